This design comes from an exercise in tuning for small area on the open sky130 flow, not from production work. Where RTL was checked, it was by simulation tests only, not by an equivalence proof against the original. Order is by start time. A run may have started before the one above it ended, and the first run may already hold edits. The series may have gaps, and a smaller design here may also do less where the tests do not look. No functional check of the RTL was part of run 4. Power figures rest on the tool's default switching activity, not on a simulated workload. The flow treats the clock pin as an ideal source, which a real chip does not have.

==> flow/design.v <==
`default_nettype none
package multi_pwm_pkg;
    localparam int NCH_DEFAULT   = 24;
    localparam int WIDTH_DEFAULT = 10;
    function automatic integer ch_idx_width(input integer nch);
        if (nch > 1) ch_idx_width = $clog2(nch);
        else         ch_idx_width = 1;
    endfunction
    typedef logic [WIDTH_DEFAULT-1:0] count_t;
endpackage
`default_nettype wire
`default_nettype none
module pwm_chan_cmp
#(
    parameter int WIDTH = multi_pwm_pkg::WIDTH_DEFAULT
) (
    input  logic             clk,
    input  logic             reset_n,
    input  logic             load_i,
    input  logic [WIDTH-1:0] ton_s_i,
    input  logic [WIDTH-1:0] phase_s_i,
    input  logic [WIDTH-1:0] cnt_i,
    input  logic [WIDTH-1:0] period_i,
    input  logic             oe_i,
    output logic             pwm_o
);
    logic [WIDTH-1:0] ton_a_q;
    logic [WIDTH-1:0] phase_a_q;
    logic             pwm_q;
    logic [WIDTH-1:0] w_ph;
    logic [WIDTH:0]   w_diff;
    logic [WIDTH:0]   w_dist;
    logic             w_raw;
    always_comb begin
        w_ph   = (phase_a_q < period_i) ? phase_a_q : '0;
        w_diff = {1'b0, cnt_i} - {1'b0, w_ph};
        w_dist = w_diff[WIDTH] ? (w_diff + {1'b0, period_i}) : w_diff;
        w_raw  = (period_i != '0) && (w_dist < {1'b0, ton_a_q});
    end
    always_ff @(posedge clk or negedge reset_n) begin
        if (!reset_n) begin
            ton_a_q   <= '0;
            phase_a_q <= '0;
            pwm_q     <= 1'b0;
        end else begin
            if (load_i) begin
                ton_a_q   <= ton_s_i;
                phase_a_q <= phase_s_i;
            end
            pwm_q <= w_raw & oe_i;
        end
    end
    assign pwm_o = pwm_q;
endmodule
`default_nettype wire
`default_nettype none
module multi_pwm_dbuf
#(
    parameter int NCH   = multi_pwm_pkg::NCH_DEFAULT,
    parameter int WIDTH = multi_pwm_pkg::WIDTH_DEFAULT
) (
    input  logic                           clk,
    input  logic                           reset_n,
    input  logic                           wr_en,
    input  logic [multi_pwm_pkg::ch_idx_width(NCH)-1:0]   wr_ch,
    input  logic [WIDTH-1:0]               wr_ton,
    input  logic [WIDTH-1:0]               wr_phase,
    input  logic                           period_wr,
    input  logic [WIDTH-1:0]               period_in,
    input  logic                           commit,
    input  logic [NCH-1:0]                 oe,
    output logic [NCH-1:0]                 pwm_out,
    output logic                           period_start,
    output logic                           update_pending,
    output logic                           update_done
);
    localparam int CHW = multi_pwm_pkg::ch_idx_width(NCH);
    logic [WIDTH-1:0] period_a_q;
    logic [WIDTH-1:0] period_s_q;
    logic [WIDTH-1:0] cnt_q;
    logic [WIDTH-1:0] cnt_d;
    logic             pending_q;
    logic             pending_d;
    logic             period_start_q;
    logic             update_done_q;
    logic             w_running;
    logic             w_boundary;
    logic             w_xfer;
    always_comb begin
        w_running  = (period_a_q != '0);
        w_boundary = w_running && (cnt_q == (period_a_q - WIDTH'(1)));
        w_xfer     = pending_q && (w_boundary || !w_running);
        pending_d  = w_xfer ? 1'b0 : (pending_q | commit);
        if (w_xfer || w_boundary || !w_running) begin
            cnt_d = '0;
        end else begin
            cnt_d = cnt_q + WIDTH'(1);
        end
    end
    always_ff @(posedge clk or negedge reset_n) begin
        if (!reset_n) begin
            period_a_q     <= '0;
            period_s_q     <= '0;
            cnt_q          <= '0;
            pending_q      <= 1'b0;
            period_start_q <= 1'b0;
            update_done_q  <= 1'b0;
        end else begin
            if (w_xfer) begin
                period_a_q <= period_s_q;
            end
            if (period_wr) begin
                period_s_q <= period_in;
            end
            cnt_q          <= cnt_d;
            pending_q      <= pending_d;
            period_start_q <= w_running && (cnt_q == '0);
            update_done_q  <= w_xfer;
        end
    end
    generate
        for (genvar c = 0; c < NCH; c++) begin : g_chan
            logic [WIDTH-1:0] ton_s_q;
            logic [WIDTH-1:0] phase_s_q;
            logic             w_wr;
            assign w_wr = wr_en && (wr_ch == CHW'(c));
            always_ff @(posedge clk or negedge reset_n) begin
                if (!reset_n) begin
                    ton_s_q   <= '0;
                    phase_s_q <= '0;
                end else if (w_wr) begin
                    ton_s_q   <= wr_ton;
                    phase_s_q <= wr_phase;
                end
            end
            pwm_chan_cmp #(
                .WIDTH (WIDTH)
            ) u_cmp (
                .clk       (clk),
                .reset_n   (reset_n),
                .load_i    (w_xfer),
                .ton_s_i   (ton_s_q),
                .phase_s_i (phase_s_q),
                .cnt_i     (cnt_q),
                .period_i  (period_a_q),
                .oe_i      (oe[c]),
                .pwm_o     (pwm_out[c])
            );
        end
    endgenerate
    assign period_start   = period_start_q;
    assign update_pending = pending_q;
    assign update_done    = update_done_q;
endmodule
`default_nettype wire
==> flow/run.sh <==
#!/bin/bash
# synth_recipe.tcl (not shown) runs the flow's synth.tcl, then flattens the netlist and writes it again
# the make line also repeats each setting of config.mk as NAME=value (left out here)
make -C /OpenROAD-flow-scripts/flow DESIGN_CONFIG=/design/flow/config.mk WORK_HOME=/design/flow/orfs CLKGATE_MAP_FILE= SYNTH_SCRIPT=/design/flow/synth_recipe.tcl finish
==> flow/config.mk <==
export PLATFORM = sky130hd
export DESIGN_NAME = multi_pwm_dbuf
export DESIGN_NICKNAME = multi_pwm_dbuf
export VERILOG_FILES = /design/flow/design.v
export SDC_FILE = /design/flow/constraint.sdc
export NUM_CORES = 4
export LEC_CHECK = 0
export CAP_MARGIN = 20
export CORE_MARGIN = 2
export CORE_UTILIZATION = 40
export SLEW_MARGIN = 20
==> flow/constraint.sdc <==
create_clock -name core_clock -period 10.0 [get_ports {clk}]
set_input_delay 2.0000 -clock core_clock [delete_from_list [all_inputs] [get_ports {clk}]]
set_output_delay 2.0000 -clock core_clock [all_outputs]
set_load 0.01 [all_outputs]
==> flow_summary_export.csv, run 1 <==
group,metric,value,unit
die,coreArea,0.178,mm^2
synthesis,synth_fa_ha_area_share,17.7,%
finish,nFillCells,16700,
routing,viasPerCell,5.61,
setup_path,cp_max_fo,28,
clock_network,cts_resized,0,
sta,rsz0062_at_grt,"no",
sta,finalSetupViolCount,0,
die,ios,91,
finish,multiInputGateArea,0.0437,mm^2
synthesis,synthCells,6786,
setup_path,reg2reg_depth,27,
clock_network,cts_max_level,3,
die,design.die.area,0.183,mm^2
synthesis,synth_xor_area_share,4.14,%
grt,grt_usage,22.2,%
synthesis,synth_comb_area_leader,"adder cells",
setup_path,crit_arrival,8.20,ns
routing,first_iter_violations,3481,
sta,hold_viol,0,
setup_path,regToRegStartpoint,"period_a_q[1]",
synthesis,synth_top_area_cell,"dfrtp_1",
synthesis,syn-num-nets,7837,
place,gp_congestion,0.864,
outcome,status,"finished clean",
die,die_x,428,um
routing,antenna_left,0,
clock_network,cts_max_path_buffers,3,
grt,grt_pass1_vias,52100,
setup_path,critPathCapture,"g_chan[7].u_cmp.pwm_q",
sta,fin_crit,7.53,ns
routing,wl_per_cell,21.9,um
setup_path,cp.required,10.67,ns
grt,grt_max_degree,170,
clock_network,cts_buffers,114,
synthesis,synthSimpleGateAreaFrac,9.46,%
sta,slew_viol_final,0,
setup_path,start_kind,"flop",
routing,vias,52300,
clock_network,cts_setup_buffers,0,
place,io_buffer_count,90,
grt,grt_pass1_wl,312,mm
synthesis,ys_seq_elements,1017,
sta,clock.fmax,0.133,GHz
sta,setup-tns-final,0,ns
die,rows,155,
sta,slew_headroom,28.3,%
synthesis,ys_types,81,
clock_network,hold_buffers,0,
synthesis,synth_compound_area_share,12.1,%
setup_path,critPathLaunch,"period_a_q[1]",
finish,ff_latch_area,0.0255,mm^2
grt,antenna_found_initial,27,
setup_path,criticalPathCategory,"flop to flop",
synthesis,dominantRegCellSynth,"dfrtp_1",
setup_path,r2r_slack,2.47,ns
place,hpwl,130,mm
clock_network,cts.sinks,1017,
worst_hold_path,min_path_type,"flop to flop",
routing,dr.pass1.iters,5,
synthesis,synth.area.top_cells,"dfrtp_1, ha_1, mux2_2",
synthesis,synth_edf_count,0,
finish,drive_gt1_share,16.7,%
sta,fin_crit_sh,75.3,%
synthesis,synth_top_cell_area_share,35.5,%
die,die_h,428,um
job,cap_violations,0,
sta,worst_pin_slew,1.08,ns
synthesis,yosysWarnings,2,
finish,fin_cells,9324,
setup_path,end_kind,"flop",
die,initial_core_util,40.2,%
place,place_inst,9097,
synthesis,async_flop_share,100,%
synthesis,syn_avg_cell_area,10.6,um^2
synthesis,yosysMostFrequentCell,"dfrtp_1",
clock_network,cts_tree,"built",
sta,fin_skew,0.0546,ns
routing,drc,0,
routing,routed_wl,204,mm
clock_network,clk_latency,0.78,ns
place,post_dp_cell_area,0.0751,mm^2
synthesis,synthTopCellsByCount,"dfrtp_1, ha_1, mux2_2, nand2_1, inv_1",
clock_network,cts_root_buffer,"clkbuf_16",
synthesis,synth.area.mux_share,17.4,%
finish,postLayoutCellArea,0.0793,mm^2
synthesis,ys_seq_area_share,35.5,%
finish,layout.nets,7912,
grt,overflow,0,
synthesis,synth_area,0.0718,mm^2
setup_path,r2r_end,"g_chan[7].u_cmp.pwm_q",
finish,syn2layout_area_growth,10.5,%
clock_network,clkTransAtPathRegs,0.06,ns
-- layer usage --
| layer | GRT usage [%] | vias up | share of wire [%] |
|---|---|---|---|
| met5 | 0 | - | 0 |
| met4 | 7.08 | 0 | 3.0 |
| met3 | 2.57 | 310 | 5.0 |
| met2 | 37.8 | 1139 | 48 |
| met1 | 29.4 | 26100 | 44 |
| li1 | - | 24800 | - |
-- how the worst min path moves through the flow --
stage / from / end / slack (ns) / cells past startpoint
floorplan: g_chan[0].u_cmp.ton_a_q[1] / g_chan[0].u_cmp.ton_a_q[1] / 0.46 / 1
global route: g_chan[9].ton_s_q[9] / g_chan[9].u_cmp.ton_a_q[9] / 0.49 / 1
global placement: g_chan[2].ton_s_q[4] / g_chan[2].u_cmp.ton_a_q[4] / 0.46 / 1
CTS: g_chan[3].phase_s_q[2] / g_chan[3].u_cmp.phase_a_q[2] / 0.47 / 1
finish: g_chan[0].phase_s_q[1] / g_chan[0].u_cmp.phase_a_q[1] / 0.47 / 1
detailed placement: g_chan[0].phase_s_q[1] / g_chan[0].u_cmp.phase_a_q[1] / 0.47 / 1
-- layout make-up --
type	count	share of cell area, %
inverter	398	1.90
clock buffer	163	4.17
multi-input combinational	5162	55.1
antenna	13	0.0410
clock inverter	48	1.01
timing repair buffer	168	1.94
tap	2355	3.72
sequential	1017	32.1
-- layout by cell type, fill, tap and decap left out, types with 105 or more instances in the layout --
master and instances:
o21a_1 120, nor3_1 157, o21ai_0 204, dfrtp_1 998
ha_1 939, o211ai_1 105, a21o_1 153, mux2_1 300
nor2_1 289, xor2_1 128, nand2_1 442, xnor2_1 211
mux2_2 798, nand3_1 136, inv_1 385, clkbuf_16 115
a21oi_1 349
-- registers in the layout, summed over array words and instances, names as in the netlist --
name,cells
g_chan.phase_s_q,240
g_chan.ton_s_q,240
g_chan.u_cmp.phase_a_q,240
g_chan.u_cmp.ton_a_q,240
g_chan.u_cmp.pwm_q,24
cnt_q,10
period_a_q,10
period_s_q,10
pending_q,1
period_start_q,1
update_done_q,1
-- per-stage QoR --
step | hold WS (ns) | utilization [%] | setup slack [ns]
CTS | 0.472 | 44.4 | 2.44
finish | 0.469 | 44.5 | 2.47
detailed placement | 0.472 | 42.1 | 2.46
floorplan | 0.458 | - | 2.43
global route | 0.492 | 44.4 | 1.82
global placement | 0.464 | 42.1 | 2.68
-- cell families (layout without fill, tap and decap cells) --
group,Yosys count,in the layout
XOR/XNOR,339,339
AND/OR/NAND/NOR,1414,1414
flip-flops,1017,1017
multiplexers,1107,1107
adder cells (fa/ha/maj),987,987
buffers and inverters,607,777
other,0,13
AO/OA/AOI/OAI,1315,1315
-- worst max-delay path: stages, from the launching register on --
cell	delay [ns]
dfrtp_2	0.42
inv_4	0.46
buf_4	0.75
ha_1	0.35
a21o_1	0.15
a21oi_1	0.13
o21ai_0	0.08
a211oi_1	0.81
o211a_1	0.28
ha_1	0.15
inv_1	0.05
fa_1	0.40
a21o_1	0.20
a21oi_1	0.18
xnor2_1	0.18
ha_1	0.33
nand3_1	0.10
o211ai_1	0.12
o41ai_1	0.52
nor4bb_1	0.12
o31ai_1	0.23
a21bo_2	0.25
ha_1	0.28
nand3_1	0.13
nor3_1	0.07
nor4b_1	0.27
o211ai_1	0.14
a211oi_1	0.23
Power of run 1 is not shown: default switching activity piles up to over one toggle a cycle in this logic, so the estimate is an artifact.
==> run 2, diff against run 1 <==
--- a/flow/design.v
+++ b/flow/design.v
@@ -17,3 +17,2 @@
     input  logic             clk,
-    input  logic             reset_n,
     input  logic             load_i,
@@ -22,5 +21,4 @@
     input  logic [WIDTH-1:0] cnt_i,
-    input  logic [WIDTH-1:0] period_i,
-    input  logic             oe_i,
-    output logic             pwm_o
+    input  logic [WIDTH:0]   cntp_i,      
+    output logic             raw_o        
 );
@@ -28,27 +26,39 @@
     logic [WIDTH-1:0] phase_a_q;
-    logic             pwm_q;
-    logic [WIDTH-1:0] w_ph;
-    logic [WIDTH:0]   w_diff;
-    logic [WIDTH:0]   w_dist;
-    logic             w_raw;
+    logic [WIDTH:0]   w_end;
+    function automatic gt_f(input logic [WIDTH:0] a, input logic [WIDTH:0] b);
+        integer i;
+        logic   c;
+        begin
+            c = 1'b0;
+            for (i = 0; i <= WIDTH; i = i + 1) begin
+                c = (a[i] & ~b[i]) | (a[i] & c) | (~b[i] & c);
+            end
+            gt_f = c;
+        end
+    endfunction
+    function automatic [WIDTH:0] add_f(input logic [WIDTH-1:0] a, input logic [WIDTH-1:0] b);
+        integer     i;
+        logic       c;
+        logic [WIDTH:0] s;
+        begin
+            c = 1'b0;
+            for (i = 0; i < WIDTH; i = i + 1) begin
+                s[i] = a[i] ^ b[i] ^ c;
+                c    = (a[i] & b[i]) | (a[i] & c) | (b[i] & c);
+            end
+            s[WIDTH] = c;
+            add_f = s;
+        end
+    endfunction
     always_comb begin
-        w_ph   = (phase_a_q < period_i) ? phase_a_q : '0;
-        w_diff = {1'b0, cnt_i} - {1'b0, w_ph};
-        w_dist = w_diff[WIDTH] ? (w_diff + {1'b0, period_i}) : w_diff;
-        w_raw  = (period_i != '0) && (w_dist < {1'b0, ton_a_q});
+        w_end = add_f(phase_a_q, ton_a_q);
+        raw_o = (!gt_f({1'b0, phase_a_q}, {1'b0, cnt_i}) && gt_f(w_end, {1'b0, cnt_i}))
+             || (gt_f(w_end, cntp_i) && gt_f({1'b0, ton_a_q}, {1'b0, cnt_i}));
     end
-    always_ff @(posedge clk or negedge reset_n) begin
-        if (!reset_n) begin
-            ton_a_q   <= '0;
-            phase_a_q <= '0;
-            pwm_q     <= 1'b0;
-        end else begin
-            if (load_i) begin
-                ton_a_q   <= ton_s_i;
-                phase_a_q <= phase_s_i;
-            end
-            pwm_q <= w_raw & oe_i;
+    always_ff @(posedge clk) begin
+        if (load_i) begin
+            ton_a_q   <= ton_s_i;
+            phase_a_q <= phase_s_i;
         end
     end
-    assign pwm_o = pwm_q;
 endmodule
@@ -81,2 +91,3 @@
     logic [WIDTH-1:0] cnt_d;
+    logic [WIDTH:0]   cntp;
     logic             pending_q;
@@ -85,2 +96,3 @@
     logic             update_done_q;
+    logic [NCH-1:0]   pwm_q;
     logic             w_running;
@@ -98,2 +110,3 @@
         end
+        cntp = {1'b0, cnt_q} + {1'b0, period_a_q};
     end
@@ -125,2 +138,3 @@
             logic             w_wr;
+            logic             w_raw;
             assign w_wr = wr_en && (wr_ch == CHW'(c));
@@ -128,6 +142,9 @@
                 if (!reset_n) begin
-                    ton_s_q   <= '0;
-                    phase_s_q <= '0;
+                    ton_s_q <= '0;
                 end else if (w_wr) begin
-                    ton_s_q   <= wr_ton;
+                    ton_s_q <= wr_ton;
+                end
+            end
+            always_ff @(posedge clk) begin
+                if (w_wr) begin
                     phase_s_q <= wr_phase;
@@ -139,3 +156,2 @@
                 .clk       (clk),
-                .reset_n   (reset_n),
                 .load_i    (w_xfer),
@@ -144,8 +160,15 @@
                 .cnt_i     (cnt_q),
-                .period_i  (period_a_q),
-                .oe_i      (oe[c]),
-                .pwm_o     (pwm_out[c])
+                .cntp_i    (cntp),
+                .raw_o     (w_raw)
             );
+            always_ff @(posedge clk or negedge reset_n) begin
+                if (!reset_n) begin
+                    pwm_q[c] <= 1'b0;
+                end else begin
+                    pwm_q[c] <= w_raw & w_running & oe[c];
+                end
+            end
         end
     endgenerate
+    assign pwm_out        = pwm_q;
     assign period_start   = period_start_q;
==> run 2 against run 1 <==
  * Still clean on timing, DRC and antenna
  * Worst setup slack better by 1.6 ns
  * Cell count is 31% lower
  * Utilization is 1.1 points higher
  * First-iteration DRC count is 29% higher
  * Via count is 30% lower
  * Design area is 24% lower
  * Clock-buffer cell count is 25 lower
  * Register-to-register slack better by 1.6 ns
  * Clock skew is 0.029 ns lower
  * Largest cell class is now registers
  * Highest routed layer is now met5
==> flow_summary_export.csv, run 2 <==
group,metric,value,unit
grt,overflow,0,
setup_path,r2r_end,"pwm_q[2]",
grt,grt_max_degree,155,
routing,antenna_left,0,
setup_path,cp.required,10.59,ns
finish,postLayoutCellArea,0.0599,mm^2
setup_path,cp_top_family,"adder cells",
routing,first_iter_violations,4488,
grt,grt_usage,24.3,%
place,place_inst,6175,
outcome,status,"finished clean",
routing,viasPerCell,5.74,
clock_network,hold_buffers,0,
pwr,p_int,10.5,mW
setup_path,r2r_slack,4.03,ns
synthesis,synth.area.top_cells,"edfxtp_1, dfrtp_1, fa_1",
finish,final_cell_mix,"edfxtp_1, nand2_1, inv_1",
pwr,ir_worst_vdd,0.000317,V
die,ios,91,
synthesis,synthTopCellsByCount,"edfxtp_1, nand2_1, inv_1, dfrtp_1, maj3_1",
sta,slew_headroom,27.4,%
clock_network,cts_buffers,105,
synthesis,dominantRegCellSynth,"edfxtp_1",
place,hpwl,99.7,mm
die,die_x,368,um
setup_path,crit_arrival,6.56,ns
clock_network,cts.sinks,1017,
setup_path,regToRegStartpoint,"g_chan[2].u_cmp.phase_a_q[0]",
place,gp_congestion,0.878,
worst_hold_path,min_from,"g_chan[17].phase_s_q[1]",
clock_network,clk_latency,0.74,ns
job,cap_violations,0,
sta,rsz0062_at_grt,"no",
setup_path,path_cells,"ha_1 > inv_1 > fa_1 > fa_1 > fa_1 > fa_1 > fa_1 > fa_1 > fa_1 > fa_1 > inv_1 > fa_1 > inv_1 > o22ai_1 > a211o_1 > o221ai_1 > o311ai_0 > o211a_1",
sta,hold_viol,0,
setup_path,cpMaxStageDelayCell,"fa_1",
synthesis,synth_compound_area_share,10.7,%
sta,slew_viol_final,0,
sta,fin_crit_sh,59.7,%
setup_path,start_kind,"flop",
sta,finalSetupViolCount,0,
pwr,total_power,17.6,mW
setup_path,cp_max_fo,4,
clock_network,cts_max_path_buffers,3,
sta,worst_pin_slew,1.08,ns
grt,grt_pass1_vias,36300,
pwr,power_frac_comb,44.9,%
grt,antenna_found_initial,20,
setup_path,crit_buf_inv,3,
clock_network,cts_tree,"built",
synthesis,synth_xor_area_share,0.429,%
routing,wl_met1,70.6,mm
routing,wl_per_cell,25.9,um
pwr,p_per_area,294,mW/mm^2
routing,wl_met3,16.3,mm
synthesis,synth_top_cell_area_share,40.7,%
synthesis,syn-num-nets,4800,
synthesis,yosysWarnings,2,
sta,setup-tns-final,0,ns
synthesis,synth_fa_ha_area_share,16.3,%
worst_hold_path,whs_path_depth,0,
synthesis,ys_types,78,
finish,drive_gt1_share,12.7,%
synthesis,synthCells,4482,
place,io_buffer_count,90,
die,initial_core_util,40.3,%
routing,vias,36700,
pwr,p_leak,23.1,nW
sta,clock.fmax,0.168,GHz
finish,final_common_cell,"edfxtp_1",
routing,dr.max_layer_used,"met5",
clock_network,clkTransAtPathRegs,0.06,ns
worst_hold_path,hold_end,"g_chan[17].u_cmp.phase_a_q[1]",
pwr,p_sw,7.16,mW
pwr,power_frac_clock,23.6,%
synthesis,synth_top_area_cell,"edfxtp_1",
die,coreArea,0.132,mm^2
synthesis,ys_seq_elements,1017,
setup_path,criticalPathCategory,"flop to flop",
synthesis,yosysMostFrequentCell,"edfxtp_1",
routing,routed_wl,165,mm
sta,fin_crit,5.97,ns
die,design.die.area,0.136,mm^2
setup_path,reg2reg_depth,18,
worst_hold_path,min_path_type,"flop to flop",
finish,layout.nets,4847,
setup_path,slowest_delay,0.47,ns
synthesis,ys_seq_area_share,54.7,%
synthesis,synth_area,0.0531,mm^2
synthesis,async_flop_share,29.2,%
synthesis,synth_edf_count,720,
clock_network,cts_resized,0,
grt,grt_pass1_wl,241,mm
finish,fin_cells,6388,
clock_network,cts_max_level,3,
setup_path,end_kind,"flop",
routing,wl_met2,72.0,mm
sta,fin_skew,0.0259,ns
die,die_h,368,um
finish,syn2layout_area_growth,12.9,%
synthesis,synth.area.mux_share,2.60,%
synthesis,synth_comb_area_leader,"adder cells",
die,rows,133,
place,post_dp_cell_area,0.0562,mm^2
synthesis,synthSimpleGateAreaFrac,9.68,%
clock_network,cts_setup_buffers,0,
synthesis,syn_avg_cell_area,11.8,um^2
routing,dr.pass1.iters,7,
sta,whs,0.411,ns
clock_network,cts_root_buffer,"clkbuf_16",
pwr,switching_share,40.6,%
routing,drc,0,
pwr,power.share.sequential,31.5,%
setup_path,crit_path_frequent_cell,"fa_1",
## run 2: how the worst max path moves through the flow
stage	slack, ns	endpoint	depth (start not counted)	startpoint
6_report	4.03	pwm_q[2]	18	g_chan[2].u_cmp.phase_a_q[0]
5_1_grt	3.80	pwm_q[2]	18	g_chan[2].u_cmp.phase_a_q[0]
4_1_cts	4.04	pwm_q[2]	18	g_chan[2].u_cmp.phase_a_q[0]
3_5_place_dp	4.06	pwm_q[2]	18	g_chan[2].u_cmp.phase_a_q[0]
3_3_place_gp	4.08	pwm_q[2]	18	g_chan[2].u_cmp.phase_a_q[0]
2_1_floorplan	0.37	g_chan[0].u_cmp.phase_a_q[0]	9	period_a_q[5]
## run 2: stage by stage
stage                     setup WS [ns]  utilization, %
after floorplan                   0.370               -
after global placement             4.08            42.7
after detailed placement           4.06            42.7
after CTS                          4.04            45.5
after global routing               3.80            45.5
final                              4.03            45.5
## run 2: per-layer routing
metal  vias to the layer above  GRT usage [%]
li1                      16100              -
met4                         4           9.02
met5                         -              0
met1                     18500           34.7
met2                      1767           36.8
met3                       326           4.75
## run 2: cell families after synthesis
group	Yosys count
AO/OA/AOI/OAI	777
AND/OR/NAND/NOR	1143
buffers and inverters	773
flip-flops	1017
XOR/XNOR	26
multiplexers	123
adder cells (fa/ha/maj)	623
## run 2: power by group through the flow
stage	clock (mW)	sequential [mW]	combinational, mW
2_1_floorplan	0	5.56	5.12
3_3_place_gp	0	5.63	7.60
3_5_place_dp	0	5.64	7.72
4_1_cts	4.24	5.56	7.76
5_1_grt	4.39	5.62	8.48
6_report	4.17	5.56	7.92
## run 2: cell type report
type,count,area [um^2]
Timing Repair Buffer,195,1740
Tap cell,1755,2200
Multi-Input combinational cell,2692,21300
Antenna cell,13,32.5
Inverter,518,1950
Clock buffer,138,2950
Sequential cell,1017,29100
Fill cell,11900,71700
Clock inverter,60,738
## run 2: worst register-to-register path: stages (launching register included)
cell,delay [ns]
edfxtp_1,0.35
ha_1,0.15
inv_1,0.05
fa_1,0.44
fa_1,0.46
fa_1,0.47
fa_1,0.46
fa_1,0.46
fa_1,0.46
fa_1,0.46
fa_1,0.43
inv_1,0.09
fa_1,0.44
inv_1,0.10
o22ai_1,0.09
a211o_1,0.27
o221ai_1,0.22
o311ai_0,0.18
o211a_1,0.25
==> run 3, diff against run 2 <==
--- a/flow/design.v
+++ b/flow/design.v
@@ -12,2 +12,53 @@
 `default_nettype none
+module pwm_maj (
+    input  logic a,
+    input  logic b,
+    input  logic c,
+    output logic y
+);
+    assign y = (a & b) | (a & c) | (b & c);
+endmodule
+module pwm_fa (
+    input  logic a,
+    input  logic b,
+    input  logic ci,
+    output logic s,
+    output logic co
+);
+    assign s  = a ^ b ^ ci;
+    assign co = (a & b) | (a & ci) | (b & ci);
+endmodule
+module pwm_ha (
+    input  logic a,
+    input  logic b,
+    output logic s,
+    output logic co
+);
+    assign s  = a ^ b;
+    assign co = a & b;
+endmodule
+module pwm_sel (
+    input  logic d,
+    input  logic en,
+    input  logic q,
+    input  logic en_n,
+    output logic y
+);
+    assign y = (d & en) | (q & en_n);
+endmodule
+module pwm_gt
+#(
+    parameter int N = 10
+) (
+    input  logic [N-1:0] a,
+    input  logic [N-1:0] nb,
+    output logic         gt
+);
+    logic [N:0] c;
+    assign c[1] = a[0] & nb[0];
+    for (genvar i = 1; i < N; i++) begin : g_bit
+        pwm_maj u_maj (.a(a[i]), .b(nb[i]), .c(c[i]), .y(c[i+1]));
+    end
+    assign gt = c[N];
+endmodule
 module pwm_chan_cmp
@@ -17,48 +68,58 @@
     input  logic             clk,
-    input  logic             load_i,
-    input  logic [WIDTH-1:0] ton_s_i,
-    input  logic [WIDTH-1:0] phase_s_i,
-    input  logic [WIDTH-1:0] cnt_i,
-    input  logic [WIDTH:0]   cntp_i,      
-    output logic             raw_o        
-);
-    logic [WIDTH-1:0] ton_a_q;
-    logic [WIDTH-1:0] phase_a_q;
+    input  logic             reset_n,
+    input  logic             wr_i,        
+    input  logic             wr_n_i,      
+    input  logic [WIDTH-1:0] wr_ton_i,
+    input  logic [WIDTH-1:0] wr_phase_i,
+    input  logic             load_i,      
+    input  logic             load_n_i,    
+    input  logic [WIDTH-1:0] ncnt_i,      
+    input  logic [WIDTH:0]   ncntp_i,     
+    input  logic             run_i,       
+    input  logic             oe_i,
+    output logic             pwm_o
+);
+    logic [WIDTH-1:0] ton_s_q, phase_s_q;
+    logic [WIDTH-1:0] ton_a_q, phase_a_q;
+    logic [WIDTH-1:0] ton_s_d, phase_s_d, ton_a_d, phase_a_d;
     logic [WIDTH:0]   w_end;
-    function automatic gt_f(input logic [WIDTH:0] a, input logic [WIDTH:0] b);
-        integer i;
-        logic   c;
-        begin
-            c = 1'b0;
-            for (i = 0; i <= WIDTH; i = i + 1) begin
-                c = (a[i] & ~b[i]) | (a[i] & c) | (~b[i] & c);
-            end
-            gt_f = c;
-        end
-    endfunction
-    function automatic [WIDTH:0] add_f(input logic [WIDTH-1:0] a, input logic [WIDTH-1:0] b);
-        integer     i;
-        logic       c;
-        logic [WIDTH:0] s;
-        begin
-            c = 1'b0;
-            for (i = 0; i < WIDTH; i = i + 1) begin
-                s[i] = a[i] ^ b[i] ^ c;
-                c    = (a[i] & b[i]) | (a[i] & c) | (b[i] & c);
-            end
-            s[WIDTH] = c;
-            add_f = s;
-        end
-    endfunction
-    always_comb begin
-        w_end = add_f(phase_a_q, ton_a_q);
-        raw_o = (!gt_f({1'b0, phase_a_q}, {1'b0, cnt_i}) && gt_f(w_end, {1'b0, cnt_i}))
-             || (gt_f(w_end, cntp_i) && gt_f({1'b0, ton_a_q}, {1'b0, cnt_i}));
+    logic [WIDTH:0]   w_ec;
+    logic             w_ph_gt, w_end_gt, w_endp_gt, w_ton_gt, w_raw;
+    logic             pwm_q;
+    for (genvar i = 0; i < WIDTH; i++) begin : g_sel
+        pwm_sel u_ton_s   (.d(wr_ton_i[i]),   .en(wr_i),   .q(ton_s_q[i]),   .en_n(wr_n_i),   .y(ton_s_d[i]));
+        pwm_sel u_phase_s (.d(wr_phase_i[i]), .en(wr_i),   .q(phase_s_q[i]), .en_n(wr_n_i),   .y(phase_s_d[i]));
+        pwm_sel u_ton_a   (.d(ton_s_q[i]),    .en(load_i), .q(ton_a_q[i]),   .en_n(load_n_i), .y(ton_a_d[i]));
+        pwm_sel u_phase_a (.d(phase_s_q[i]),  .en(load_i), .q(phase_a_q[i]), .en_n(load_n_i), .y(phase_a_d[i]));
+    end
+    always_ff @(posedge clk or negedge reset_n) begin
+        if (!reset_n) begin
+            ton_s_q <= '0;
+        end else begin
+            ton_s_q <= ton_s_d;
+        end
     end
     always_ff @(posedge clk) begin
-        if (load_i) begin
-            ton_a_q   <= ton_s_i;
-            phase_a_q <= phase_s_i;
-        end
-    end
+        phase_s_q <= phase_s_d;
+        ton_a_q   <= ton_a_d;
+        phase_a_q <= phase_a_d;
+    end
+    pwm_ha u_ha (.a(phase_a_q[0]), .b(ton_a_q[0]), .s(w_end[0]), .co(w_ec[1]));
+    for (genvar i = 1; i < WIDTH; i++) begin : g_add
+        pwm_fa u_fa (.a(phase_a_q[i]), .b(ton_a_q[i]), .ci(w_ec[i]), .s(w_end[i]), .co(w_ec[i+1]));
+    end
+    assign w_end[WIDTH] = w_ec[WIDTH];
+    pwm_gt #(.N(WIDTH))   u_ph   (.a(phase_a_q), .nb(ncnt_i),          .gt(w_ph_gt));
+    pwm_gt #(.N(WIDTH+1)) u_end  (.a(w_end),     .nb({1'b1, ncnt_i}),  .gt(w_end_gt));
+    pwm_gt #(.N(WIDTH+1)) u_endp (.a(w_end),     .nb(ncntp_i),         .gt(w_endp_gt));
+    pwm_gt #(.N(WIDTH))   u_ton  (.a(ton_a_q),   .nb(ncnt_i),          .gt(w_ton_gt));
+    assign w_raw = (!w_ph_gt && w_end_gt) || (w_endp_gt && w_ton_gt);
+    always_ff @(posedge clk or negedge reset_n) begin
+        if (!reset_n) begin
+            pwm_q <= 1'b0;
+        end else begin
+            pwm_q <= w_raw & run_i & oe_i;
+        end
+    end
+    assign pwm_o = pwm_q;
 endmodule
@@ -96,3 +157,2 @@
     logic             update_done_q;
-    logic [NCH-1:0]   pwm_q;
     logic             w_running;
@@ -135,19 +195,4 @@
         for (genvar c = 0; c < NCH; c++) begin : g_chan
-            logic [WIDTH-1:0] ton_s_q;
-            logic [WIDTH-1:0] phase_s_q;
-            logic             w_wr;
-            logic             w_raw;
+            logic w_wr;
             assign w_wr = wr_en && (wr_ch == CHW'(c));
-            always_ff @(posedge clk or negedge reset_n) begin
-                if (!reset_n) begin
-                    ton_s_q <= '0;
-                end else if (w_wr) begin
-                    ton_s_q <= wr_ton;
-                end
-            end
-            always_ff @(posedge clk) begin
-                if (w_wr) begin
-                    phase_s_q <= wr_phase;
-                end
-            end
             pwm_chan_cmp #(
@@ -155,20 +200,18 @@
             ) u_cmp (
-                .clk       (clk),
-                .load_i    (w_xfer),
-                .ton_s_i   (ton_s_q),
-                .phase_s_i (phase_s_q),
-                .cnt_i     (cnt_q),
-                .cntp_i    (cntp),
-                .raw_o     (w_raw)
+                .clk        (clk),
+                .reset_n    (reset_n),
+                .wr_i       (w_wr),
+                .wr_n_i     (!w_wr),
+                .wr_ton_i   (wr_ton),
+                .wr_phase_i (wr_phase),
+                .load_i     (w_xfer),
+                .load_n_i   (!w_xfer),
+                .ncnt_i     (~cnt_q),
+                .ncntp_i    (~cntp),
+                .run_i      (w_running),
+                .oe_i       (oe[c]),
+                .pwm_o      (pwm_out[c])
             );
-            always_ff @(posedge clk or negedge reset_n) begin
-                if (!reset_n) begin
-                    pwm_q[c] <= 1'b0;
-                end else begin
-                    pwm_q[c] <= w_raw & w_running & oe[c];
-                end
-            end
         end
     endgenerate
-    assign pwm_out        = pwm_q;
     assign period_start   = period_start_q;
--- a/flow/config.mk
+++ b/flow/config.mk
@@ -11 +11,3 @@
 export SLEW_MARGIN = 20
+export SYNTH_HIERARCHICAL = 1
+export SYNTH_MINIMUM_KEEP_SIZE = 0
==> run 3 against run 2 <==
  * Register-to-register slack improved by 0.57 ns
  * Combinational power grew about 50%
  * Non-clock buffer count fell by 35
  * Cell count fell by 13%
  * Fmax is 11% higher
  * Synthesized cell count fell by 20%
  * Utilization grew 0.73 points
  * Largest cell class is now multi-input combinational cells
==> flow_summary_export.csv, run 3 <==
group,metric,value,unit
outcome,status,"finished clean",
synthesis,synth_top_cell_area_share,30.1,%
pwr,power_frac_clock,18.3,%
place,place_inst,5352,
die,ios,91,
place,gp_congestion,0.764,
worst_hold_path,min_path_type,"flop to flop",
finish,drive_gt1_share,31.4,%
sta,hold_viol,0,
synthesis,dominantRegCellSynth,"dfxtp_1",
setup_path,crit_path_frequent_cell,"buf_4",
routing,drc,0,
synthesis,async_flop_share,29.2,%
sta,setup-tns-final,0,ns
synthesis,syn-num-nets,3909,
clock_network,cts_resized,0,
sta,fin_crit_sh,54.0,%
sta,fin_skew,0.0340,ns
clock_network,cts_max_level,3,
grt,overflow,0,
setup_path,cp.required,10.58,ns
grt,busiest_layer,"met2",
finish,layout.nets,4167,
pwr,power_frac_comb,51.9,%
sta,worst_pin_slew,1.16,ns
sta,rsz0062_at_grt,"no",
setup_path,end_kind,"flop",
setup_path,slowest_delay,0.62,ns
die,die_h,350,um
routing,vias,32400,
pwr,p_per_area,416,mW/mm^2
synthesis,synthTopCellsByCount,"a22o_1, maj3_2, dfxtp_1, dfrtp_1, fa_1",
clock_network,cts_setup_buffers,0,
pwr,p_int,14.6,mW
clock_network,clkTransAtPathRegs,0.07,ns
die,design.die.area,0.123,mm^2
sta,fin_crit,5.40,ns
place,post_dp_cell_area,0.0515,mm^2
finish,fin_cells,5555,
place,hpwl,75.9,mm
clock_network,cts_tree,"built",
routing,viasPerCell,5.84,
grt,met2_usage,36.3,%
grt,met1_usage,33.0,%
grt,grt_util_met3,3.02,%
die,rows,127,
synthesis,synth.area.top_cells,"dfxtp_1, maj3_2, a22o_1",
setup_path,path_cells,"inv_1 > ha_1 > nor3b_1 > nand2_1 > nor4_1 > inv_2 > o31ai_4 > buf_4 > nand2_8 > buf_4 > buf_4 > a22o_1",
synthesis,ys_seq_area_share,45.6,%
synthesis,syn_avg_cell_area,13.3,um^2
die,initial_core_util,40.2,%
grt,grt_pass1_vias,32900,
pwr,p_leak,24.0,nW
setup_path,cp_max_fo,101,
finish,final_common_cell,"a22o_1",
synthesis,ys_seq_elements,1017,
routing,first_iter_violations,2481,
pwr,total_power,23.0,mW
clock_network,cts_root_buffer,"clkbuf_16",
setup_path,criticalPathCategory,"flop to flop",
synthesis,yosysWarnings,8,
sta,slew_headroom,22.4,%
pwr,ir_worst_vdd,0.000418,V
routing,antenna_left,0,
setup_path,start_kind,"flop",
setup_path,cpMaxStageDelayCell,"buf_4",
sta,clock.fmax,0.185,GHz
sta,finalSetupViolCount,0,
finish,syn2layout_area_growth,15.2,%
grt,grt_pass1_wl,214,mm
clock_network,cts_buffers,107,
clock_network,clk_latency,0.71,ns
sta,slew_viol_final,0,
finish,final_cell_mix,"a22o_1, maj3_2, dfxtp_1",
grt,grt_usage,22.9,%
synthesis,synthCells,3591,
die,die_x,350,um
routing,routed_wl,141,mm
job,cap_violations,0,
setup_path,crit_arrival,5.98,ns
synthesis,yosysMostFrequentCell,"a22o_1",
clock_network,hold_buffers,0,
pwr,switching_share,36.4,%
synthesis,ys_types,48,
grt,grt_max_degree,192,
synthesis,synth_edf_count,0,
routing,dr.pass1.iters,5,
pwr,p_sw,8.36,mW
grt,antenna_found_initial,6,
clock_network,cts.sinks,1017,
pwr,power.share.sequential,29.8,%
synthesis,synth_top_area_cell,"dfxtp_1",
sta,whs,0.457,ns
routing,wl_per_cell,25.3,um
synthesis,synth_area,0.0479,mm^2
die,coreArea,0.119,mm^2
finish,postLayoutCellArea,0.0552,mm^2
place,io_buffer_count,90,
clock_network,cts_max_path_buffers,3,
finish,antenna_cells,0,
## run 3: modules after synthesis (local to each module, per instance), a selection
module	area [um^2]	copies in the design	flip-flops and latches
pwm_sel	8.76	960	0
multi_pwm_dbuf	2390	1	33
pwm_maj	11.3	912	0
pwm_ha	12.5	24	0
pwm_fa	20.0	216	0
## run 3: kinds of logic (layout without fill, tap and decap cells)
kind of cell,after synthesis,after routing,synth area share [%]
AND/OR/NAND/NOR,271,271,3.03
flip-flops,1017,1017,45.6
buffers and inverters,56,408,0.444
XOR/XNOR,26,26,0.475
AO/OA/AOI/OAI,1019,1019,18.6
adder cells (fa/ha/maj),1166,1166,31.4
multiplexers,12,12,0.277
other,24,24,0.188
## run 3: power by group through the flow
stage	Clock [mW]	Combinational (mW)	Sequential, mW
after CTS	4.28	12.0	6.85
after floorplan	0	9.45	6.56
after detailed placement	0	12.0	6.90
after global placement	0	11.8	6.90
final	4.22	11.9	6.85
after global routing	4.45	12.9	7.07
## run 3: critical path: cells and delay by family (launching register included)
kind            cells  cell delay (ns)
simple gates        4             1.72
compound gates      2             0.49
buf+inv             5             2.19
fa+ha+maj           1             0.22
flops               1             0.48
## run 3: path summary, 6_finish.rpt
kind | startpoint | endpoint | slack [ns] | depth (start not counted)
max | period_a_q[1] | g_chan[19].u_cmp.phase_a_q[6] | 4.60 | 12
min | g_chan[8].u_cmp.phase_s_q[0] | g_chan[8].u_cmp.phase_a_q[0] | 0.46 | 1
max reg2reg | period_a_q[1] | g_chan[19].u_cmp.phase_a_q[6] | 4.60 | 12
min reg2reg | g_chan[8].u_cmp.phase_s_q[0] | g_chan[8].u_cmp.phase_a_q[0] | 0.46 | 1
max in group asynchronous | reset_n | g_chan[4].u_cmp.ton_s_q[5] | 7.35 | 2
min in group asynchronous | reset_n | g_chan[13].u_cmp.ton_s_q[8] | 1.31 | 1
## run 3: cell type report
type	count	area (um^2)
tap	1612	2020
sequential	1017	21800
multi-input combinational	2518	26000
inverter	45	191
clock buffer	165	3300
fill	10700	64100
clock inverter	38	440
timing repair buffer	160	1370
## run 3: per-layer routing
metal  vias to the layer above  routed length, um
li1                      14400                  -
met1                     16800              66100
met2                       969              63700
met3                       168               8030
met4                         6               2910
met5                         -                 31
## run 3: stage by stage
| stage | setup slack [ns] | utilization, % |
|---|---|---|
| after global routing | 4.10 | 46.3 |
| after detailed placement | 4.57 | 43.1 |
| after global placement | 4.60 | 43.1 |
| after floorplan | 2.05 | - |
| after CTS | 4.56 | 46.3 |
| final | 4.60 | 46.3 |
==> run 4, diff against run 3 <==
--- a/flow/design.v
+++ b/flow/design.v
@@ -48,2 +48,21 @@
 endmodule
+module pwm_cmp2 (
+    input  logic [1:0] a,
+    input  logic [1:0] nb,
+    input  logic       c,
+    output logic       y
+);
+    logic t;
+    assign t = (a[0] & nb[0]) | (a[0] & c) | (nb[0] & c);
+    assign y = (a[1] & nb[1]) | (a[1] & t) | (nb[1] & t);
+endmodule
+module pwm_cmp2s (
+    input  logic [1:0] a,
+    input  logic [1:0] nb,
+    output logic       y
+);
+    logic t;
+    assign t = a[0] & nb[0];
+    assign y = (a[1] & nb[1]) | (a[1] & t) | (nb[1] & t);
+endmodule
 module pwm_gt
@@ -56,8 +75,13 @@
 );
-    logic [N:0] c;
-    assign c[1] = a[0] & nb[0];
-    for (genvar i = 1; i < N; i++) begin : g_bit
-        pwm_maj u_maj (.a(a[i]), .b(nb[i]), .c(c[i]), .y(c[i+1]));
-    end
-    assign gt = c[N];
+    localparam int NP = N / 2;
+    logic [NP:1] c;
+    pwm_cmp2s u_c0 (.a(a[1:0]), .nb(nb[1:0]), .y(c[1]));
+    for (genvar i = 1; i < NP; i++) begin : g_pair
+        pwm_cmp2 u_c (.a(a[2*i+1:2*i]), .nb(nb[2*i+1:2*i]), .c(c[i]), .y(c[i+1]));
+    end
+    if (N % 2) begin : g_odd
+        pwm_maj u_maj (.a(a[N-1]), .b(nb[N-1]), .c(c[NP]), .y(gt));
+    end else begin : g_even
+        assign gt = c[NP];
+    end
 endmodule
@@ -86,2 +110,3 @@
     logic [WIDTH:0]   w_ec;
+    logic             w_end_lo_gt;
     logic             w_ph_gt, w_end_gt, w_endp_gt, w_ton_gt, w_raw;
@@ -112,3 +137,4 @@
     pwm_gt #(.N(WIDTH))   u_ph   (.a(phase_a_q), .nb(ncnt_i),          .gt(w_ph_gt));
-    pwm_gt #(.N(WIDTH+1)) u_end  (.a(w_end),     .nb({1'b1, ncnt_i}),  .gt(w_end_gt));
+    pwm_gt #(.N(WIDTH))   u_end  (.a(w_end[WIDTH-1:0]), .nb(ncnt_i), .gt(w_end_lo_gt));
+    assign w_end_gt = w_end[WIDTH] | w_end_lo_gt;
     pwm_gt #(.N(WIDTH+1)) u_endp (.a(w_end),     .nb(ncntp_i),         .gt(w_endp_gt));
--- a/flow/config.mk
+++ b/flow/config.mk
@@ -9,3 +9,4 @@
 export CORE_MARGIN = 2
-export CORE_UTILIZATION = 40
+export CORE_UTILIZATION = 70
+export CTS_BUF_LIST = sky130_fd_sc_hd__clkbuf_4
 export SLEW_MARGIN = 20
==> run 4 against run 3 <==
  * Still clean on timing, DRC and antenna
  * Design area down 5.6%
  * Synthesized area down 3.4%
  * Non-clock buffer count fell by 22
==> flow_summary_export.csv, run 4 <==
group,metric,value,unit
synthesis,async_flop_share,29.2,%
die,die_h,261,um
clock_network,cts_buffers,275,
synthesis,ys_seq_elements,1017,
place,hpwl,75.2,mm
sta,hold_viol,0,
setup_path,start_kind,"flop",
sta,fin_crit,5.16,ns
setup_path,reg2reg_depth,9,
die,initial_core_util,70.6,%
setup_path,regToRegStartpoint,"period_a_q[1]",
sta,worst_pin_slew,1.27,ns
die,coreArea,0.0656,mm^2
clock_network,cts_setup_buffers,0,
synthesis,synth_top_cell_area_share,31.1,%
sta,setup-tns-final,0,ns
grt,grt_usage,40.2,%
synthesis,syn-num-nets,4725,
setup_path,r2r_end,"g_chan[10].u_cmp.ton_a_q[4]",
clock_network,cts_max_level,5,
sta,whs,0.460,ns
synthesis,synth.area.top_cells,"dfxtp_1, a22o_1, dfrtp_1",
finish,syn2layout_area_growth,12.5,%
sta,fin_crit_sh,51.6,%
clock_network,cts_max_path_buffers,4,
grt,grt_pass1_vias,39000,
finish,fin_cells,5871,
routing,routed_wl,139,mm
die,die_x,261,um
clock_network,cts_resized,0,
place,place_inst,5398,
clock_network,cts_tree,"built",
finish,nFillCells,4335,
synthesis,dominantRegCellSynth,"dfxtp_1",
routing,drc,0,
place,gp_congestion,0.836,
synthesis,synth_area,0.0463,mm^2
synthesis,ys_seq_area_share,47.2,%
synthesis,yosysWarnings,8,
routing,vias,41300,
setup_path,end_kind,"flop",
synthesis,ys_types,47,
setup_path,crit_arrival,6.17,ns
finish,drive_gt1_share,11.2,%
clock_network,cts.sinks,1017,
synthesis,synthTopCellsByCount,"a22o_1, dfxtp_1, a21oi_1, nand2_1, o21ai_1",
grt,antenna_found_initial,4,
grt,grt_pass1_wl,214,mm
finish,final_cell_mix,"a22o_1, dfxtp_1, a21oi_1",
setup_path,criticalPathCategory,"flop to flop",
die,ios,91,
synthesis,synth_top_area_cell,"dfxtp_1",
synthesis,synthCells,4407,
sta,rsz0062_at_grt,"no",
sta,clock.fmax,0.194,GHz
clock_network,cts_root_buffer,"clkbuf_4",
outcome,status,"finished clean",
setup_path,critPathCapture,"g_chan[10].u_cmp.ton_a_q[4]",
setup_path,r2r_slack,4.84,ns
sta,slew_headroom,15.4,%
clock_network,clkTransAtPathRegs,0.07,ns
finish,final_common_cell,"a22o_1",
job,cap_violations,0,
die,rows,94,
routing,viasPerCell,7.03,
finish,layout.nets,5129,
worst_hold_path,min_path_type,"flop to flop",
routing,dr.pass1.iters,6,
synthesis,synth_edf_count,0,
setup_path,cp.required,11.01,ns
place,io_buffer_count,90,
grt,grt_max_degree,181,
routing,first_iter_violations,4312,
sta,fin_skew,0.0880,ns
clock_network,hold_buffers,0,
routing,wl_per_cell,23.6,um
clock_network,clk_latency,1.11,ns
synthesis,yosysMostFrequentCell,"a22o_1",
setup_path,critPathLaunch,"period_a_q[1]",
routing,antenna_left,0,
grt,overflow,0,
die,design.die.area,0.0682,mm^2
sta,slew_viol_final,0,
setup_path,cp_max_fo,95,
synthesis,syn_avg_cell_area,10.5,um^2
sta,finalSetupViolCount,0,
run 4: routing by layer:
metal	track usage (%)	wire [um]	share of wire, %
met1	55.2	55400	40
met2	62.2	61800	45
met5	0	0	0
met4	18.2	5360	3.9
met3	8.22	16200	12
run 4: metrics by stage:
step / cell area [um^2] / util (%) / setup WS [ns]
after detailed placement: 48700 / 74.3 / 4.89
after global routing: 52100 / 79.4 / 4.69
after floorplan: 46300 / - / 1.42
final: 52100 / 79.4 / 4.84
after CTS: 52100 / 79.4 / 4.90
after global placement: 48700 / 74.2 / 4.23
run 4: how the worst min path moves through the flow:
stage / from / end / slack (ns) / cells past startpoint
3_5_place_dp: g_chan[0].u_cmp.phase_s_q[0] / g_chan[0].u_cmp.phase_s_q[0] / 0.46 / 1
3_3_place_gp: g_chan[7].u_cmp.phase_s_q[1] / g_chan[7].u_cmp.phase_s_q[1] / 0.46 / 1
5_1_grt: g_chan[19].u_cmp.ton_s_q[2] / g_chan[19].u_cmp.ton_a_q[2] / 0.46 / 1
6_report: g_chan[15].u_cmp.phase_s_q[7] / g_chan[15].u_cmp.phase_a_q[7] / 0.46 / 1
2_1_floorplan: g_chan[0].u_cmp.phase_s_q[0] / g_chan[0].u_cmp.phase_s_q[0] / 0.44 / 1
4_1_cts: g_chan[19].u_cmp.ton_s_q[2] / g_chan[19].u_cmp.ton_a_q[2] / 0.45 / 1
run 4: area by class of cell:
| type | count | area [um^2] | area share [%] |
|---|---|---|---|
| sequential | 1017 | 21800 | 41.9 |
| antenna | 7 | 17.5 | 0.0336 |
| multi-input combinational | 3334 | 24400 | 46.9 |
| tap | 864 | 1080 | 2.07 |
| inverter | 45 | 186 | 0.358 |
| clock inverter | 47 | 209 | 0.401 |
| timing repair buffer | 138 | 1200 | 2.31 |
| clock buffer | 419 | 3150 | 6.04 |
run 4: critical path: stages, from the launching register on:
cell	delay (ns)
dfrtp_1	0.48
inv_1	0.12
ha_1	0.20
nor3b_1	0.61
nand4b_1	0.17
a221o_1	0.41
o31ai_4	0.93
and2_4	0.87
buf_4	0.94
a22o_1	0.29
run 4: Yosys stat by module (local to each module, per instance), excerpt:
module	flip-flops and latches	cells inside	times used	area [um^2]
pwm_fa	0	1	216	20.0
pwm_cmp2	0	4	384	20.0
pwm_ha	0	1	24	12.5
pwm_sel	0	1	960	8.76
multi_pwm_dbuf	33	279	1	2390
pwm_cmp2s	0	3	96	15.0
pwm_maj	0	1	24	11.3
run 4: logic make-up after synthesis:
logic type	count (synthesis)	synth area share, %
AO/OA/AOI/OAI	2387	35.2
AND/OR/NAND/NOR	631	5.41
adder cells (fa/ha/maj)	278	11.0
flip-flops	1017	47.2
XOR/XNOR	26	0.492
buffers and inverters	56	0.459
multiplexers	12	0.286
Power of run 4 is not shown: the default activity estimate is doubtful for this run.
==> run 5, diff against run 4 <==
--- a/flow/design.v
+++ b/flow/design.v
@@ -186,5 +186,7 @@
     logic             w_xfer;
+    logic [WIDTH-1:0] cnt_inc;
     always_comb begin
+        cnt_inc    = cnt_q + WIDTH'(1);
         w_running  = (period_a_q != '0);
-        w_boundary = w_running && (cnt_q == (period_a_q - WIDTH'(1)));
+        w_boundary = w_running && (cnt_inc == period_a_q);
         w_xfer     = pending_q && (w_boundary || !w_running);
@@ -194,3 +196,3 @@
         end else begin
-            cnt_d = cnt_q + WIDTH'(1);
+            cnt_d = cnt_inc;
         end
@@ -202,3 +204,2 @@
             period_s_q     <= '0;
-            cnt_q          <= '0;
             pending_q      <= 1'b0;
@@ -213,3 +214,2 @@
             end
-            cnt_q          <= cnt_d;
             pending_q      <= pending_d;
@@ -218,2 +218,5 @@
         end
+    end
+    always_ff @(posedge clk) begin
+        cnt_q <= cnt_d;
     end
--- a/flow/config.mk
+++ b/flow/config.mk
@@ -10,3 +10,4 @@
 export CORE_UTILIZATION = 70
-export CTS_BUF_LIST = sky130_fd_sc_hd__clkbuf_4
+export CTS_CLUSTER_DIAMETER = 100
+export CTS_CLUSTER_SIZE = 30
 export SLEW_MARGIN = 20
==> run 5 against run 4 <==
  * Clock skew fell by 0.044 ns
  * Non-clock buffer count fell by 5
  * Routed wire length fell by 3.2%
  * First-iteration DRC count rose by 4.6%
  * Utilization fell by 3.5 points
  * Synthesized area rose by 0.16%
  * Sequential cell count did not move
  * Largest cell class unchanged
==> flow_summary_export.csv, run 5 <==
group,metric,value,unit
sta,worst_pin_slew,1.22,ns
die,die_h,261,um
sta,clock.fmax,0.194,GHz
synthesis,dominantRegCellSynth,"dfxtp_1",
place,gp_congestion,0.836,
pwr,ir_worst_vdd,0.000415,V
setup_path,path_cells,"inv_4 > ha_1 > xnor2_1 > nand2_1 > nor3_1 > nand4_2 > o21ai_2 > and2_4 > buf_12 > buf_4 > a22o_1",
pwr,power.share.sequential,37.1,%
setup_path,cpMaxStageDelayCell,"o21ai_2",
synthesis,synth_area,0.0464,mm^2
setup_path,crit_buf_inv,3,
routing,first_iter_violations,4510,
routing,vias,39400,
die,design.die.area,0.0684,mm^2
sta,setup-tns-final,0,ns
synthesis,synth.area.top_cells,"dfxtp_1, a22o_1, dfrtp_1",
place,hpwl,73.7,mm
die,ios,91,
sta,whs,0.488,ns
sta,slew_headroom,18.9,%
clock_network,cts_max_level,2,
routing,dr.pass1.iters,6,
routing,routed_wl,134,mm
sta,hold_viol,0,
outcome,status,"finished clean",
setup_path,crit_arrival,5.72,ns
synthesis,yosysWarnings,8,
clock_network,hold_buffers,0,
synthesis,syn-num-nets,4709,
setup_path,slowest_delay,0.71,ns
place,io_buffer_count,90,
clock_network,cts_buffers,40,
synthesis,ys_seq_elements,1017,
finish,layout.nets,4876,
clock_network,cts_resized,0,
synthesis,synth_edf_count,0,
synthesis,synthCells,4392,
grt,overflow,0,
finish,final_common_cell,"a22o_1",
clock_network,cts_setup_buffers,0,
synthesis,synthTopCellsByCount,"a22o_1, dfxtp_1, a21oi_1, nand2_1, o21ai_1",
pwr,p_leak,21.4,nW
setup_path,criticalPathCategory,"flop to flop",
synthesis,async_flop_share,28.2,%
routing,drc,0,
sta,fin_crit,5.16,ns
clock_network,cts_tree,"built",
finish,postLayoutCellArea,0.0499,mm^2
synthesis,synth_top_area_cell,"dfxtp_1",
place,post_dp_cell_area,0.0487,mm^2
sta,fin_crit_sh,51.6,%
clock_network,clkTransAtPathRegs,0.11,ns
setup_path,start_kind,"flop",
routing,antenna_left,0,
pwr,power_frac_clock,13.0,%
routing,viasPerCell,7.22,
clock_network,clk_latency,0.63,ns
finish,syn2layout_area_growth,7.58,%
die,initial_core_util,70.6,%
pwr,p_per_area,318,mW/mm^2
die,die_x,261,um
grt,antenna_found_initial,4,
grt,grt_pass1_wl,205,mm
setup_path,cp.required,10.56,ns
sta,finalSetupViolCount,0,
pwr,p_sw,7.01,mW
synthesis,syn_avg_cell_area,10.6,um^2
pwr,switching_share,44.1,%
clock_network,cts.sinks,1017,
worst_hold_path,min_path_type,"flop to flop",
grt,grt_pass1_vias,36200,
synthesis,synth_top_cell_area_share,31.5,%
synthesis,yosysMostFrequentCell,"a22o_1",
pwr,power_frac_comb,49.9,%
grt,grt_usage,38.4,%
clock_network,cts_max_path_buffers,3,
finish,final_cell_mix,"a22o_1, dfxtp_1, a21oi_1",
synthesis,ys_types,54,
grt,grt_max_degree,189,
setup_path,end_kind,"flop",
sta,fin_skew,0.0436,ns
clock_network,cts_root_buffer,"clkbuf_16",
setup_path,cp_max_fo,188,
setup_path,cp_top_family,"buffers and inverters",
die,rows,94,
synthesis,ys_seq_area_share,47.0,%
sta,slew_viol_final,0,
finish,drive_gt1_share,4.29,%
sta,rsz0062_at_grt,"no",
pwr,p_int,8.89,mW
routing,wl_per_cell,24.6,um
die,coreArea,0.0657,mm^2
job,cap_violations,0,
## run 5: worst paths after layout
| kind | slack (ns) | from | end | cells past startpoint |
|---|---|---|---|---|
| setup reg to reg | 4.84 | cnt_q[0] | g_chan[14].u_cmp.ton_a_q[4] | 11 |
| min in group asynchronous | 1.35 | reset_n | g_chan[1].u_cmp.pwm_q | 1 |
| setup / recovery | 4.84 | cnt_q[0] | g_chan[14].u_cmp.ton_a_q[4] | 11 |
| hold / removal | 0.49 | g_chan[15].u_cmp.phase_s_q[3] | g_chan[15].u_cmp.phase_s_q[3] | 1 |
| hold reg to reg | 0.49 | g_chan[15].u_cmp.phase_s_q[3] | g_chan[15].u_cmp.phase_s_q[3] | 1 |
| max in group asynchronous | 6.83 | reset_n | g_chan[9].u_cmp.ton_s_q[6] | 3 |
## run 5: power groups by stage
stage | sequential [mW] | clock, mW | combinational, mW
6_report | 5.90 | 2.06 | 7.94
5_1_grt | 6.03 | 2.21 | 8.60
4_1_cts | 5.88 | 2.07 | 7.71
3_5_place_dp | 5.95 | 0 | 7.68
3_3_place_gp | 5.93 | 0 | 7.38
2_1_floorplan | 5.74 | 0 | 5.62
## run 5: metrics by stage
step | instances | power (mW) | worst slack, ns | utilization (%)
after floorplan | 4392 | 11.4 | 1.56 | -
final | 5453 | 15.9 | 4.84 | 75.9
after global placement | 5381 | 13.3 | 4.97 | 74.1
after detailed placement | 5381 | 13.6 | 4.93 | 74.1
after CTS | 5452 | 15.7 | 4.91 | 75.9
after global routing | 5452 | 16.8 | 4.59 | 75.9
## run 5: modules after synthesis, one instance, submodules excluded, excerpt
module          cells  cell area [um^2]  flip-flops and latches  times used
multi_pwm_dbuf    264              2460                      33           1
pwm_cmp2            4              20.0                       0         384
pwm_fa              1              20.0                       0         216
pwm_cmp2s           3              15.0                       0          96
pwm_ha              1              12.5                       0          24
pwm_maj             1              11.3                       0          24
## run 5: layout make-up
cell class | instances | area [um^2]
repair buffers | 133 | 1180
diodes | 1 | 2.50
multi-input cells | 3324 | 24500
inverters | 43 | 203
well taps | 864 | 1080
flip-flops and latches | 1017 | 21800
fillers | 4529 | 15800
clock buffers | 69 | 1130
clock inverters | 2 | 37.5
## run 5: worst reg2reg max path: cells and delay by family (launching register included)
kind | cells | cell delay, ns
buf+inv | 3 | 2.07
fa+ha+maj | 1 | 0.38
flops | 1 | 0.40
simple gates | 4 | 1.10
xor+xnor | 1 | 0.16
compound gates | 2 | 0.99
## run 5: kinds of logic after synthesis
family	synth area share, %
AOI/OAI and AO/OA	35.2
xor gates and xnor gates	0.682
adders and majority gates	10.9
buffers and inverters	0.526
DFF	47.0
muxes	0.267
and+or+nand+nor	5.42
## run 5: layer usage
metal	track usage, %	up-vias	wire length (um)
met4	14.7	6	5780
li1	-	17700	-
met5	0	-	32
met1	54.6	19300	54500
met3	6.91	355	15100
met2	59.2	2023	58900
==> run 6, diff against run 5 <==
--- a/flow/design.v
+++ b/flow/design.v
@@ -113,16 +113,20 @@
     logic             pwm_q;
-    for (genvar i = 0; i < WIDTH; i++) begin : g_sel
-        pwm_sel u_ton_s   (.d(wr_ton_i[i]),   .en(wr_i),   .q(ton_s_q[i]),   .en_n(wr_n_i),   .y(ton_s_d[i]));
-        pwm_sel u_phase_s (.d(wr_phase_i[i]), .en(wr_i),   .q(phase_s_q[i]), .en_n(wr_n_i),   .y(phase_s_d[i]));
-        pwm_sel u_ton_a   (.d(ton_s_q[i]),    .en(load_i), .q(ton_a_q[i]),   .en_n(load_n_i), .y(ton_a_d[i]));
-        pwm_sel u_phase_a (.d(phase_s_q[i]),  .en(load_i), .q(phase_a_q[i]), .en_n(load_n_i), .y(phase_a_d[i]));
-    end
+    logic written_q;
+    logic w_load_ton;
     always_ff @(posedge clk or negedge reset_n) begin
         if (!reset_n) begin
-            ton_s_q <= '0;
+            written_q <= 1'b0;
         end else begin
-            ton_s_q <= ton_s_d;
-        end
+            written_q <= written_q | wr_i;
+        end
+    end
+    assign w_load_ton = load_i & written_q;
+    for (genvar i = 0; i < WIDTH; i++) begin : g_sel
+        pwm_sel u_ton_s   (.d(wr_ton_i[i]),   .en(wr_i),       .q(ton_s_q[i]),   .en_n(wr_n_i),   .y(ton_s_d[i]));
+        pwm_sel u_phase_s (.d(wr_phase_i[i]), .en(wr_i),       .q(phase_s_q[i]), .en_n(wr_n_i),   .y(phase_s_d[i]));
+        pwm_sel u_ton_a   (.d(ton_s_q[i]),    .en(w_load_ton), .q(ton_a_q[i]),   .en_n(load_n_i), .y(ton_a_d[i]));
+        pwm_sel u_phase_a (.d(phase_s_q[i]),  .en(load_i),     .q(phase_a_q[i]), .en_n(load_n_i), .y(phase_a_d[i]));
     end
     always_ff @(posedge clk) begin
+        ton_s_q   <= ton_s_d;
         phase_s_q <= phase_s_d;
@@ -174,7 +178,10 @@
     localparam int CHW = multi_pwm_pkg::ch_idx_width(NCH);
-    logic [WIDTH-1:0] period_a_q;
-    logic [WIDTH-1:0] period_s_q;
+    logic [WIDTH-1:0] period_a_q, period_a_d;
+    logic [WIDTH-1:0] period_s_q, period_s_d;
     logic [WIDTH-1:0] cnt_q;
     logic [WIDTH-1:0] cnt_d;
+    logic [WIDTH-1:0] cnt_inc;
     logic [WIDTH:0]   cntp;
+    logic [WIDTH:0]   w_ic;
+    logic [WIDTH:0]   w_pc;
     logic             pending_q;
@@ -186,5 +193,13 @@
     logic             w_xfer;
-    logic [WIDTH-1:0] cnt_inc;
+    logic             w_clr;
+    assign w_ic[0] = 1'b1;
+    for (genvar i = 0; i < WIDTH; i++) begin : g_inc
+        pwm_ha u_ha (.a(cnt_q[i]), .b(w_ic[i]), .s(cnt_inc[i]), .co(w_ic[i+1]));
+    end
+    pwm_ha u_pha (.a(cnt_q[0]), .b(period_a_q[0]), .s(cntp[0]), .co(w_pc[1]));
+    for (genvar i = 1; i < WIDTH; i++) begin : g_cntp
+        pwm_fa u_fa (.a(cnt_q[i]), .b(period_a_q[i]), .ci(w_pc[i]), .s(cntp[i]), .co(w_pc[i+1]));
+    end
+    assign cntp[WIDTH] = w_pc[WIDTH];
     always_comb begin
-        cnt_inc    = cnt_q + WIDTH'(1);
         w_running  = (period_a_q != '0);
@@ -192,9 +207,9 @@
         w_xfer     = pending_q && (w_boundary || !w_running);
+        w_clr      = w_boundary || !w_running;
         pending_d  = w_xfer ? 1'b0 : (pending_q | commit);
-        if (w_xfer || w_boundary || !w_running) begin
-            cnt_d = '0;
-        end else begin
-            cnt_d = cnt_inc;
-        end
-        cntp = {1'b0, cnt_q} + {1'b0, period_a_q};
+        cnt_d      = cnt_inc & {WIDTH{!w_clr}};
+    end
+    for (genvar i = 0; i < WIDTH; i++) begin : g_per
+        pwm_sel u_ps (.d(period_in[i]),  .en(period_wr), .q(period_s_q[i]), .en_n(!period_wr), .y(period_s_d[i]));
+        pwm_sel u_pa (.d(period_s_q[i]), .en(w_xfer),    .q(period_a_q[i]), .en_n(!w_xfer),    .y(period_a_d[i]));
     end
@@ -208,8 +223,4 @@
         end else begin
-            if (w_xfer) begin
-                period_a_q <= period_s_q;
-            end
-            if (period_wr) begin
-                period_s_q <= period_in;
-            end
+            period_a_q     <= period_a_d;
+            period_s_q     <= period_s_d;
             pending_q      <= pending_d;
@@ -222,2 +233,8 @@
     end
+    logic [3:0] w_dec_hi;
+    logic [7:0] w_dec_lo;
+    always_comb begin
+        for (int h = 0; h < 4; h++) w_dec_hi[h] = wr_en && (wr_ch[CHW-1:3] == 2'(h));
+        for (int l = 0; l < 8; l++) w_dec_lo[l] = (wr_ch[2:0] == 3'(l));
+    end
     generate
@@ -225,3 +242,3 @@
             logic w_wr;
-            assign w_wr = wr_en && (wr_ch == CHW'(c));
+            assign w_wr = w_dec_hi[c / 8] && w_dec_lo[c % 8];
             pwm_chan_cmp #(
==> flow/flow/run.sh (new file) <==
#!/bin/bash
# Layout flow: the standard flow (standard.sh, with the standard
# synthesis), with three changes to how the layout is made:
#  - the port buffers are the smallest buffer, sky130_fd_sc_hd__buf_1;
#  - clock tree synthesis adds no dummy loads;
#  - after global routing, cells on paths with positive slack are sized
#    down (ORFS's RECOVER_POWER step).
# The make output goes to flow_make.log here; each step's own log is under
# orfs/logs/.
set -euo pipefail
bash standard.sh \
    "BUFFER_PORTS_ARGS=-buffer_cell sky130_fd_sc_hd__buf_1" \
    "CTS_ARGS=-sink_clustering_enable -repair_clock_nets -sink_clustering_size 30 -sink_clustering_max_diameter 100 -dont_use_dummy_load" \
    "RECOVER_POWER=100" \
    finish > flow_make.log 2>&1
==> flow/standard.sh (new file) <==
#!/bin/bash
# synth_recipe.tcl (not shown) runs the flow's synth.tcl, then flattens the netlist and writes it again
# the make line also repeats each setting of config.mk as NAME=value (left out here)
make -C /OpenROAD-flow-scripts/flow DESIGN_CONFIG=/design/flow/config.mk WORK_HOME=/design/flow/orfs CLKGATE_MAP_FILE= SYNTH_SCRIPT=/design/flow/synth_recipe.tcl "${@:-finish}"
removed: flow/run.sh
==> run 6 against run 5 <==
  * The layout now fails its checks (capacitance limit, slew limit)
  * Sequential power grew 6.3%
  * Sequential share of layout area increased by 0.16 points
  * Fmax down 35%
  * Clock power decreased by 4%
  * Register-to-register slack worse by 2.7 ns
  * Design area fell by 3.1%
  * Clock-buffer cell count shrank 29
  * First-iteration DRC count is 1.7% lower
  * Utilization is 0.76 points lower
  * Largest cell class unchanged
==> flow_summary_export.csv, run 6 <==
group,metric,value,unit
routing,wl_per_cell,25.6,um
synthesis,synth_edf_count,0,
pwr,power_frac_clock,12.1,%
synthesis,yosysMostFrequentCell,"a22o_1",
setup_path,cp_top_family,"adder cells",
routing,dr.pass1.iters,6,
synthesis,syn-num-nets,4721,
synthesis,synth.area.top_cells,"dfxtp_1, a22o_1, fa_1",
sta,rsz0062_at_grt,"no",
sta,clock.fmax,0.127,GHz
setup_path,cpMaxStageDelayCell,"clkbuf_1",
clock_network,cts_tree,"built",
synthesis,yosysWarnings,8,
finish,postLayoutCellArea,0.0484,mm^2
place,gp_congestion,0.846,
synthesis,synthCells,4397,
pwr,p_int,9.28,mW
setup_path,path_cells,"ha_1 > fa_1 > fa_1 > fa_1 > fa_1 > fa_1 > fa_1 > fa_1 > fa_1 > fa_1 > inv_1 > clkbuf_1 > o22ai_1 > o21ai_0 > maj3_2 > nand2_1 > a21oi_1",
grt,antenna_found_initial,2,
setup_path,r2r_slack,2.12,ns
die,coreArea,0.0643,mm^2
finish,nFillCells,4627,
die,ios,91,
setup_path,cp.required,10.56,ns
clock_network,cts.sinks,1041,
grt,grt_pass1_vias,37300,
pwr,switching_share,43.3,%
clock_network,cts_resized,0,
grt,overflow,0,
sta,fin_crit,7.88,ns
routing,viasPerCell,7.26,
grt,grt_max_degree,168,
die,die_x,259,um
pwr,power_frac_comb,49.6,%
synthesis,async_flop_share,6.82,%
finish,final_cell_mix,"a22o_1, dfxtp_1, a21oi_1",
worst_hold_path,min_path_type,"flop to flop",
routing,routed_wl,139,mm
synthesis,synthTopCellsByCount,"a22o_1, dfxtp_1, a21oi_1, nand2_1",
pwr,ir_worst_vdd,0.000403,V
pwr,p_sw,7.08,mW
setup_path,end_kind,"flop",
finish,layout.nets,4900,
clock_network,clk_latency,0.63,ns
clock_network,cts_max_path_buffers,3,
synthesis,synth_top_area_cell,"dfxtp_1",
finish,drive_gt1_share,3.85,%
setup_path,criticalPathCategory,"flop to flop",
die,rows,93,
clock_network,clkTransAtPathRegs,0.11,ns
routing,antenna_left,0,
routing,vias,39400,
sta,fin_crit_sh,78.8,%
sta,hold_viol,0,
synthesis,synth_area,0.0455,mm^2
sta,worst_pin_slew,4.52,ns
setup_path,crit_arrival,8.44,ns
routing,drc,0,
place,post_dp_cell_area,0.0474,mm^2
grt,grt_usage,40.8,%
die,die_h,259,um
place,io_buffer_count,90,
die,design.die.area,0.0671,mm^2
routing,first_iter_violations,4435,
outcome,violatedChecks,"capacitance limit, slew limit",
pwr,power.share.sequential,38.3,%
setup_path,crit_path_frequent_cell,"fa_1",
setup_path,start_kind,"flop",
place,hpwl,75.9,mm
grt,grt_pass1_wl,213,mm
setup_path,crit_buf_inv,2,
job,cap_violations,8,
sta,slew_viol_final,352,
clock_network,cts_setup_buffers,0,
sta,fin_skew,0.0334,ns
synthesis,ys_seq_area_share,46.5,%
setup_path,cp_max_fo,25,
synthesis,ys_seq_elements,1041,
place,pre_cts_ws,3.86,ns
outcome,status,"finished with violations",
sta,slew_headroom,-202,%
synthesis,ys_types,32,
sta,finalSetupViolCount,0,
die,initial_core_util,70.8,%
clock_network,cts_root_buffer,"clkbuf_16",
synthesis,dominantRegCellSynth,"dfxtp_1",
finish,syn2layout_area_growth,6.18,%
sta,fin_ws,2.12,ns
pwr,p_per_area,338,mW/mm^2
finish,final_common_cell,"a22o_1",
setup_path,slowest_delay,1.45,ns
sta,setup-tns-final,0,ns
clock_network,cts_max_level,2,
pwr,p_leak,20.6,nW
clock_network,hold_buffers,0,
synthesis,synth_top_cell_area_share,42.6,%
synthesis,syn_avg_cell_area,10.4,um^2
clock_network,cts_buffers,40,
run 6: changes by cell type in the layout (fill, tap and decap cells not counted), sizes merged, moves of 20 or more:
cell           before  now
a22o              960  980
and2                2   35
buf                64  105
clkdlybuf4s50      69    0
dfrtp             287   71
dfxtp             730  970
or2                 1   24
run 6: metrics by stage:
| step | hold slack (ns) | instances | total power [mW] | utilization (%) |
|---|---|---|---|---|
| floorplan | 0.427 | 4397 | 12.2 | - |
| global placement | 0.440 | 5388 | 13.9 | 73.7 |
| detailed placement | 0.441 | 5388 | 14.2 | 73.7 |
| CTS | 0.468 | 5428 | 16.1 | 75.2 |
| global route | 0.477 | 5429 | 17.4 | 75.1 |
| finish | 0.462 | 5432 | 16.4 | 75.2 |
run 6: layout make-up:
type | instances | area (um^2) | area share (%)
antenna | 3 | 7.51 | 0.0155
timing repair buffer | 140 | 751 | 1.55
inverter | 47 | 195 | 0.404
sequential | 1041 | 21200 | 43.8
multi-input combinational | 3306 | 24100 | 49.9
tap | 855 | 1070 | 2.21
clock buffer | 40 | 1000 | 2.07
run 6: cells by family (layout without fill, tap and decap cells):
| kind of cell | count (synthesis) | in the layout | synth area share [%] |
|---|---|---|---|
| muxes | 1 | 1 | 0.0247 |
| DFF | 1041 | 1041 | 46.5 |
| AOI/OAI and AO/OA | 2373 | 2373 | 35.6 |
| other | 1 | 4 | 0.00823 |
| xor gates and xnor gates | 10 | 10 | 0.192 |
| buffers and inverters | 50 | 227 | 0.429 |
| and+or+nand+nor | 637 | 637 | 5.76 |
| adders and majority gates | 284 | 284 | 11.4 |
run 6: worst paths after layout:
kind | startpoint | to | cells past startpoint
worst max-delay path | period_a_q[0] | g_chan[14].u_cmp.pwm_q | 17
worst min-delay path | g_chan[12].u_cmp.written_q | g_chan[12].u_cmp.written_q | 1
worst max register to register | period_a_q[0] | g_chan[14].u_cmp.pwm_q | 17
worst min register to register | g_chan[12].u_cmp.written_q | g_chan[12].u_cmp.written_q | 1
max in group asynchronous | reset_n | g_chan[1].u_cmp.written_q | 2
min in group asynchronous | reset_n | g_chan[17].u_cmp.written_q | 1
run 6: worst register-to-register path: cells and delay by family, from the launching register on:
family,cells,cell delay (ns)
adder cells (fa/ha/maj),11,4.10
buffers and inverters,2,2.59
AO/OA/AOI/OAI,3,0.64
flip-flops,1,0.43
AND/OR/NAND/NOR,1,0.05
run 6: per-module statistics from Yosys (local to each module, per instance), a selection:
module | times used | flops+latches
multi_pwm_dbuf | 1 | 33
pwm_fa | 225 | 0
pwm_cmp2 | 384 | 0
pwm_maj | 24 | 0
pwm_cmp2s | 96 | 0
pwm_ha | 35 | 0
pwm_sel | 980 | 0
run 6: power by group through the flow:
stage	combinational, mW	sequential (mW)	clock (mW)
2_1_floorplan	6.08	6.07	0
4_1_cts	7.92	6.24	1.98
3_3_place_gp	7.56	6.30	0
6_report	8.12	6.27	1.97
5_1_grt	8.87	6.42	2.12
3_5_place_dp	7.89	6.31	0
run 6: layer usage:
layer | vias to the layer above | part of all wire [%] | track usage, % | routed length (um)
met3 | 406 | 11 | 8.90 | 15800
met5 | - | 0 | 0 | 0
met4 | 0 | 5.0 | 18.3 | 6890
met2 | 2147 | 44 | 63.2 | 61300
li1 | 17600 | - | - | -
met1 | 19300 | 40 | 55.2 | 55200
==> run 7, diff against run 6 <==
==> flow/run.sh (new file) <==
#!/bin/bash
# synth_recipe.tcl (not shown) runs the flow's synth.tcl, then flattens the netlist and writes it again
# the make line also repeats each setting of config.mk as NAME=value (left out here)
make -C /OpenROAD-flow-scripts/flow DESIGN_CONFIG=/design/flow/config.mk WORK_HOME=/design/flow/orfs CLKGATE_MAP_FILE= SYNTH_SCRIPT=/design/flow/synth_recipe.tcl finish
removed: flow/flow/run.sh
removed: flow/standard.sh
==> run 7 against run 6 <==
  * Now clean on timing, DRC and antenna
  * Synthesized area stayed put
  * Cell count increased by 0.42%
  * Sequential power about the same
  * Highest routed layer is now met5
==> flow_summary_export.csv, run 7 <==
group,metric,value,unit
outcome,status,"finished clean",
synthesis,synthSimpleGateAreaFrac,5.76,%
place,gp_congestion,0.849,
place,io_buffer_count,90,
finish,syn2layout_area_growth,7.50,%
synthesis,synth_area,0.0455,mm^2
finish,final_common_cell,"a22o_1",
pwr,p_per_area,338,mW/mm^2
sta,worst_pin_slew,1.27,ns
clock_network,hold_buffers,0,
clock_network,cts.sinks,1041,
die,initial_core_util,70.8,%
routing,antenna_left,0,
sta,setup-tns-final,0,ns
synthesis,ys_seq_elements,1041,
synthesis,async_flop_share,6.82,%
sta,fin_crit,6.25,ns
clock_network,cts_root_buffer,"clkbuf_16",
sta,clock.fmax,0.160,GHz
finish,final_cell_mix,"a22o_1, dfxtp_1, a21oi_1",
finish,postLayoutCellArea,0.0490,mm^2
pwr,ir_worst_vdd,0.000301,V
synthesis,synthCells,4397,
synthesis,synth_top_area_cell,"dfxtp_1",
synthesis,dominantRegCellSynth,"dfxtp_1",
synthesis,synth_edf_count,0,
setup_path,crit_path_frequent_cell,"fa_1",
setup_path,end_kind,"flop",
finish,fin_cells,5455,
setup_path,cpMaxStageDelayCell,"inv_2",
grt,grt_pass1_wl,214,mm
routing,routed_wl,140,mm
die,coreArea,0.0643,mm^2
die,design.die.area,0.0671,mm^2
setup_path,cp_max_fo,26,
synthesis,syn_avg_cell_area,10.4,um^2
die,rows,93,
die,ios,91,
grt,grt_max_degree,201,
synthesis,synth_fa_ha_area_share,11.4,%
routing,vias,39400,
sta,slew_viol_final,0,
sta,finalSetupViolCount,0,
clock_network,clk_latency,0.64,ns
clock_network,cts_setup_buffers,0,
synthesis,synthTopCellsByCount,"a22o_1, dfxtp_1, a21oi_1, nand2_1",
synthesis,syn-num-nets,4721,
job,cap_violations,0,
die,die_h,259,um
synthesis,synth_top_cell_area_share,42.6,%
pwr,total_power,16.6,mW
sta,fin_skew,0.0223,ns
clock_network,clkTransAtPathRegs,0.11,ns
worst_hold_path,whs_path_depth,1,
synthesis,yosysWarnings,8,
pwr,p_leak,20.9,nW
worst_hold_path,min_path_type,"flop to flop",
worst_hold_path,hold_end,"g_chan[7].u_cmp.written_q",
synthesis,synth_xor_area_share,0.192,%
grt,antenna_found_initial,2,
routing,dr.pass1.iters,6,
synthesis,synth_comb_area_leader,"compound AO/OA/AOI/OAI gates",
finish,layout.nets,4899,
setup_path,critPathLaunch,"period_a_q[0]",
place,post_dp_cell_area,0.0478,mm^2
setup_path,cp.required,10.55,ns
setup_path,reg2reg_depth,17,
setup_path,crit_arrival,6.80,ns
sta,whs,0.464,ns
clock_network,cts_resized,0,
setup_path,r2r_end,"g_chan[3].u_cmp.pwm_q",
clock_network,cts_max_path_buffers,3,
sta,slew_headroom,15.3,%
routing,drc,0,
setup_path,r2r_slack,3.75,ns
grt,grt_pass1_vias,36900,
clock_network,cts_buffers,40,
place,pre_cts_ws,3.93,ns
sta,fin_ws,3.75,ns
clock_network,cts_max_level,2,
routing,wl_per_cell,25.6,um
setup_path,path_cells,"ha_1 > fa_1 > fa_1 > fa_1 > fa_1 > fa_1 > fa_1 > fa_1 > fa_1 > fa_1 > inv_2 > buf_4 > o22ai_1 > o21ai_1 > maj3_2 > nand2_1 > a21oi_1",
grt,grt_usage,40.9,%
routing,first_iter_violations,4432,
sta,rsz0062_at_grt,"no",
clock_network,cts_tree,"built",
synthesis,synth_compound_area_share,35.6,%
synthesis,yosysMostFrequentCell,"a22o_1",
sta,fin_crit_sh,62.5,%
grt,overflow,0,
finish,drive_gt1_share,4.18,%
sta,hold_viol,0,
place,hpwl,76.3,mm
place,place_inst,5388,
setup_path,slowest_delay,0.61,ns
synthesis,ys_seq_area_share,46.5,%
setup_path,criticalPathCategory,"flop to flop",
worst_hold_path,min_from,"g_chan[7].u_cmp.written_q",
finish,final_util,76.1,%
synthesis,synth.area.top_cells,"dfxtp_1, a22o_1, fa_1",
synthesis,synth.area.mux_share,0.0247,%
routing,viasPerCell,7.22,
die,die_x,259,um
setup_path,regToRegStartpoint,"period_a_q[0]",
setup_path,start_kind,"flop",
synthesis,ys_types,32,
[run 7: cell counts after synthesis]
No cell type changed its count.
[run 7: logic make-up (layout without fill, tap and decap cells)]
| kind of cell | after synthesis | in the layout |
|---|---|---|
| mux | 1 | 1 |
| fa+ha+maj | 284 | 284 |
| simple gates | 637 | 637 |
| compound gates | 2373 | 2373 |
| flops | 1041 | 1041 |
| buf+inv | 50 | 251 |
| xor+xnor | 10 | 10 |
| other cells | 1 | 3 |
[run 7: Yosys stat by module (local to each module, per instance), excerpt]
module          flip-flops and latches  cell area, um^2  times used
pwm_cmp2                             0             20.0         384
pwm_ha                               0             12.5          35
pwm_sel                              0             8.76         980
pwm_cmp2s                            0             15.0          96
pwm_fa                               0             20.0         225
pwm_maj                              0             11.3          24
multi_pwm_dbuf                      33             1420           1
[run 7: cell type report]
type,count,area (um^2)
well taps,855,1070
diodes,2,5.00
inverters,47,195
clock buffers,64,1110
fillers,4479,15400
clock inverters,1,11.3
multi-input cells,3306,24200
flip-flops and latches,1041,21200
repair buffers,139,1210
[run 7: worst max-delay path by stage]
stage                       endpoint  slack, ns  cells after the start
4_1_cts        g_chan[3].u_cmp.pwm_q       3.86                     17
6_report       g_chan[3].u_cmp.pwm_q       3.75                     17
2_1_floorplan          period_a_q[0]       2.23                     15
3_5_place_dp   g_chan[3].u_cmp.pwm_q       3.93                     17
3_3_place_gp   g_chan[2].u_cmp.pwm_q       4.10                     17
5_1_grt        g_chan[3].u_cmp.pwm_q       3.56                     17
[run 7: metal layers]
metal  vias up  share of wire [%]  GRT usage, %
met1     19300                 39          56.5
met4         4                4.8          17.5
met5         -              0.019             0
met3       417                 11          7.00
li1      17600                  -             -
met2      2080                 45          63.9
[run 7: power breakdown]
| part | switching (mW) | leakage (nW) | internal, mW | total, mW |
|---|---|---|---|---|
| registers | 1.06 | 8.89 | 5.20 | 6.26 |
| clock network | 1.29 | 0.538 | 0.783 | 2.07 |
| logic | 4.81 | 11.5 | 3.42 | 8.23 |
| total | 7.16 | 20.9 | 9.40 | 16.6 |
[run 7: worst max-delay path, delay by kind of cell, from the launching register on]
family	cells	cell delay, ns
flops	1	0.46
buf+inv	2	1.16
simple gates	1	0.05
fa+ha+maj	11	4.01
compound gates	3	0.46
==> run 8, diff against run 7 <==
==> flow/flow/run.sh (new file) <==
#!/bin/bash
# Layout flow: the standard flow (standard.sh, with the standard
# synthesis), with two changes to how the layout is made:
#  - the port buffers are the smallest buffer, sky130_fd_sc_hd__buf_1;
#  - clock tree synthesis adds no dummy loads;

# The make output goes to flow_make.log here; each step's own log is under
# orfs/logs/.
set -euo pipefail
bash standard.sh \
    "BUFFER_PORTS_ARGS=-buffer_cell sky130_fd_sc_hd__buf_1" \
    "CTS_ARGS=-sink_clustering_enable -repair_clock_nets -sink_clustering_size 30 -sink_clustering_max_diameter 100 -dont_use_dummy_load" \
    finish > flow_make.log 2>&1
==> flow/standard.sh (new file) <==
#!/bin/bash
# synth_recipe.tcl (not shown) runs the flow's synth.tcl, then flattens the netlist and writes it again
# the make line also repeats each setting of config.mk as NAME=value (left out here)
make -C /OpenROAD-flow-scripts/flow DESIGN_CONFIG=/design/flow/config.mk WORK_HOME=/design/flow/orfs CLKGATE_MAP_FILE= SYNTH_SCRIPT=/design/flow/synth_recipe.tcl "${@:-finish}"
removed: flow/run.sh
==> run 8 against run 7 <==
  * Highest routed layer is now met4
  * First-iteration DRC count is 4.0% lower
  * Critical endpoint is now g_chan[22].u_cmp.pwm_q
  * Clock-buffer cell count is 24 lower
  * Sequential power hardly changed
==> flow_summary_export.csv, run 8 <==
group,metric,value,unit
pwr,switching_share,43.3,%
setup_path,cp.required,10.54,ns
pwr,p_leak,20.7,nW
clock_network,cts_max_path_buffers,3,
synthesis,async_flop_share,6.82,%
job,cap_violations,0,
setup_path,r2r_slack,3.68,ns
die,initial_core_util,70.8,%
grt,met1_usage,55.2,%
pwr,p_per_area,339,mW/mm^2
synthesis,yosysWarnings,8,
routing,drc,0,
clock_network,hold_buffers,0,
routing,routed_wl,139,mm
grt,grt_pass1_vias,37300,
sta,clock.fmax,0.158,GHz
sta,finalSetupViolCount,0,
synthesis,ys_seq_elements,1041,
synthesis,synthCells,4397,
clock_network,clk_latency,0.64,ns
grt,busiest_layer,"met2",
sta,slew_headroom,15.7,%
finish,final_common_cell,"a22o_1",
place,io_buffer_count,90,
synthesis,synth_edf_count,0,
clock_network,cts_setup_buffers,0,
worst_hold_path,min_path_type,"flop to flop",
setup_path,critPathLaunch,"period_a_q[0]",
synthesis,ys_types,32,
synthesis,yosysMostFrequentCell,"a22o_1",
routing,first_iter_violations,4253,
sta,worst_pin_slew,1.26,ns
finish,final_util,75.3,%
sta,fin_crit_sh,63.2,%
routing,antenna_left,0,
sta,fin_crit,6.32,ns
setup_path,start_kind,"flop",
die,ios,91,
pwr,power_frac_clock,12.1,%
sta,slew_viol_final,0,
finish,final_cell_mix,"a22o_1, dfxtp_1, a21oi_1",
synthesis,dominantRegCellSynth,"dfxtp_1",
synthesis,ys_seq_area_share,46.5,%
clock_network,cts_resized,0,
routing,dr.pass1.iters,7,
clock_network,cts_root_buffer,"clkbuf_16",
setup_path,criticalPathCategory,"flop to flop",
die,coreArea,0.0643,mm^2
pwr,p_int,9.29,mW
setup_path,cp_max_fo,25,
sta,rsz0062_at_grt,"no",
clock_network,clkTransAtPathRegs,0.11,ns
sta,whs,0.462,ns
grt,grt_util_met3,8.90,%
die,die_h,259,um
place,gp_congestion,0.846,
pwr,power_frac_comb,49.7,%
pwr,p_sw,7.10,mW
synthesis,syn-num-nets,4721,
synthesis,syn_avg_cell_area,10.4,um^2
sta,hold_viol,0,
finish,drive_gt1_share,4.18,%
synthesis,synthTopCellsByCount,"a22o_1, dfxtp_1, a21oi_1, nand2_1",
synthesis,synth_area,0.0455,mm^2
grt,met2_usage,63.2,%
clock_network,cts_max_level,2,
place,post_dp_cell_area,0.0474,mm^2
grt,grt_pass1_wl,213,mm
setup_path,end_kind,"flop",
finish,layout.nets,4900,
setup_path,r2r_end,"g_chan[22].u_cmp.pwm_q",
routing,vias,39500,
setup_path,regToRegStartpoint,"period_a_q[0]",
clock_network,cts_buffers,40,
routing,viasPerCell,7.27,
die,die_x,259,um
pwr,ir_worst_vdd,0.000403,V
grt,antenna_found_initial,2,
clock_network,cts.sinks,1041,
outcome,status,"finished clean",
grt,overflow,0,
finish,syn2layout_area_growth,6.32,%
synthesis,synth.area.top_cells,"dfxtp_1, a22o_1, fa_1",
grt,grt_max_degree,168,
setup_path,reg2reg_depth,17,
die,rows,93,
pwr,power.share.sequential,38.2,%
die,design.die.area,0.0671,mm^2
sta,setup-tns-final,0,ns
setup_path,critPathCapture,"g_chan[22].u_cmp.pwm_q",
synthesis,synth_top_area_cell,"dfxtp_1",
synthesis,synth_top_cell_area_share,42.6,%
grt,grt_usage,40.8,%
clock_network,cts_tree,"built",
sta,fin_skew,0.0364,ns
finish,postLayoutCellArea,0.0484,mm^2
place,hpwl,75.9,mm
routing,wl_per_cell,25.7,um
setup_path,crit_arrival,6.86,ns
==> run 8: cell count changes in the layout (fill, tap and decap cells not counted), moves of 20 or more <==
cell,delta
buf_1,+69
buf_2,-20
clkbuf_1,-23
clkbuf_2,+20
clkdlybuf4s50_1,-69
==> run 8: power groups by stage <==
stage	combinational [mW]	clock, mW	sequential, mW
global route	8.90	2.12	6.42
floorplan	6.08	0	6.07
CTS	7.92	1.98	6.24
global placement	7.56	0	6.30
finish	8.15	1.98	6.27
detailed placement	7.89	0	6.31
==> run 8: how the worst min path moves through the flow <==
stage	start	endpoint	slack [ns]	cells past startpoint
after detailed placement	g_chan[18].u_cmp.written_q	g_chan[18].u_cmp.written_q	0.44	1
final	g_chan[12].u_cmp.written_q	g_chan[12].u_cmp.written_q	0.46	1
after global routing	g_chan[9].u_cmp.written_q	g_chan[9].u_cmp.written_q	0.48	1
after CTS	g_chan[11].u_cmp.written_q	g_chan[11].u_cmp.written_q	0.47	1
after floorplan	g_chan[0].u_cmp.written_q	g_chan[0].u_cmp.written_q	0.43	1
after global placement	g_chan[6].u_cmp.written_q	g_chan[6].u_cmp.written_q	0.44	1
==> run 8: layout make-up <==
type,count,area [um^2]
inverters,47,195
well taps,855,1070
repair buffers,140,792
multi-input cells,3306,24200
fillers,4620,15900
clock buffers,40,1000
flip-flops and latches,1041,21200
diodes,2,5.00
==> run 8: Yosys stat by module (local to each module, per instance), excerpt <==
| module | times used | cells | flip-flops and latches |
|---|---|---|---|
| pwm_maj | 24 | 1 | 0 |
| pwm_fa | 225 | 1 | 0 |
| multi_pwm_dbuf | 1 | 157 | 33 |
| pwm_sel | 980 | 1 | 0 |
| pwm_cmp2 | 384 | 4 | 0 |
| pwm_cmp2s | 96 | 3 | 0 |
| pwm_ha | 35 | 1 | 0 |
==> run 8: worst max-delay path, cell delays in order (launching register included) <==
cell     delay (ns)
dfrtp_1        0.43
ha_1           0.21
fa_1           0.39
fa_1           0.40
fa_1           0.39
fa_1           0.39
fa_1           0.39
fa_1           0.40
fa_1           0.42
fa_1           0.41
fa_1           0.48
inv_2          0.65
buf_4          0.55
o22ai_1        0.16
o21ai_1        0.15
maj3_2         0.21
nand2_1        0.05
a21oi_1        0.13
==> run 8: logic make-up (layout without fill, tap and decap cells) <==
| logic type | Yosys count | in the layout | share of synthesized area, % |
|---|---|---|---|
| buffers and inverters | 50 | 227 | 0.429 |
| and+or+nand+nor | 637 | 637 | 5.76 |
| DFF | 1041 | 1041 | 46.5 |
| adders and majority gates | 284 | 284 | 11.4 |
| other | 1 | 3 | 0.00823 |
| AOI/OAI and AO/OA | 2373 | 2373 | 35.6 |
| muxes | 1 | 1 | 0.0247 |
| xor gates and xnor gates | 10 | 10 | 0.192 |
==> run 8: metrics by stage <==
stage | total power [mW] | cells | setup slack [ns]
after global routing | 17.4 | 5429 | 3.49
final | 16.4 | 5431 | 3.68
after floorplan | 12.2 | 4397 | 2.23
after CTS | 16.1 | 5428 | 3.82
after global placement | 13.9 | 5388 | 4.02
after detailed placement | 14.2 | 5388 | 3.86
==> run 8: metal layers <==
metal,share of wire (%),up-vias
li1,-,17600
met1,39,19300
met2,44,2181
met3,12,434
met4,4.9,0
met5,0,-
==> run 9, diff against run 8 <==
--- a/flow/config.mk
+++ b/flow/config.mk
@@ -7,3 +7,3 @@
 export LEC_CHECK = 0
-export CAP_MARGIN = 20
+export CAP_MARGIN = 5
 export CORE_MARGIN = 2
@@ -12,3 +12,4 @@
 export CTS_CLUSTER_SIZE = 30
-export SLEW_MARGIN = 20
+export GPL_TIMING_DRIVEN = 0
+export SLEW_MARGIN = 5
 export SYNTH_HIERARCHICAL = 1
==> run 9 against run 8 <==
  * Clock skew fell by 0.0089 ns
  * Highest routed layer unchanged
  * Clock-buffer cell count unchanged
  * Power is 2.3% higher
  * Still clean
  * Synthesized area stayed put
==> flow_summary_export.csv, run 9 <==
group,metric,value,unit
sta,hold_viol,0,
synthesis,syn_avg_cell_area,10.4,um^2
clock_network,cts.sinks,1041,
setup_path,path_cells,"ha_1 > fa_1 > fa_1 > fa_1 > fa_1 > fa_1 > fa_1 > fa_1 > fa_1 > fa_1 > inv_2 > buf_12 > o22ai_1 > o21ai_1 > maj3_2 > nand2_1 > a21oi_1",
die,ios,91,
place,hpwl,88.5,mm
pwr,ir_worst_vdd,0.000324,V
grt,antenna_found_initial,0,
setup_path,crit_arrival,6.71,ns
setup_path,crit_buf_inv,2,
die,die_h,259,um
routing,vias,39700,
outcome,status,"finished clean",
synthesis,synth_top_area_cell,"dfxtp_1",
grt,grt_pass1_vias,37600,
routing,antenna_left,0,
synthesis,async_flop_share,6.82,%
setup_path,regToRegStartpoint,"period_a_q[0]",
routing,routed_wl,140,mm
job,cap_violations,0,
synthesis,dominantRegCellSynth,"dfxtp_1",
sta,clock.fmax,0.161,GHz
grt,grt_pass1_wl,212,mm
clock_network,cts_resized,0,
place,io_buffer_count,90,
pwr,p_per_area,340,mW/mm^2
clock_network,cts_max_path_buffers,3,
setup_path,cp.required,10.51,ns
synthesis,synth_area,0.0455,mm^2
routing,viasPerCell,7.30,
synthesis,synth_edf_count,0,
sta,fin_crit_sh,62.0,%
routing,first_iter_violations,4566,
grt,grt_usage,40.4,%
synthesis,synthTopCellsByCount,"a22o_1, dfxtp_1, a21oi_1, nand2_1",
sta,worst_pin_slew,1.22,ns
die,initial_core_util,70.8,%
sta,fin_crit,6.20,ns
clock_network,hold_buffers,0,
setup_path,slowest_delay,0.48,ns
clock_network,cts_root_buffer,"clkbuf_16",
clock_network,cts_tree,"built",
finish,final_common_cell,"a22o_1",
sta,finalSetupViolCount,0,
setup_path,cpMaxStageDelayCell,"inv_2",
finish,drive_gt1_share,4.34,%
grt,grt_max_degree,103,
synthesis,yosysWarnings,8,
synthesis,synthCells,4397,
clock_network,cts_buffers,40,
clock_network,clkTransAtPathRegs,0.11,ns
sta,slew_viol_final,0,
setup_path,end_kind,"flop",
worst_hold_path,min_path_type,"flop to flop",
worst_hold_path,min_from,"g_chan[17].u_cmp.written_q",
grt,overflow,0,
pwr,p_leak,21.1,nW
synthesis,ys_seq_elements,1041,
die,die_x,259,um
synthesis,yosysMostFrequentCell,"a22o_1",
routing,drc,0,
synthesis,ys_seq_area_share,46.5,%
die,design.die.area,0.0671,mm^2
sta,slew_headroom,18.4,%
setup_path,crit_path_frequent_cell,"fa_1",
synthesis,synth.area.top_cells,"dfxtp_1, a22o_1, fa_1",
setup_path,start_kind,"flop",
place,gp_congestion,0.821,
synthesis,synth_top_cell_area_share,42.6,%
setup_path,cp_top_family,"adder cells",
die,rows,93,
clock_network,cts_max_level,2,
finish,layout.nets,4909,
sta,fin_skew,0.0275,ns
setup_path,critPathLaunch,"period_a_q[0]",
sta,rsz0062_at_grt,"no",
synthesis,ys_types,32,
die,coreArea,0.0643,mm^2
routing,dr.pass1.iters,7,
setup_path,criticalPathCategory,"flop to flop",
finish,final_cell_mix,"a22o_1, dfxtp_1, a21oi_1",
routing,wl_per_cell,25.7,um
clock_network,cts_setup_buffers,0,
clock_network,clk_latency,0.63,ns
pwr,total_power,16.8,mW
finish,syn2layout_area_growth,8.36,%
setup_path,cp_max_fo,28,
finish,final_util,76.7,%
synthesis,syn-num-nets,4721,
## run 9: modules after synthesis (local to each module, per instance), a selection
module	cell area, um^2	flip-flops and latches	cells inside
pwm_ha	12.5	0	1
pwm_cmp2s	15.0	0	3
pwm_fa	20.0	0	1
pwm_sel	8.76	0	1
multi_pwm_dbuf	1420	33	157
pwm_maj	11.3	0	1
pwm_cmp2	20.0	0	4
## run 9: final timing paths
| check | depth (start not counted) | slack (ns) | endpoint |
|---|---|---|---|
| max | 17 | 3.80 | g_chan[16].u_cmp.pwm_q |
| min | 1 | 0.47 | g_chan[17].u_cmp.written_q |
| max reg2reg | 17 | 3.80 | g_chan[16].u_cmp.pwm_q |
| min reg2reg | 1 | 0.47 | g_chan[17].u_cmp.written_q |
| max in group asynchronous | 3 | 7.85 | g_chan[6].u_cmp.pwm_q |
| min in group asynchronous | 1 | 1.34 | g_chan[20].u_cmp.written_q |
## run 9: layer usage
metal  vias up  part of all wire [%]  wire [um]  GRT usage [%]
li1      17600                     -          -              -
met1     19400                    39      55000           55.2
met2      2210                    45      62900           63.6
met3       454                    10      14600           5.93
met4         0                   5.2       7210           18.9
met5         -                     0          0              0
## run 9: logic make-up (layout without fill, tap and decap cells)
kind of cell | after synthesis | after routing | synth area share, %
fa+ha+maj | 284 | 284 | 11.4
buf+inv | 50 | 236 | 0.429
xor+xnor | 10 | 10 | 0.192
simple gates | 637 | 637 | 5.76
compound gates | 2373 | 2373 | 35.6
mux | 1 | 1 | 0.0247
other cells | 1 | 2 | 0.00823
flops | 1041 | 1041 | 46.5
## run 9: stage by stage
| stage | setup TNS (ns) | area (um^2) | hold slack, ns | setup slack [ns] | std cells |
|---|---|---|---|---|---|
| finish | 0 | 49400 | 0.466 | 3.80 | 5439 |
| global route | 0 | 49400 | 0.478 | 3.75 | 5438 |
| CTS | 0 | 49400 | 0.468 | 3.93 | 5438 |
| detailed placement | 0 | 48400 | 0.440 | 3.97 | 5398 |
| global placement | -887.80 | 47000 | 0.439 | -2.06 | 5342 |
| floorplan | 0 | 45500 | 0.427 | 2.23 | 4397 |
## run 9: cell type report
class                           count  area, um^2
Antenna cell                        1        2.50
Buffer                              3        18.8
Clock buffer                       40        1000
Fill cell                        4374       15000
Inverter                           47         214
Multi-Input combinational cell   3306       24200
Sequential cell                  1041       21200
Tap cell                          855        1070
Timing Repair Buffer              146        1690
## run 9: power breakdown
group	switching (mW)	total [mW]	internal, mW
registers	1.06	6.26	5.20
logic	4.94	8.53	3.59
clock network	1.25	1.98	0.728
total	7.26	16.8	9.52
## run 9: worst reg2reg max path, stage by stage, from the launching register on
cell and delay (ns):
dfrtp_1 0.47, ha_1 0.23, fa_1 0.38, fa_1 0.42, fa_1 0.41, fa_1 0.43, fa_1 0.43, fa_1 0.41
fa_1 0.39, fa_1 0.39, fa_1 0.46, inv_2 0.48, buf_12 0.33, o22ai_1 0.16, o21ai_1 0.15, maj3_2 0.21
nand2_1 0.06, a21oi_1 0.28
==> run 10, diff against run 9 <==
--- a/flow/design.v
+++ b/flow/design.v
@@ -114,3 +114,3 @@
     logic written_q;
-    logic w_load_ton;
+    logic w_load;
     always_ff @(posedge clk or negedge reset_n) begin
@@ -122,3 +122,3 @@
     end
-    assign w_load_ton = load_i & written_q;
+    assign w_load = load_i & written_q;
     for (genvar i = 0; i < WIDTH; i++) begin : g_sel
@@ -126,4 +126,4 @@
         pwm_sel u_phase_s (.d(wr_phase_i[i]), .en(wr_i),       .q(phase_s_q[i]), .en_n(wr_n_i),   .y(phase_s_d[i]));
-        pwm_sel u_ton_a   (.d(ton_s_q[i]),    .en(w_load_ton), .q(ton_a_q[i]),   .en_n(load_n_i), .y(ton_a_d[i]));
-        pwm_sel u_phase_a (.d(phase_s_q[i]),  .en(load_i),     .q(phase_a_q[i]), .en_n(load_n_i), .y(phase_a_d[i]));
+        pwm_sel u_ton_a   (.d(ton_s_q[i]),    .en(w_load)    , .q(ton_a_q[i]),   .en_n(load_n_i), .y(ton_a_d[i]));
+        pwm_sel u_phase_a (.d(phase_s_q[i]),  .en(w_load),     .q(phase_a_q[i]), .en_n(load_n_i), .y(phase_a_d[i]));
     end
--- a/flow/config.mk
+++ b/flow/config.mk
@@ -7,3 +7,3 @@
 export LEC_CHECK = 0
-export CAP_MARGIN = 5
+export CAP_MARGIN = 20
 export CORE_MARGIN = 2
@@ -12,4 +12,3 @@
 export CTS_CLUSTER_SIZE = 30
-export GPL_TIMING_DRIVEN = 0
-export SLEW_MARGIN = 5
+export SLEW_MARGIN = 20
 export SYNTH_HIERARCHICAL = 1
==> run 10 against run 9 <==
  * Still clean
  * Power is 2.2% lower
  * Sequential share of layout area is 0.86 points higher
  * Die area stayed put
  * Combinational power is 4.5% lower
  * Largest power group unchanged
==> flow_summary_export.csv, run 10 <==
group,metric,value,unit
outcome,status,"finished clean",
finish,final_util,75.2,%
clock_network,cts_resized,0,
routing,vias,39300,
setup_path,slowest_delay,0.55,ns
routing,dr.pass1.iters,9,
setup_path,cp_max_fo,25,
synthesis,yosysWarnings,8,
setup_path,end_kind,"flop",
clock_network,clk_latency,0.62,ns
sta,rsz0062_at_grt,"no",
pwr,total_power,16.4,mW
sta,fin_crit,6.17,ns
grt,grt_pass1_vias,35800,
setup_path,path_cells,"ha_1 > fa_1 > fa_1 > fa_1 > fa_1 > fa_1 > fa_1 > fa_1 > fa_1 > fa_1 > inv_2 > buf_4 > o22ai_1 > o21ai_1 > maj3_2 > nand2_1 > a21oi_1",
synthesis,syn-num-nets,4721,
setup_path,start_kind,"flop",
clock_network,cts_root_buffer,"clkbuf_16",
die,ios,91,
sta,fin_crit_sh,61.7,%
routing,antenna_left,0,
synthesis,synth.area.top_cells,"dfxtp_1, a22o_1, fa_1",
sta,finalSetupViolCount,0,
grt,grt_max_degree,162,
clock_network,cts_max_path_buffers,3,
worst_hold_path,whs_path_depth,1,
finish,final_cell_mix,"a22o_1, dfxtp_1, a21oi_1",
sta,slew_headroom,15.8,%
setup_path,r2r_slack,3.83,ns
synthesis,ys_seq_elements,1041,
place,io_buffer_count,90,
clock_network,cts_max_level,2,
finish,syn2layout_area_growth,6.23,%
synthesis,ys_types,32,
synthesis,async_flop_share,6.82,%
synthesis,synth_area,0.0455,mm^2
synthesis,synth_top_area_cell,"dfxtp_1",
clock_network,cts_tree,"built",
clock_network,cts_setup_buffers,0,
synthesis,synthCells,4397,
routing,first_iter_violations,4796,
worst_hold_path,min_path_type,"flop to flop",
synthesis,synth_edf_count,0,
clock_network,hold_buffers,0,
setup_path,cpMaxStageDelayCell,"inv_2",
sta,slew_viol_final,0,
grt,grt_usage,39.3,%
routing,viasPerCell,7.24,
pwr,ir_worst_vdd,0.000417,V
pwr,p_leak,20.6,nW
grt,overflow,0,
worst_hold_path,hold_end,"g_chan[19].u_cmp.written_q",
setup_path,crit_path_frequent_cell,"fa_1",
die,initial_core_util,70.8,%
die,design.die.area,0.0671,mm^2
setup_path,cp.required,10.54,ns
job,cap_violations,0,
routing,routed_wl,136,mm
sta,setup-tns-final,0,ns
sta,hold_viol,0,
place,hpwl,75.0,mm
routing,drc,0,
sta,whs,0.465,ns
synthesis,synthTopCellsByCount,"a22o_1, dfxtp_1, a21oi_1, nand2_1",
die,die_h,259,um
finish,drive_gt1_share,4.11,%
routing,wl_per_cell,25.1,um
sta,worst_pin_slew,1.26,ns
synthesis,yosysMostFrequentCell,"a22o_1",
finish,final_common_cell,"a22o_1",
clock_network,clkTransAtPathRegs,0.11,ns
setup_path,regToRegStartpoint,"period_a_q[0]",
synthesis,ys_seq_area_share,46.5,%
clock_network,cts_buffers,40,
grt,grt_pass1_wl,206,mm
sta,clock.fmax,0.162,GHz
synthesis,syn_avg_cell_area,10.4,um^2
place,gp_congestion,0.868,
setup_path,reg2reg_depth,17,
die,coreArea,0.0643,mm^2
pwr,p_per_area,339,mW/mm^2
setup_path,criticalPathCategory,"flop to flop",
die,die_x,259,um
synthesis,dominantRegCellSynth,"dfxtp_1",
synthesis,synth_top_cell_area_share,42.6,%
sta,fin_skew,0.0213,ns
setup_path,r2r_end,"g_chan[23].u_cmp.pwm_q",
die,rows,93,
finish,layout.nets,4896,
grt,antenna_found_initial,3,
setup_path,crit_arrival,6.71,ns
worst_hold_path,min_from,"g_chan[19].u_cmp.written_q",
clock_network,cts.sinks,1041,
[run 10: cell counts after synthesis]
No cell type changed its count.
[run 10: how the worst max path moves through the flow]
stage / to / slack [ns] / start
after floorplan: period_a_q[0] / 2.23 / cnt_q[0]
after global placement: g_chan[23].u_cmp.pwm_q / 4.10 / period_a_q[0]
after detailed placement: g_chan[9].u_cmp.pwm_q / 3.91 / period_a_q[0]
after CTS: g_chan[23].u_cmp.pwm_q / 3.90 / period_a_q[0]
after global routing: g_chan[2].u_cmp.pwm_q / 3.65 / period_a_q[0]
final: g_chan[23].u_cmp.pwm_q / 3.83 / period_a_q[0]
[run 10: cell type report]
cell class | instances | area (um^2)
diodes | 4 | 10.0
multi-input cells | 3306 | 24200
repair buffers | 136 | 744
fillers | 4572 | 16000
inverters | 47 | 195
flip-flops and latches | 1041 | 21200
clock buffers | 40 | 1000
well taps | 855 | 1070
[run 10: modules after synthesis, one instance, submodules excluded, excerpt]
| module | area (um^2) | copies in the design | flops+latches |
|---|---|---|---|
| pwm_maj | 11.3 | 24 | 0 |
| pwm_cmp2s | 15.0 | 96 | 0 |
| pwm_ha | 12.5 | 35 | 0 |
| multi_pwm_dbuf | 1420 | 1 | 33 |
| pwm_sel | 8.76 | 980 | 0 |
| pwm_fa | 20.0 | 225 | 0 |
| pwm_cmp2 | 20.0 | 384 | 0 |
[run 10: worst max-delay path, delay by kind of cell, from the launching register on]
kind	cells	cell delay, ns
adder cells (fa/ha/maj)	11	4.08
buffers and inverters	2	1.05
flip-flops	1	0.44
AND/OR/NAND/NOR	1	0.05
AO/OA/AOI/OAI	3	0.44
[run 10: where the power goes]
part	internal [mW]	switching, mW
Combinational	3.38	4.77
Clock	0.727	1.25
Sequential	5.21	1.07
Total	9.32	7.08
[run 10: layer usage]
layer  global-route usage (%)  wire [um]  up-vias
met5                        0         31        -
met1                     56.4      55200    19300
li1                         -          -    17600
met4                     17.0       6410        4
met2                     59.2      58400     2123
met3                     6.19      16100      351
[run 10: cells by family (layout without fill, tap and decap cells)]
kind of cell               after synthesis  after routing  share of synthesized area [%]
AOI/OAI and AO/OA                     2373           2373                           35.6
xor gates and xnor gates                10             10                          0.192
adders and majority gates              284            284                           11.4
buffers and inverters                   50            223                          0.429
DFF                                   1041           1041                           46.5
muxes                                    1              1                         0.0247
other                                    1              5                        0.00823
and+or+nand+nor                        637            637                           5.76
[run 10: stage by stage]
step,cells,setup WS (ns),instance area [um^2]
2_1_floorplan,4397,2.23,45500
3_3_place_gp,5384,4.10,47300
3_5_place_dp,5384,3.91,47300
4_1_cts,5424,3.90,48300
5_1_grt,5425,3.65,48400
6_report,5429,3.83,48400
==> run 11, diff against run 10 <==
--- a/flow/config.mk
+++ b/flow/config.mk
@@ -12,2 +12,3 @@
 export CTS_CLUSTER_SIZE = 30
+export PLACE_DENSITY = 0.85
 export SLEW_MARGIN = 20
==> run 11 against run 10 <==
  * Utilization barely moved
  * Clock power barely moved
  * Power barely moved
  * Sequential share of layout area barely moved
  * Critical path depth did not move
  * Worst setup slack improved by 0.033 ns
  * Non-clock buffer count did not move
==> flow_summary_export.csv, run 11 <==
group,metric,value,unit
outcome,status,"finished clean",
grt,grt_max_degree,166,
sta,whs,0.464,ns
routing,routed_wl,135,mm
die,initial_core_util,70.8,%
clock_network,cts_setup_buffers,0,
die,die_h,259,um
sta,clock.fmax,0.163,GHz
clock_network,hold_buffers,0,
routing,dr.pass1.iters,6,
job,cap_violations,0,
setup_path,crit_arrival,6.69,ns
sta,fin_ws,3.86,ns
sta,rsz0062_at_grt,"no",
sta,worst_pin_slew,1.25,ns
grt,grt_usage,39.3,%
sta,hold_viol,0,
finish,multiInputGateArea,0.0242,mm^2
synthesis,ys_types,32,
setup_path,cp.required,10.55,ns
routing,antenna_left,0,
place,io_buffer_count,90,
synthesis,ys_seq_elements,1041,
pwr,p_leak,20.5,nW
clock_network,cts_root_buffer,"clkbuf_16",
setup_path,end_kind,"flop",
place,place_inst,5385,
place,hpwl,74.9,mm
finish,layout.nets,4896,
grt,grt_pass1_vias,37200,
synthesis,synth_area,0.0455,mm^2
sta,slew_headroom,16.7,%
setup_path,slowest_delay,0.60,ns
synthesis,synthTopCellsByCount,"a22o_1, dfxtp_1, a21oi_1, nand2_1",
sta,fin_crit,6.14,ns
synthesis,dominantRegCellSynth,"dfxtp_1",
die,design.die.area,0.0671,mm^2
die,die_x,259,um
setup_path,criticalPathCategory,"flop to flop",
die,ios,91,
finish,fin_cells,5428,
clock_network,cts_resized,0,
clock_network,cts.sinks,1041,
clock_network,cts_max_path_buffers,3,
clock_network,clkTransAtPathRegs,0.11,ns
setup_path,path_cells,"ha_1 > fa_1 > fa_1 > fa_1 > fa_1 > fa_1 > fa_1 > fa_1 > fa_1 > fa_1 > inv_2 > buf_4 > o22ai_1 > o21ai_1 > maj3_2 > nand2_1 > a21oi_1",
synthesis,ys_seq_area_share,46.5,%
synthesis,synth_top_cell_area_share,42.6,%
grt,antenna_found_initial,0,
sta,fin_crit_sh,61.4,%
synthesis,syn-num-nets,4721,
setup_path,cpMaxStageDelayCell,"buf_4",
grt,grt_pass1_wl,208,mm
setup_path,cp_max_fo,33,
finish,syn2layout_area_growth,6.17,%
routing,vias,39200,
finish,postLayoutCellArea,0.0484,mm^2
sta,finalSetupViolCount,0,
synthesis,async_flop_share,6.82,%
synthesis,synth.area.top_cells,"dfxtp_1, a22o_1, fa_1",
sta,fin_skew,0.0277,ns
routing,viasPerCell,7.22,
routing,drc,0,
place,gp_congestion,0.845,
finish,final_cell_mix,"a22o_1, dfxtp_1, a21oi_1",
pwr,p_per_area,339,mW/mm^2
die,rows,93,
clock_network,clk_latency,0.63,ns
finish,final_common_cell,"a22o_1",
finish,drive_gt1_share,4.07,%
worst_hold_path,min_path_type,"flop to flop",
clock_network,cts_max_level,2,
pwr,total_power,16.4,mW
synthesis,synthCells,4397,
synthesis,syn_avg_cell_area,10.4,um^2
clock_network,cts_buffers,40,
synthesis,yosysMostFrequentCell,"a22o_1",
finish,nFillCells,4483,
setup_path,start_kind,"flop",
synthesis,yosysWarnings,8,
pwr,ir_worst_vdd,0.000523,V
synthesis,synth_top_area_cell,"dfxtp_1",
routing,first_iter_violations,4252,
clock_network,cts_tree,"built",
place,post_dp_cell_area,0.0473,mm^2
grt,overflow,0,
finish,ff_latch_area,0.0212,mm^2
sta,setup-tns-final,0,ns
setup_path,crit_path_frequent_cell,"fa_1",
sta,slew_viol_final,0,
place,pre_cts_ws,4.03,ns
synthesis,synth_edf_count,0,
routing,wl_per_cell,24.8,um
finish,final_util,75.1,%
die,coreArea,0.0643,mm^2
[run 11: cell counts after synthesis]
No cell type changed its count.
[run 11: cell families (layout without fill, tap and decap cells)]
logic type      after synthesis  in the layout  synth area share (%)
compound gates             2373           2373                  35.6
flops                      1041           1041                  46.5
simple gates                637            637                  5.76
fa+ha+maj                   284            284                  11.4
buf+inv                      50            223                 0.429
xor+xnor                     10             10                 0.192
other cells                   1              4               0.00823
mux                           1              1                0.0247
[run 11: power by group]
| part | leakage (nW) | switching [mW] | internal [mW] |
|---|---|---|---|
| combinational | 11.2 | 4.79 | 3.38 |
| sequential | 8.87 | 1.06 | 5.21 |
| clock | 0.493 | 1.23 | 0.727 |
[run 11: critical path: cells and delay by family (launching register included)]
family	cells	cell delay [ns]
flip-flops	1	0.43
buffers and inverters	2	0.99
AO/OA/AOI/OAI	3	0.51
AND/OR/NAND/NOR	1	0.06
adder cells (fa/ha/maj)	11	4.06
[run 11: per-layer routing]
metal	vias to the layer above	routed length (um)	GRT usage [%]
met2	2093	59700	61.2
met5	-	0	0
met3	416	14400	7.78
li1	17600	-	-
met4	0	7190	19.9
met1	19100	53600	52.4
[run 11: modules after synthesis, one instance, submodules excluded, excerpt]
| module | times used | flops+latches | cells inside |
|---|---|---|---|
| pwm_sel | 980 | 0 | 1 |
| multi_pwm_dbuf | 1 | 33 | 157 |
| pwm_fa | 225 | 0 | 1 |
| pwm_ha | 35 | 0 | 1 |
| pwm_cmp2 | 384 | 0 | 4 |
| pwm_cmp2s | 96 | 0 | 3 |
| pwm_maj | 24 | 0 | 1 |
[run 11: layout make-up]
type                       count  share of cell area, %
timing repair buffer         136                   1.50
clock buffer                  40                   2.07
inverter                      47                  0.404
tap                          855                   2.21
sequential                  1041                   43.8
multi-input combinational   3306                   50.0
antenna                        3                 0.0155
[run 11: worst paths after layout]
check                                           start                          to  slack, ns  cells after the start
max                                     period_a_q[0]      g_chan[19].u_cmp.pwm_q       3.86                     17
min                        g_chan[14].u_cmp.written_q  g_chan[14].u_cmp.written_q       0.46                      1
max reg2reg                             period_a_q[0]      g_chan[19].u_cmp.pwm_q       3.86                     17
min reg2reg                g_chan[14].u_cmp.written_q  g_chan[14].u_cmp.written_q       0.46                      1
max in group asynchronous                     reset_n   g_chan[7].u_cmp.written_q       7.28                      2
min in group asynchronous                     reset_n               update_done_q       1.42                      1
==> run 12, diff against run 11 <==
--- a/flow/config.mk
+++ b/flow/config.mk
@@ -7,3 +7,3 @@
 export LEC_CHECK = 0
-export CAP_MARGIN = 20
+export CAP_MARGIN = 0
 export CORE_MARGIN = 2
@@ -12,4 +12,3 @@
 export CTS_CLUSTER_SIZE = 30
-export PLACE_DENSITY = 0.85
-export SLEW_MARGIN = 20
+export SLEW_MARGIN = 0
 export SYNTH_HIERARCHICAL = 1
==> run 12 against run 11 <==
  * Synthesized area did not move
  * Worst hold slack improved by 0.00061 ns
  * Global-route usage barely moved
  * Via count rose by 0.46%
  * First-iteration DRC count rose by 12%
  * Design area barely moved
  * Sequential cell count did not move
  * Combinational power fell by 0.5%
  * Cell count did not move
  * Largest cell class unchanged
  * Largest power group unchanged
==> flow_summary_export.csv, run 12 <==
group,metric,value,unit
grt,grt_max_degree,162,
grt,overflow,0,
pwr,p_per_area,339,mW/mm^2
worst_hold_path,hold_end,"g_chan[19].u_cmp.written_q",
pwr,ir_worst_vdd,0.000417,V
job,cap_violations,0,
sta,fin_crit,6.20,ns
setup_path,cp.required,10.54,ns
synthesis,synth_top_cell_area_share,42.6,%
sta,hold_viol,0,
sta,worst_pin_slew,1.28,ns
pwr,total_power,16.4,mW
sta,clock.fmax,0.161,GHz
setup_path,regToRegStartpoint,"period_a_q[0]",
sta,rsz0062_at_grt,"no",
synthesis,dominantRegCellSynth,"dfxtp_1",
die,design.die.area,0.0671,mm^2
die,ios,91,
pwr,p_leak,20.5,nW
routing,first_iter_violations,4757,
routing,viasPerCell,7.25,
synthesis,synthCells,4397,
die,die_x,259,um
routing,drc,0,
sta,fin_skew,0.0208,ns
setup_path,crit_arrival,6.73,ns
synthesis,ys_seq_area_share,46.5,%
sta,slew_viol_final,0,
finish,fin_cells,5428,
sta,slew_headroom,14.5,%
synthesis,async_flop_share,6.82,%
finish,final_common_cell,"a22o_1",
clock_network,cts_buffers,40,
finish,layout.nets,4895,
routing,wl_per_cell,25.1,um
grt,grt_usage,39.3,%
outcome,status,"finished clean",
synthesis,yosysWarnings,8,
place,place_inst,5384,
synthesis,synth.area.top_cells,"dfxtp_1, a22o_1, fa_1",
grt,grt_pass1_vias,35800,
clock_network,cts_setup_buffers,0,
synthesis,ys_types,32,
sta,finalSetupViolCount,0,
die,rows,93,
finish,final_cell_mix,"a22o_1, dfxtp_1, a21oi_1",
clock_network,clkTransAtPathRegs,0.11,ns
setup_path,cp_max_fo,25,
clock_network,cts_tree,"built",
routing,routed_wl,136,mm
synthesis,synth_top_area_cell,"dfxtp_1",
routing,vias,39400,
routing,antenna_left,0,
clock_network,cts_root_buffer,"clkbuf_16",
synthesis,synth_area,0.0455,mm^2
place,io_buffer_count,90,
clock_network,cts_resized,0,
synthesis,syn-num-nets,4721,
clock_network,cts_max_level,2,
die,die_h,259,um
sta,whs,0.464,ns
sta,setup-tns-final,0,ns
clock_network,hold_buffers,0,
setup_path,start_kind,"flop",
clock_network,clk_latency,0.62,ns
synthesis,syn_avg_cell_area,10.4,um^2
setup_path,reg2reg_depth,17,
clock_network,cts.sinks,1041,
worst_hold_path,min_from,"g_chan[19].u_cmp.written_q",
setup_path,r2r_slack,3.80,ns
sta,fin_crit_sh,62.0,%
setup_path,end_kind,"flop",
synthesis,synthTopCellsByCount,"a22o_1, dfxtp_1, a21oi_1, nand2_1",
finish,drive_gt1_share,4.07,%
synthesis,synth_edf_count,0,
worst_hold_path,min_path_type,"flop to flop",
setup_path,r2r_end,"g_chan[23].u_cmp.pwm_q",
die,initial_core_util,70.8,%
routing,dr.pass1.iters,6,
finish,final_util,75.1,%
place,hpwl,75.0,mm
finish,syn2layout_area_growth,6.16,%
die,coreArea,0.0643,mm^2
place,gp_congestion,0.868,
setup_path,criticalPathCategory,"flop to flop",
synthesis,ys_seq_elements,1041,
synthesis,yosysMostFrequentCell,"a22o_1",
grt,grt_pass1_wl,206,mm
grt,antenna_found_initial,3,
clock_network,cts_max_path_buffers,3,
worst_hold_path,whs_path_depth,1,
[run 12: cell types whose count changed in the layout (fill, tap and decap cells not counted), sizes merged]
cell    delta
clkinv     -1
inv        +1
diode      +1
buf        -1
[run 12: cell families (layout without fill, tap and decap cells)]
logic type               count (synthesis)  count (layout)  synth area share, %
buffers and inverters                   50             222                0.429
AO/OA/AOI/OAI                         2373            2373                 35.6
XOR/XNOR                                10              10                0.192
adder cells (fa/ha/maj)                284             284                 11.4
AND/OR/NAND/NOR                        637             637                 5.76
flip-flops                            1041            1041                 46.5
other                                    1               5              0.00823
multiplexers                             1               1               0.0247
[run 12: how the worst max path moves through the flow]
stage,from,endpoint,slack (ns),depth (start not counted)
3_5_place_dp,period_a_q[0],g_chan[9].u_cmp.pwm_q,3.91,17
5_1_grt,period_a_q[0],g_chan[2].u_cmp.pwm_q,3.65,17
6_report,period_a_q[0],g_chan[23].u_cmp.pwm_q,3.80,17
3_3_place_gp,period_a_q[0],g_chan[23].u_cmp.pwm_q,4.10,17
2_1_floorplan,cnt_q[0],period_a_q[0],2.23,15
4_1_cts,period_a_q[0],g_chan[23].u_cmp.pwm_q,3.90,17
[run 12: worst max-delay path, stage by stage (launching register included)]
cell     delay (ns)
dfrtp_1        0.44
ha_1           0.21
fa_1           0.38
fa_1           0.40
fa_1           0.40
fa_1           0.39
fa_1           0.40
fa_1           0.39
fa_1           0.39
fa_1           0.46
fa_1           0.46
inv_2          0.56
buf_4          0.50
o22ai_1        0.16
o21ai_1        0.17
maj3_2         0.21
nand2_1        0.05
a21oi_1        0.12
[run 12: Yosys stat by module, one instance, submodules excluded, a selection]
| module | area, um^2 | copies in the design | flip-flops and latches |
|---|---|---|---|
| pwm_ha | 12.5 | 35 | 0 |
| pwm_cmp2 | 20.0 | 384 | 0 |
| pwm_cmp2s | 15.0 | 96 | 0 |
| pwm_fa | 20.0 | 225 | 0 |
| pwm_sel | 8.76 | 980 | 0 |
| multi_pwm_dbuf | 1420 | 1 | 33 |
| pwm_maj | 11.3 | 24 | 0 |
[run 12: routing by layer]
metal	global-route usage (%)	wire, um
met4	17.0	6670
met3	6.19	15400
met2	59.2	58300
met1	56.4	55600
met5	0	31
[run 12: stage by stage]
step / setup WS [ns] / cell area, um^2
final: 3.80 / 48400
after floorplan: 2.23 / 45500
after detailed placement: 3.91 / 47300
after global routing: 3.65 / 48300
after CTS: 3.90 / 48300
after global placement: 4.10 / 47300
[run 12: power by group]
part	switching [mW]	internal (mW)	total, mW
registers	1.07	5.21	6.27
logic	4.76	3.37	8.13
clock network	1.24	0.727	1.97
total	7.06	9.31	16.4
[run 12: cell type report]
class	instances	area, um^2
Inverter	47	195
Timing Repair Buffer	135	717
Tap cell	855	1070
Multi-Input combinational cell	3306	24200
Fill cell	4579	16000
Clock buffer	40	1000
Antenna cell	4	10.0
Sequential cell	1041	21200

## afterwards: timing with drivers on the ports
Ports are ideal in the flow. The routed layouts listed here were re-timed in OpenROAD.
Step 1 sets driving cells, clkbuf_16 on the clock port and buf_2 on the other inputs (assumed; they add their load-dependent delay and slew).
Step 2 also shifts input and output timing later by t, the mid clock arrival at the registers, as if the neighbouring blocks saw the same clock.
Slacks: ideal ports / drivers / drivers and shift; pairs: ideal ports / drivers.
run | t (ns) | setup slack, ns | hold slack, ns | latest minus earliest clock arrival (ns) | cell pins on the clock port's net
run 1 | 0.848 | 2.466 / 2.466 / 2.466 | 0.469 / 0.469 / 0.469 | 0.057 / 0.056 | 1
run 2 | 0.797 | 4.034 / 4.034 / 4.034 | 0.411 / 0.411 / 0.411 | 0.032 / 0.031 | 1
run 3 | 0.767 | 4.602 / 4.602 / 4.602 | 0.457 / 0.457 / 0.457 | 0.042 / 0.042 | 1
run 4 | 1.139 | 4.840 / 4.840 / 4.709 | 0.460 / 0.460 / 0.460 | 0.091 / 0.092 | 1
run 5 | 0.679 | 4.839 / 4.839 / 4.784 | 0.488 / 0.488 / 0.488 | 0.044 / 0.044 | 1
run 6 | 0.688 | 2.120 / 2.120 / 2.120 | 0.462 / 0.462 / 0.462 | 0.041 / 0.041 | 1
run 7 | 0.698 | 3.752 / 3.752 / 3.752 | 0.464 / 0.464 / 0.464 | 0.027 / 0.027 | 1
run 8 | 0.688 | 3.681 / 3.681 / 3.681 | 0.462 / 0.462 / 0.462 | 0.039 / 0.039 | 1
run 9 | 0.682 | 3.799 / 3.799 / 3.799 | 0.466 / 0.466 / 0.466 | 0.031 / 0.031 | 1
run 10 | 0.684 | 3.829 / 3.829 / 3.829 | 0.465 / 0.465 / 0.465 | 0.030 / 0.030 | 1
run 11 | 0.678 | 3.862 / 3.862 / 3.862 | 0.464 / 0.464 / 0.464 | 0.031 / 0.031 | 1
run 12 | 0.685 | 3.805 / 3.805 / 3.805 | 0.464 / 0.464 / 0.464 | 0.029 / 0.028 | 1
For run 4, which loses most, drivers alone change the setup slack by 0.000 ns; drivers and shift together by -0.131 ns.
